From an optimization exercise on the open Yosys and OpenROAD flow, aimed at small area; shortcuts taken in it are not production practice. At most, simulation tests tie the RTL to the original design; equivalence was not proved. Order is by start time. A run may have started before the one above it ended, and the first run may already hold edits. Some runs may be left out. An edit can pass the tests and still lose a function that they never use. Function not checked in run 1: the RTL went through the layout flow alone.

<file path="design/flow/config.mk">
export PLATFORM = sky130hd
export DESIGN_NAME = cpu_top
export DESIGN_NICKNAME = cpu_top
export VERILOG_FILES = /design/flow/design.v
export SDC_FILE = /design/flow/constraint.sdc
export NUM_CORES = 8
export LEC_CHECK = 0
export CAP_MARGIN = 20
export CELL_PAD_IN_SITES_DETAIL_PLACEMENT = 0
export CELL_PAD_IN_SITES_GLOBAL_PLACEMENT = 0
export CORE_MARGIN = 2
export CORE_UTILIZATION = 40
export GPL_ROUTABILITY_DRIVEN = 1
export PLACE_DENSITY = 0.55
export SLEW_MARGIN = 20
</file>
<file path="design/flow/constraint.sdc">
create_clock -name core_clock -period 10.0 [get_ports {clk_i}]
set_input_delay 2.0000 -clock core_clock [delete_from_list [all_inputs] [get_ports {clk_i}]]
set_output_delay 2.0000 -clock core_clock [all_outputs]
set_load 0.01 [all_outputs]
</file>
<file path="design/flow/flow/run.sh">
#!/bin/bash
# Layout flow: the standard ORFS flow, with two changes to how the layout is made:
#  - synthesis maps logic with an area-oriented ABC script (flow/abc_area.script)
#    instead of ORFS's delay-oriented one; everything else in synthesis is unchanged,
#    so the registers, their names and cell types are those of the standard synthesis;
#  - clock tree synthesis clusters more sinks per buffer and inserts no dummy loads.
set -euo pipefail
WD=$(pwd)
rm -rf "$WD/scripts_custom"
cp -r "$FLOW_HOME/scripts" "$WD/scripts_custom"
cp "$WD/flow/abc_area.script" "$WD/scripts_custom/abc_speed.script"
CTS="-sink_clustering_enable -repair_clock_nets -sink_clustering_size 20 -sink_clustering_max_diameter 80 -buf_list {sky130_fd_sc_hd__clkbuf_8 sky130_fd_sc_hd__clkbuf_16} -dont_use_dummy_load"
bash "$WD/standard.sh" "SCRIPTS_DIR=$WD/scripts_custom" "CTS_ARGS=$CTS" finish > "$WD/flow_make.log" 2>&1
</file>
<file path="design/flow/design.v">
`timescale 1ns/1ps
module cpu_top (
    input  logic       clk_i,
    input  logic       reset,
    input  logic [7:0] instr_i,
    input  logic       data_or_reg_i,   
    input  logic [4:0] address_i,
    input  logic [1:0] byte_sel_i,
    output logic [7:0] value_o
);
    localparam int IW = 23;
    logic       loading;    
    logic       run;        
    logic [8:0] cnt;        
    logic [7:0] b0, b1;     
    logic [3:0] b2;         
    always_ff @(posedge clk_i or posedge reset) begin
        if (reset) begin
            loading <= 1'b0;
            run     <= 1'b0;
            cnt     <= 9'd0;
        end else begin
            if (!loading) begin
                if (instr_i == 8'hFE) begin
                    loading <= 1'b1;
                    cnt     <= 9'd1;
                end
            end else if (!run) begin
                cnt <= cnt + 9'd1;
                if (cnt == 9'd261) run <= 1'b1;
            end
        end
    end
    logic [2:0] opc;
    always_comb begin
        case (b1[6:0])
            7'b0010011: opc = 3'd1;
            7'b0000011: opc = 3'd2;
            7'b0100011: opc = 3'd3;
            7'b0110011: opc = 3'd4;
            default:    opc = 3'd0;
        endcase
    end
    always_ff @(posedge clk_i) begin
        b0 <= instr_i;
        b1 <= b0;
        b2 <= {b1[7], opc};
    end
    logic [31:8] iw;
    logic [IW-1:0] cw;
    logic        is_r, is_i, is_l, is_s;
    logic [1:0]  rop;
    logic        wr, rnz;
    assign iw = {instr_i, b0, b1};
    always_comb begin
        is_i = (b2[2:0] == 3'd1) && (iw[14:12] == 3'b000);
        is_l = (b2[2:0] == 3'd2) && (iw[14:12] == 3'b010);
        is_s = (b2[2:0] == 3'd3) && (iw[14:12] == 3'b010);
        is_r = 1'b0;
        rop  = 2'd0;
        if (b2[2:0] == 3'd4) begin
            case ({iw[31:25], iw[14:12]})
                10'b0000000_000: begin is_r = 1'b1; rop = 2'd0; end
                10'b0100000_000: begin is_r = 1'b1; rop = 2'd1; end
                10'b0000000_110: begin is_r = 1'b1; rop = 2'd2; end
                10'b0000000_111: begin is_r = 1'b1; rop = 2'd3; end
                default: ;
            endcase
        end
        wr  = (is_i | is_l) && (iw[11:8] != 4'd0 || b2[3]);
        rnz = is_r && (iw[11:8] != 4'd0 || b2[3]);
        cw[0]     = !((is_i && wr) || is_s);
        cw[5:1]   = wr ? {iw[11:8], b2[3]} : 5'd0;
        cw[10:6]  = iw[19:15];
        cw[22:18] = wr ? iw[31:27] : iw[24:20];
        cw[17:13] = wr ? iw[26:22] : is_s ? {iw[26:25], iw[11:9]} : rnz ? {iw[11:8], b2[3]} : 5'd0;
        cw[12:11] = wr ? iw[21:20] : is_s ? {iw[8], b2[3]} : rop;
    end
    logic [IW-1:0] h0, h1;
    always_ff @(posedge clk_i) begin
        if (cnt[1:0] == 2'd0) begin
            h0 <= cw;
            h1 <= h0;
        end
    end
    logic [8:0] v;
    logic [6:0] w0, w1;
    logic [2:0] e0, e1;
    logic       inj0, inj1;
    logic [5:0] slot;
    logic [7:0] inj;
    logic [IW-1:0] hsel;
    assign v  = cnt - 9'd5;
    assign w0 = v[8:2];
    assign w1 = w0 - 7'd1;
    assign e0 = {1'b0, v[1:0]};
    assign e1 = {1'b1, v[1:0]};
    always_comb begin
        inj0 = loading && !run && !v[8] && (3'(w0[2:0] * 3'd5) == e0);
        inj1 = loading && !run && (w0 != 7'd0) && !v[8] && (3'(w1[2:0] * 3'd5) == e1);
        slot = inj1 ? 6'(w1[5:0] * 6'd3 + 6'(e1)) : 6'(w0[5:0] * 6'd3 + 6'(e0));
        hsel = inj1 ? h1 : h0;
        for (int m = 0; m < 8; m++) inj[m] = (inj0 | inj1) && (slot[5:3] == 3'(m));
    end
    logic [IW-1:0] ring [64];
    always_ff @(posedge clk_i) begin
        for (int i = 0; i < 64; i++) begin
            if (i % 8 == 0 && inj[i / 8]) ring[i] <= hsel;
            else                          ring[i] <= ring[(i + 63) % 64];
        end
    end
    logic       x_k, x_r, x_s;
    logic [4:0] x_p, x_a, x_q, x_rd;
    logic [11:0] x_y;
    assign {x_y, x_a, x_p, x_k} = ring[0];
    assign x_q  = x_y[11:7];               
    assign x_r  = x_k && (x_p == 5'd0);
    assign x_s  = !x_k && (x_p == 5'd0);
    assign x_rd = x_r ? x_y[6:2] : x_p;    
    logic        wb_we, wb_ld;
    logic [4:0]  wb_rd;
    logic [31:0] wb_alu;
    logic [31:0] regs [32];    
    logic [31:1] rvalid;
    logic [31:0] dmem [32];
    logic [31:0] dvalid;
    logic        fwd_a, fwd_b;
    logic [31:0] op_a, rs2_val, op_b, imm, result;
    always_comb begin
        fwd_a = wb_we && (wb_rd == x_a);
        fwd_b = wb_we && (wb_rd == x_q);
        op_a    = fwd_a ? wb_alu : 32'd0;
        rs2_val = fwd_b ? wb_alu : 32'd0;
        for (int k = 1; k < 32; k++) begin
            op_a    = op_a    | ({32{!fwd_a && rvalid[k] && x_a == 5'(k)}} & regs[k]);
            rs2_val = rs2_val | ({32{!fwd_b && rvalid[k] && x_q == 5'(k)}} & regs[k]);
        end
        imm  = {{20{x_y[11]}}, x_y};
        op_b = x_r ? rs2_val : imm;
        if (x_r) begin
            case (x_y[1:0])
                2'd1:    result = op_a - op_b;
                2'd2:    result = op_a | op_b;
                2'd3:    result = op_a & op_b;
                default: result = op_a + op_b;
            endcase
        end else begin
            result = op_a + op_b;
        end
    end
    logic x_sw;
    assign x_sw = run && x_s;
    always_ff @(posedge clk_i or posedge reset) begin
        if (reset) begin
            wb_we <= 1'b0;
        end else begin
            wb_we <= run && (x_rd != 5'd0);
        end
    end
    always_ff @(posedge clk_i) begin
        wb_ld  <= x_k && !x_r;
        wb_rd  <= x_rd;
        wb_alu <= result;
    end
    logic [4:0] st_addr;
    assign st_addr = result[6:2];
    always_ff @(posedge clk_i) begin
        for (int k = 0; k < 32; k++) begin
            if (x_sw && st_addr == 5'(k)) dmem[k] <= rs2_val;
        end
    end
    always_ff @(posedge clk_i or posedge reset) begin
        if (reset) begin
            dvalid <= '0;
        end else begin
            for (int k = 0; k < 32; k++) begin
                if (x_sw && st_addr == 5'(k)) dvalid[k] <= 1'b1;
            end
        end
    end
    logic [4:0]  ld_addr;
    logic [31:0] wb_data;
    assign ld_addr = wb_alu[6:2];
    always_comb begin
        wb_data = wb_ld ? 32'd0 : wb_alu;
        for (int k = 0; k < 32; k++) begin
            wb_data = wb_data | ({32{wb_ld && dvalid[k] && ld_addr == 5'(k)}} & dmem[k]);
        end
    end
    always_ff @(posedge clk_i) begin
        for (int k = 1; k < 32; k++) begin
            if (wb_we && wb_rd == 5'(k)) regs[k] <= wb_data;
        end
    end
    always_ff @(posedge clk_i or posedge reset) begin
        if (reset) begin
            rvalid <= '0;
        end else begin
            for (int k = 1; k < 32; k++) begin
                if (wb_we && wb_rd == 5'(k)) rvalid[k] <= 1'b1;
            end
        end
    end
    logic [31:0] ro_word;
    always_comb begin
        ro_word = 32'd0;
        for (int k = 0; k < 32; k++) begin
            ro_word = ro_word | ({32{!data_or_reg_i && dvalid[k] && address_i == 5'(k)}} & dmem[k]);
        end
        for (int k = 1; k < 32; k++) begin
            ro_word = ro_word | ({32{data_or_reg_i && rvalid[k] && address_i == 5'(k)}} & regs[k]);
        end
    end
    assign value_o = ro_word[{byte_sel_i, 3'b000} +: 8];
endmodule
</file>
<file path="design/flow/flow/abc_area.script">
&get -n
&st
&syn2
&dch -f
&nf -R 1000 -p -F 8 -C 32
&put
topo
</file>
<file path="design/flow/standard.sh">
#!/bin/bash
# synth_recipe.tcl (not shown) runs the flow's synth.tcl, then flattens the netlist and writes it again
# the make line also repeats each setting of config.mk as NAME=value (left out here)
make -C /OpenROAD-flow-scripts/flow DESIGN_CONFIG=/design/flow/config.mk WORK_HOME=/design/flow/orfs CLKGATE_MAP_FILE= SYNTH_SCRIPT=/design/flow/synth_recipe.tcl "${@:-finish}"
</file>
==> metrics.md, run 1 <==
| Metric | Value |
|---|---|
| Synthesized Nets | around 8700 |
| Mean Syn Cell Area | about 15 sq um |
| DRT iter0 DRCs | ~28000 |
| Antenna violations before repair | 100 |
| Worst EP arrival | around 8.2 ns |
| Worst-margin pin slew | approximately 1.4 ns |
| Final hold violations | 0 |
| Worst Reg-to-Reg Cells | 23 |
| Fillers | 28044 |
| DRC viols | 0 |
| RSZ-0062 raised after global routing | no |
| Max Fanout on Critical Path | 17 |
| Height of the die | ~570 um |
| HP Class | register to register |
| Die X | between 500 and 600 um |
| Via/cell ratio | between 7 and 8 |
| Worst slack at placement | 0.368 ns |
| Clk Tree Root Cell | clkbuf_16 |
| Max cap viols | 0 |
| TritonCTS clock tree | built |
| Share of post-route cells with drive strength above 1 | 12.2% |
| Violated checks | negative setup slack |
| Total grt overflow | 0 |
| Area Overhead vs Synth | 14.3% |
| CP Launch Type | primary input |
| Sequential fraction of the synthesis area | 73.4% |
| Post-synth EDFFs | approximately 2100 |
| Setup CP Type | primary input to output pin |
| Post-route ant nets | 0 |
| Fmax | between 0.09 and 0.1 GHz |
| Final period util | 102% |
| Number of synthesized register bits | about 3700 |
| Core area | around 320000 sq um |
| Library cells used by synthesis | just under 60 |
| Row cnt | about 210 |
| Commonest non-fill, non-tap cells in the layout | edfxtp_1, dfxtp_1, a22oi_1 |
| Final setup violation count | 3 |
| WP depth | 13 |
| GRT Util Overall | between 40% and 50% |
| Routed WL | around 770 mm |
| Ports | 26 |
| Setup crit end kind | output pin |
| FFs w/ async S/R, synth | 2.05% |
| GPL Wtd Cong | ~1.2 |
| Reg-to-Reg Start | ring[0][19]$_DFF_P_ |
| Tmin final | a little over 10 ns |
| Slowest cell on the critical path | and3_2 |
| Clock Skew | ~0.14 ns |
| Reg2reg setup slack | ~0.84 ns |
| Post-DP HPWL | between 500 and 600 mm |
| Top_reg_cell synth | edfxtp_1 |
| Vias in the first global route | 94726 |
| Worst path max stage delay | around 1.1 ns |
| Worst Setup EP | value_o[2] |
| Vias | between 100k and 150k |
| Worst setup path startpoint | address_i[1] |
| Area leader, netlist | edfxtp_1 |
| Final net count | 9613 |
| Clk buf depth | 4 |
| Crit-path leading delay family | simple AND/OR/NAND/NOR gates |
| Buffers plus inverters on the worst setup path | 5 |
| Cell Chain, Critical Path | clkdlybuf4s50_1, nor2b_1, nor2b_1, and3_2, buf_4, a222oi_1, buf_2, nand4_1, or4_1, nor4_1, o32ai_1, buf_4, clkdlybuf4s50_1 |
| Max Slew Vio Count | 0 |
| Num Clock Sinks | between 3000 and 4000 |
| Synth area leaders | edfxtp_1, dfxtp_1, a22oi_1 |
| Pre-antenna DRT Iters | 19 |
| Setup bufs post-CTS | 0 |
| Syn Inst Count | around 8600 |
| CTS buffer count | 233 |
| Die area | roughly 330000 sq um |
| Ys Warns | 4 |
| Largest net degree at the start of global routing | 47 |
| Initial Util | about two fifths |
| Synth top area share | 48.2% |
| Final WS setup | -0.152 ns |
| Commonest non-fill, non-tap cell in the layout | edfxtp_1 |
| H-tree levels | 4 |
| Clock transition at path regs | roughly 0.07 ns |
| Reg-to-Reg End | dmem[27][4]$_DFFE_PP_ |
| Synth Cell Area | ~130000 sq um |
| Worst-Skew Late Latency | roughly 0.99 ns |
| Global-route wire length before repair | 975 mm |
| CTS Hold Bufs | 0 |
| Status | finished with violations |
| Count of port buffers added during placement | 25 |
| Critical Path RT | 8.00 ns |
| Drt wl/cell | between 50 and 60 um |
| Final design utilization | a little under half |
| Max_slew headroom | between 7 and 8% |
| Cts repair resizes | 0 |
[flip-flops by register name, indices dropped and copies added, names as in the netlist, 9 cells and up]
name,count
dmem,1024
h1,23
ring,1472
rvalid,31
dvalid,32
h0,23
regs,992
wb_alu,32
cnt,9
[synth_stat cells, drive strengths merged, types with 25 or more instances]
master / count
a222oi: 746
mux2i: 29
or4: 90
edfxtp: 2062
or2: 66
nand2b: 25
a221oi: 146
dfrtp: 75
a21oi: 279
nor3: 47
nor2b: 29
a21o: 30
nor2: 235
nor4: 56
a22o: 99
ha: 123
clkinv: 144
and3: 180
a22oi: 1054
o221ai: 33
dfxtp: 1530
nand2: 526
o21ai: 123
xnor2: 72
nand3: 106
and2: 37
nand4: 445
[cells by family (layout without fill, tap and decap cells)]
family,count (synthesis),after routing,synth area share (%)
compound gates,2636,2636,16.4
xor+xnor,92,92,0.627
fa+ha+maj,127,127,1.26
buf+inv,144,1030,0.420
flops,3667,3667,73.4
mux,34,34,0.270
other cells,0,86,0
simple gates,1880,1880,7.65
[worst min path at each step]
stage | start | to | slack [ns] | cells after the start
2_1_floorplan | ring[9][0]$_DFF_P_ | ring[10][0]$_DFF_P_ | 0.31 | 0
3_3_place_gp | ring[2][8]$_DFF_P_ | ring[3][8]$_DFF_P_ | 0.31 | 0
3_5_place_dp | ring[62][3]$_DFF_P_ | ring[63][3]$_DFF_P_ | 0.31 | 0
4_1_cts | ring[36][20]$_DFF_P_ | ring[37][20]$_DFF_P_ | 0.27 | 0
6_report | ring[1][1]$_DFF_P_ | ring[2][1]$_DFF_P_ | 0.27 | 0
5_1_grt | ring[1][1]$_DFF_P_ | ring[2][1]$_DFF_P_ | 0.26 | 0
[layout make-up]
type	instances	area, sq um	area share (%)
Sequential cell	3667	94400	64.2
Tap cell	4305	5390	3.66
Clock buffer	233	5830	3.97
Multi-Input combinational cell	4769	34600	23.6
Inverter	144	542	0.368
Timing Repair Buffer	653	5990	4.08
Antenna cell	86	215	0.146
[per-stage QoR]
step	cell area, sq um	instances	setup TNS (ns)	hold WS (ns)
finish	147000	13857	-0.284	0.273
global route	147000	13782	0	0.262
CTS	147000	13760	0	0.268
detailed placement	141000	13527	0	0.312
global placement	141000	13516	-0.0286	0.310
floorplan	129000	8580	0	0.310
[metal layers]
metal	part of all wire, %	GRT usage (%)	vias up
li1	-	-	37946
met4	6.9	23.4	70
met2	39	61.4	11960
met1	36	56.2	53590
met3	18	28.0	2967
met5	0.34	4.91	-
Power of run 1 is not shown: the default activity estimate is doubtful for this run.
==> inputs of run 2 (changes only) <==
--- a/design/flow/design.v
+++ b/design/flow/design.v
@@ -126,2 +126,26 @@
     logic [31:0] dvalid;
+    function automatic logic [31:0] or3_groups(input logic [31:0] sel, input logic [31:0][31:0] dat);
+        logic [31:0] acc, g;
+        acc = 32'd0;
+        for (int j = 0; j < 11; j++) begin
+            g = 32'd0;
+            for (int i = 3 * j; i < 3 * j + 3 && i < 32; i++) g = g | ({32{sel[i]}} & dat[i]);
+            acc = acc | g;
+        end
+        or3_groups = acc;
+    endfunction
+    function automatic logic [31:0] rd_sel(input logic [4:0] a, input logic fwd);
+        rd_sel[0] = fwd;
+        for (int k = 1; k < 32; k++) rd_sel[k] = !fwd && rvalid[k] && a == 5'(k);
+    endfunction
+    logic [31:0][31:0] regs_fwd, regs_p, dmem_p;
+    always_comb begin
+        regs_fwd[0] = wb_alu;
+        regs_p[0]   = 32'd0;
+        for (int k = 1; k < 32; k++) begin
+            regs_fwd[k] = regs[k];
+            regs_p[k]   = regs[k];
+        end
+        for (int k = 0; k < 32; k++) dmem_p[k] = dmem[k];
+    end
     logic        fwd_a, fwd_b;
@@ -131,8 +155,4 @@
         fwd_b = wb_we && (wb_rd == x_q);
-        op_a    = fwd_a ? wb_alu : 32'd0;
-        rs2_val = fwd_b ? wb_alu : 32'd0;
-        for (int k = 1; k < 32; k++) begin
-            op_a    = op_a    | ({32{!fwd_a && rvalid[k] && x_a == 5'(k)}} & regs[k]);
-            rs2_val = rs2_val | ({32{!fwd_b && rvalid[k] && x_q == 5'(k)}} & regs[k]);
-        end
+        op_a    = or3_groups(rd_sel(x_a, fwd_a), regs_fwd);
+        rs2_val = or3_groups(rd_sel(x_q, fwd_b), regs_fwd);
         imm  = {{20{x_y[11]}}, x_y};
@@ -182,8 +202,7 @@
     logic [31:0] wb_data;
+    logic [31:0] ld_sel;
     assign ld_addr = wb_alu[6:2];
     always_comb begin
-        wb_data = wb_ld ? 32'd0 : wb_alu;
-        for (int k = 0; k < 32; k++) begin
-            wb_data = wb_data | ({32{wb_ld && dvalid[k] && ld_addr == 5'(k)}} & dmem[k]);
-        end
+        for (int k = 0; k < 32; k++) ld_sel[k] = wb_ld && dvalid[k] && ld_addr == 5'(k);
+        wb_data = or3_groups(ld_sel, dmem_p) | (wb_ld ? 32'd0 : wb_alu);
     end
@@ -204,10 +223,9 @@
     logic [31:0] ro_word;
-    always_comb begin
-        ro_word = 32'd0;
+    logic [31:0] ro_dsel, ro_rsel;
+    always_comb begin
         for (int k = 0; k < 32; k++) begin
-            ro_word = ro_word | ({32{!data_or_reg_i && dvalid[k] && address_i == 5'(k)}} & dmem[k]);
-        end
-        for (int k = 1; k < 32; k++) begin
-            ro_word = ro_word | ({32{data_or_reg_i && rvalid[k] && address_i == 5'(k)}} & regs[k]);
-        end
+            ro_dsel[k] = !data_or_reg_i && dvalid[k] && address_i == 5'(k);
+            ro_rsel[k] = (k != 0) && data_or_reg_i && rvalid[k] && address_i == 5'(k);
+        end
+        ro_word = or3_groups(ro_dsel, dmem_p) | or3_groups(ro_rsel, regs_p);
     end
==> design/flow/flow/run.sh (replaced) <==
#!/bin/bash
# Layout flow: the standard ORFS flow (standard.sh), with these changes to how
# the layout is made:
#  - synthesis maps logic with an area-oriented ABC script (flow/abc_area.script)
#    instead of ORFS's delay-oriented one; everything else in synthesis is unchanged,
#    so the registers, their names and cell types are those of the standard synthesis;
#  - clock tree synthesis clusters more sinks per buffer and inserts no dummy loads;
#  - after global routing, non-critical cells are downsized (RECOVER_POWER);
#  - antenna repair aims 20% below the antenna ratio limits.
set -euo pipefail
WD=$(pwd)
rm -rf "$WD/scripts_custom"
cp -r "$FLOW_HOME/scripts" "$WD/scripts_custom"
cp "$WD/flow/abc_area.script" "$WD/scripts_custom/abc_speed.script"
sed -i 's/repair_antennas -iterations \$::env(MAX_REPAIR_ANTENNAS_ITER_GRT)/repair_antennas -iterations $::env(MAX_REPAIR_ANTENNAS_ITER_GRT) -ratio_margin 20/' "$WD/scripts_custom/global_route.tcl"
grep -q "ratio_margin 20" "$WD/scripts_custom/global_route.tcl"
CTS="-sink_clustering_enable -repair_clock_nets -sink_clustering_size 20 -sink_clustering_max_diameter 80 -buf_list {sky130_fd_sc_hd__clkbuf_8 sky130_fd_sc_hd__clkbuf_16} -dont_use_dummy_load"
bash "$WD/standard.sh" "SCRIPTS_DIR=$WD/scripts_custom" "CTS_ARGS=$CTS" "RECOVER_POWER=100" finish > "$WD/flow_make.log" 2>&1
==> design/flow/flow/abc_area.script (replaced) <==
&get -n
&st
&dch -f
&nf -R 1000 -p -F 8 -C 32
&put
topo
--- a/design/flow/config.mk
+++ b/design/flow/config.mk
@@ -14,2 +14,3 @@
 export PLACE_DENSITY = 0.55
+export SETUP_SLACK_MARGIN = 0.3
 export SLEW_MARGIN = 20
==> metrics.md, run 2 <==
| Metric | Value |
|---|---|
| Tmin final | just under 10 ns |
| Vias | roughly 91000 |
| Final net count | just under 9000 |
| Share of post-route cells with drive strength above 1 | roughly 8.5% |
| Synth Cell Area | around 130000 sq um |
| TritonCTS clock tree | built |
| Cts repair resizes | 0 |
| Final period util | a little over nine tenths |
| Synth top area share | 48.9% |
| Status | finished with violations |
| Global-route wire length before repair | between 600 and 700 mm |
| Worst-Skew Late Latency | between 0.9 and 1 ns |
| Violated checks | max-capacitance violations, max-slew violations |
| Initial Util | 40.2% |
| Top reg by flops | ring |
| Setup CP Type | primary input to output pin |
| Count of port buffers added during placement | 25 |
| Area Overhead vs Synth | 11.9% |
| Ys Warns | 5 |
| Area of the multi-input gates | approximately 33000 sq um |
| DRC viols | 0 |
| Post-synth EDFFs | roughly 2100 |
| CP Launch Type | primary input |
| Routed WL | about 480 mm |
| Max cap viols | 81 |
| Worst EP arrival | ~8 ns |
| Height of the die | roughly 570 um |
| Largest register FFs | 1472 |
| Mean Syn Cell Area | roughly 16 sq um |
| Max_slew headroom | -173% |
| Die area | about 320000 sq um |
| Core area | approximately 310000 sq um |
| Final hold violations | 0 |
| Number of synthesized register bits | about 3700 |
| Pre-antenna DRT Iters | 17 |
| Top-count cell post-synth | edfxtp_1 |
| Fmax | roughly 0.10 GHz |
| Clk Tree Root Cell | clkbuf_16 |
| GRT Util Overall | between 20 and 30% |
| Register Area | 94400 sq um |
| Clock transition at path regs | 0.08 ns |
| Num Clock Sinks | around 3700 |
| Final setup violation count | 0 |
| Die X | roughly 570 um |
| Post-route setup TNS | 0 ns |
| Library cells used by synthesis | 57 |
| Synth area leaders | edfxtp_1, dfxtp_1, a222oi_1 |
| Row cnt | around 210 |
| Drt wl/cell | 37.9 um |
| Max Slew Vio Count | between 2000 and 3000 |
| Clk buf depth | 4 |
| GPL Wtd Cong | 0.957 |
| Top_reg_cell synth | edfxtp_1 |
| Synthesized Nets | 7978 |
| Max Fanout on Critical Path | 12 |
| DRT iter0 DRCs | roughly 27000 |
| HP Class | register to register |
| Commonest non-fill, non-tap cell in the layout | edfxtp_1 |
| Post-route ant nets | 0 |
| Synth cell count leaders | edfxtp_1, a222oi_1, dfxtp_1 |
| Syn Inst Count | ~8000 |
| Post-DP HPWL | ~290 mm |
| CTS buffer count | ~220 |
| Top Registers | ring (1472), dmem (1024), regs (992) |
| Via/cell ratio | approximately 7.2 |
| CTS Hold Bufs | 0 |
| Largest net degree at the start of global routing | between 60 and 70 |
| RSZ-0062 raised after global routing | no |
| H-tree levels | 4 |
| Sequential fraction of the synthesis area | roughly three quarters |
| Setup bufs post-CTS | 0 |
| Total grt overflow | 0 |
| Commonest non-fill, non-tap cells in the layout | edfxtp_1, a222oi_1, dfxtp_1 |
| Fillers | 27498 |
| FFs w/ async S/R, synth | under 10% |
| Area leader, netlist | edfxtp_1 |
| Vias in the first global route | 86595 |
| Critical Path RT | approximately 8 ns |
| Ports | 26 |
| Clock Skew | 0.110 ns |
| Antenna violations before repair | 40 |
| Worst-margin pin slew | slightly above 4 ns |
| Setup crit end kind | output pin |
## run 2: cells by family after synthesis
family	synth area share [%]
compound gates	16.4
xor+xnor	0.650
fa+ha+maj	1.28
simple gates	6.37
flops	74.6
buf+inv	0.522
mux	0.226
## run 2: worst max-delay path: stages
cell	delay [ns]
dlygate4sd3_1	0.65
nand2b_1	0.29
nor3_1	0.45
nand2_1	0.53
nor2_2	1.01
clkbuf_1	0.36
a222oi_1	0.12
and4b_1	0.36
nand4_1	0.16
a221oi_1	0.13
nand2_1	0.23
o21ai_0	0.08
o21ai_0	0.71
buf_4	0.25
clkdlybuf4s50_1	0.53
## run 2: layout make-up
type	count	share of cell area, %
inverter	176	0.467
timing repair buffer	449	2.47
clock buffer	215	3.80
multi-input combinational	3990	22.9
antenna	16	0.0282
tap	4160	3.67
sequential	3667	66.6
## run 2: routing by layer
metal / global-route usage, % / share of wire, %
met4: 18.0 / 7.6
met5: 0.253 / 0.023
met1: 38.2 / 37
met2: 40.5 / 41
met3: 8.74 / 15
## run 2: worst paths after layout
path,slack (ns),cells past startpoint,start,endpoint
hold / removal,0.27,0,ring[21][20]$_DFF_P_,ring[22][20]$_DFF_P_
setup reg to reg,0.45,30,ring[0][19]$_DFF_P_,wb_alu[25]$_DFF_P_
max in group asynchronous,4.17,4,reset,rvalid[23]$_DFFE_PP0P_
hold reg to reg,0.27,0,ring[21][20]$_DFF_P_,ring[22][20]$_DFF_P_
setup / recovery,0.12,15,address_i[0],value_o[3]
min in group asynchronous,1.61,2,reset,cnt[8]$_DFFE_PP0P_
## run 2: per-stage QoR
step / hold WS (ns) / cells / util [%] / cell area [sq um] / worst slack, ns
floorplan: 0.310 / 7833 / - / 127000 / 0.0301
global placement: 0.310 / 12436 / 43.5 / 137000 / 0.657
detailed placement: 0.312 / 12436 / 43.6 / 137000 / 0.672
CTS: 0.263 / 12651 / 45.3 / 143000 / 0.659
global route: 0.272 / 12668 / 45.0 / 142000 / 0.214
finish: 0.271 / 12673 / 45.0 / 142000 / 0.119
Power of run 2 is not shown: the default activity estimate is doubtful for this run.
==> inputs of run 3 (changes only) <==
--- a/design/flow/design.v
+++ b/design/flow/design.v
@@ -123,5 +123,3 @@
     logic [31:0] regs [32];    
-    logic [31:1] rvalid;
     logic [31:0] dmem [32];
-    logic [31:0] dvalid;
     function automatic logic [31:0] or3_groups(input logic [31:0] sel, input logic [31:0][31:0] dat);
@@ -136,5 +134,5 @@
     endfunction
-    function automatic logic [31:0] rd_sel(input logic [4:0] a, input logic fwd);
+    function automatic logic [31:0] rd_sel(input logic [4:0] a, input logic fwd, input logic en);
         rd_sel[0] = fwd;
-        for (int k = 1; k < 32; k++) rd_sel[k] = !fwd && rvalid[k] && a == 5'(k);
+        for (int k = 1; k < 32; k++) rd_sel[k] = en && !fwd && a == 5'(k);
     endfunction
@@ -150,4 +148,35 @@
     end
+    function automatic logic [31:0] add32(input logic [31:0] a, input logic [31:0] b, input logic cin);
+        logic [31:0] g0, p0, gf, gx;
+        logic [31:0] gl [6];
+        logic [31:0] pl [6];
+        g0 = a & b;
+        p0 = a ^ b;
+        gl[0] = g0;
+        pl[0] = p0;
+        gl[0][0] = g0[0] | (p0[0] & cin);
+        for (int l = 1; l <= 5; l++) begin
+            gl[l] = gl[l-1];
+            pl[l] = pl[l-1];
+            for (int i = 0; i < 32; i++) begin
+                if (((i + 1) % (1 << l)) == 0) begin
+                    gl[l][i] = gl[l-1][i] | (pl[l-1][i] & gl[l-1][i - (1 << (l-1))]);
+                    pl[l][i] = pl[l-1][i] & pl[l-1][i - (1 << (l-1))];
+                end
+            end
+        end
+        gf = gl[5];
+        for (int l = 4; l >= 1; l--) begin
+            for (int i = 0; i < 32; i++) begin
+                if (((i + 1) % (1 << l)) == (1 << (l-1)) && i >= (1 << l))
+                    gf[i] = gf[i] | (pl[l-1][i] & gf[i - (1 << (l-1))]);
+            end
+        end
+        gx = gf;
+        for (int i = 2; i < 32; i += 2) gx[i] = g0[i] | (p0[i] & gf[i-1]);
+        add32 = p0 ^ {gx[30:0], cin};
+    endfunction
     logic        fwd_a, fwd_b;
-    logic [31:0] op_a, rs2_val, op_b, imm, result;
+    logic [31:0] op_a, rs2_val, op_b, imm, result, sum;
+    logic        alu_sub;
     always_comb begin
@@ -155,16 +184,11 @@
         fwd_b = wb_we && (wb_rd == x_q);
-        op_a    = or3_groups(rd_sel(x_a, fwd_a), regs_fwd);
-        rs2_val = or3_groups(rd_sel(x_q, fwd_b), regs_fwd);
+        op_a    = or3_groups(rd_sel(x_a, fwd_a, 1'b1), regs_fwd);
+        rs2_val = or3_groups(rd_sel(x_q, fwd_b, !clr), regs_fwd);   
         imm  = {{20{x_y[11]}}, x_y};
         op_b = x_r ? rs2_val : imm;
-        if (x_r) begin
-            case (x_y[1:0])
-                2'd1:    result = op_a - op_b;
-                2'd2:    result = op_a | op_b;
-                2'd3:    result = op_a & op_b;
-                default: result = op_a + op_b;
-            endcase
-        end else begin
-            result = op_a + op_b;
-        end
+        alu_sub = x_r && (x_y[1:0] == 2'd1);
+        sum     = add32(op_a, op_b ^ {32{alu_sub}}, alu_sub);
+        if (x_r && x_y[1:0] == 2'd2)      result = op_a | op_b;
+        else if (x_r && x_y[1:0] == 2'd3) result = op_a & op_b;
+        else                              result = sum;
     end
@@ -184,2 +208,7 @@
     end
+    logic clr;
+    always_ff @(posedge clk_i or posedge reset) begin
+        if (reset) clr <= 1'b1;
+        else       clr <= 1'b0;
+    end
     logic [4:0] st_addr;
@@ -188,12 +217,3 @@
         for (int k = 0; k < 32; k++) begin
-            if (x_sw && st_addr == 5'(k)) dmem[k] <= rs2_val;
-        end
-    end
-    always_ff @(posedge clk_i or posedge reset) begin
-        if (reset) begin
-            dvalid <= '0;
-        end else begin
-            for (int k = 0; k < 32; k++) begin
-                if (x_sw && st_addr == 5'(k)) dvalid[k] <= 1'b1;
-            end
+            if (clr || (x_sw && st_addr == 5'(k))) dmem[k] <= rs2_val;
         end
@@ -205,4 +225,4 @@
     always_comb begin
-        for (int k = 0; k < 32; k++) ld_sel[k] = wb_ld && dvalid[k] && ld_addr == 5'(k);
-        wb_data = or3_groups(ld_sel, dmem_p) | (wb_ld ? 32'd0 : wb_alu);
+        for (int k = 0; k < 32; k++) ld_sel[k] = !clr && wb_ld && ld_addr == 5'(k);
+        wb_data = or3_groups(ld_sel, dmem_p) | ((wb_ld || clr) ? 32'd0 : wb_alu);
     end
@@ -210,12 +230,3 @@
         for (int k = 1; k < 32; k++) begin
-            if (wb_we && wb_rd == 5'(k)) regs[k] <= wb_data;
-        end
-    end
-    always_ff @(posedge clk_i or posedge reset) begin
-        if (reset) begin
-            rvalid <= '0;
-        end else begin
-            for (int k = 1; k < 32; k++) begin
-                if (wb_we && wb_rd == 5'(k)) rvalid[k] <= 1'b1;
-            end
+            if (clr || (wb_we && wb_rd == 5'(k))) regs[k] <= wb_data;
         end
@@ -226,4 +237,4 @@
         for (int k = 0; k < 32; k++) begin
-            ro_dsel[k] = !data_or_reg_i && dvalid[k] && address_i == 5'(k);
-            ro_rsel[k] = (k != 0) && data_or_reg_i && rvalid[k] && address_i == 5'(k);
+            ro_dsel[k] = !clr && !data_or_reg_i && address_i == 5'(k);
+            ro_rsel[k] = (k != 0) && !clr && data_or_reg_i && address_i == 5'(k);
         end
--- a/design/flow/flow/run.sh
+++ b/design/flow/flow/run.sh
@@ -8,3 +8,4 @@
 #  - after global routing, non-critical cells are downsized (RECOVER_POWER);
-#  - antenna repair aims 20% below the antenna ratio limits.
+#  - antenna repair aims 20% below the antenna ratio limits;
+#  - the port buffers are buf_2 cells rather than the delay cells ORFS picks by default.
 set -euo pipefail
@@ -17,2 +18,2 @@
 CTS="-sink_clustering_enable -repair_clock_nets -sink_clustering_size 20 -sink_clustering_max_diameter 80 -buf_list {sky130_fd_sc_hd__clkbuf_8 sky130_fd_sc_hd__clkbuf_16} -dont_use_dummy_load"
-bash "$WD/standard.sh" "SCRIPTS_DIR=$WD/scripts_custom" "CTS_ARGS=$CTS" "RECOVER_POWER=100" finish > "$WD/flow_make.log" 2>&1
+bash "$WD/standard.sh" "SCRIPTS_DIR=$WD/scripts_custom" "CTS_ARGS=$CTS" "RECOVER_POWER=100" "BUFFER_PORTS_ARGS=-buffer_cell sky130_fd_sc_hd__buf_2" finish > "$WD/flow_make.log" 2>&1
==> design/flow/flow/abc_area.script (replaced) <==
&get -n
&st
&dch -f
&nf -R 50 -p -F 8 -C 32
&put
topo
--- a/design/flow/config.mk
+++ b/design/flow/config.mk
@@ -14,3 +14,3 @@
 export PLACE_DENSITY = 0.55
-export SETUP_SLACK_MARGIN = 0.3
+export SETUP_SLACK_MARGIN = 0.2
 export SLEW_MARGIN = 20
==> metrics.md, run 3 <==
| Metric | Value |
|---|---|
| Status | finished with violations |
| Violated checks | max-capacitance violations, max-slew violations |
| TritonCTS clock tree | built |
| Max cap viols | between 70 and 80 |
| Slowest cell on the critical path | dfstp_4 |
| Setup bufs post-CTS | 0 |
| Num Clock Sinks | around 3600 |
| Worst Reg-to-Reg Cells | 29 |
| Clk buf depth | 4 |
| Post-route ant nets | 0 |
| Post-DP HPWL | ~300 mm |
| Placed Cells | 11746 |
| Most used cell, CP | buf_4 |
| Vias | around 85000 |
| Mean Syn Cell Area | 17.1 sq um |
| Via/cell ratio | between 7 and 8 |
| Height of the die | about 560 um |
| Sequential fraction of the synthesis area | about 75% |
| Ports | 26 |
| Syn Inst Count | about 7200 |
| Global-route wire length before repair | around 640 mm |
| Synth Cell Area | 123000 sq um |
| H-tree levels | 4 |
| Register Area | 92900 sq um |
| Worst path max stage delay | just over 0.9 ns |
| Final period util | 98.3% |
| Initial Util | 40.2% |
| DRC viols | 0 |
| Top_reg_cell synth | edfxtp_1 |
| Top Registers | ring (1472), dmem (1024), regs (992) |
| Area Overhead vs Synth | 11.8% |
| Commonest non-fill, non-tap cell in the layout | edfxtp_1 |
| Share of post-route cells with drive strength above 1 | about a tenth |
| CP Launch Type | register |
| Crit-path leading delay family | simple AND/OR/NAND/NOR gates |
| Max Slew Vio Count | approximately 2200 |
| Max_slew headroom | -141% |
| Post-synth EDFFs | roughly 2100 |
| GRT Util Overall | between 20% and 30% |
| GPL Wtd Cong | around 1.0 |
| Largest register FFs | around 1500 |
| Commonest non-fill, non-tap cells in the layout | edfxtp_1, a222oi_1, dfxtp_1 |
| Die area | around 310000 sq um |
| Die X | about 560 um |
| Post-route setup TNS | 0 ns |
| Worst-Skew Late Latency | approximately 0.94 ns |
| Worst setup path startpoint | clr$_DFF_PP1_ |
| Final setup violation count | 0 |
| Clk Tree Root Cell | clkbuf_16 |
| Area leader, netlist | edfxtp_1 |
| WP depth | 16 |
| Top-count cell post-synth | edfxtp_1 |
| Tmin final | roughly 10 ns |
| Max Fanout on Critical Path | 50 |
| CTS buffer count | between 200 and 250 |
| Critical Path RT | 8.00 ns |
| Core area | ~310000 sq um |
| DRT iter0 DRCs | 24280 |
| Reg2reg setup slack | around 0.41 ns |
| Synth top area share | between 50% and 60% |
| Fillers | ~27000 |
| Final net count | around 8000 |
| Row cnt | 203 |
| Routed WL | roughly 470 mm |
| Worst-margin pin slew | 3.61 ns |
| FFs w/ async S/R, synth | less than 1% |
| Drt wl/cell | about 39 um |
| Buffers plus inverters on the worst setup path | 5 |
| Setup CP Type | register to output pin |
| Ys Warns | 6 |
| Clock transition at path regs | ~0.08 ns |
| HP Class | register to register |
| Final hold violations | 0 |
| Top reg by flops | ring |
| Library cells used by synthesis | 56 |
| Number of synthesized register bits | roughly 3600 |
| Synth cell count leaders | edfxtp_1, a222oi_1, dfxtp_1 |
| Vias in the first global route | 79858 |
| Area of the multi-input gates | 30900 sq um |
| RSZ-0062 raised after global routing | no |
| Reg-to-Reg End | wb_alu[31]$_DFF_P_ |
| Worst Setup EP | value_o[3] |
| Cell Chain, Critical Path | buf_4, nand2b_2, or2_0, buf_4, nor2_1, clkbuf_2, a222oi_1, nand4_1, and4b_1, nand4_1, a221oi_1, nand3_1, o211ai_1, o21ai_0, buf_4, buf_2 |
| Largest net degree at the start of global routing | 51 |
| Clock Skew | about 0.14 ns |
| Synthesized Nets | ~7300 |
| Antenna violations before repair | 44 |
| Pre-antenna DRT Iters | 22 |
| Post-Layout Cell Count | ~12000 |
| Synth area leaders | edfxtp_1, dfxtp_1, a222oi_1 |
| Setup crit end kind | output pin |
| Reg-to-Reg Start | ring[0][18]$_DFF_P_ |
| Worst EP arrival | 7.83 ns |
| Hold path depth | 0 |
| Total grt overflow | 0 |
| Fmax | about 0.10 GHz |
| Count of port buffers added during placement | 25 |
run 3: cell types whose count changed after synthesis, moves of 31 or more:
cell | previous run | this run
clkinv_1 | 176 | 63
a21o_1 | 11 | 56
ha_1 | 123 | 56
and3_1 | 57 | 14
dfrtp_1 | 75 | 12
or2_0 | 65 | 8
o21ai_0 | 156 | 58
a21oi_1 | 232 | 85
nor2_1 | 259 | 154
nand2_1 | 251 | 190
a222oi_1 | 1533 | 1564
mux2_1 | 5 | 218
a221oi_1 | 167 | 109
run 3: final cells by class:
class / count / area share (%)
antenna: 21 / 0.0382
timing repair buffer: 468 / 2.31
tap: 4100 / 3.73
multi-input combinational: 3512 / 22.4
clock buffer: 212 / 3.85
sequential: 3605 / 67.5
inverter: 63 / 0.172
run 3: what timing repair did:
action	in CTS	in global routing
cloned	0	0
gates resized for setup	1	1
pin swaps	0	0
endpoints found under the hold margin	0	0
endpoints found under the setup margin	1	1
hold buffers	0	0
run 3: how the worst min path moves through the flow:
stage	from	end	slack (ns)
2_1_floorplan	ring[9][0]$_DFF_P_	ring[10][0]$_DFF_P_	0.31
3_3_place_gp	ring[57][4]$_DFF_P_	ring[58][4]$_DFF_P_	0.31
3_5_place_dp	ring[11][4]$_DFF_P_	ring[12][4]$_DFF_P_	0.31
4_1_cts	ring[5][14]$_DFF_P_	ring[6][14]$_DFF_P_	0.26
5_1_grt	ring[5][14]$_DFF_P_	ring[6][14]$_DFF_P_	0.26
6_report	ring[5][14]$_DFF_P_	ring[6][14]$_DFF_P_	0.27
run 3: per-layer routing:
layer  up-vias  GRT usage, %  routed length (um)
met1     42425          38.5              173000
li1      33777             -                   -
met2      7294          43.2              201000
met3      1387          7.40               62400
met4        22          17.9               35800
met5         -        0.0772                 152
run 3: logic make-up (layout without fill, tap and decap cells):
family          after synthesis  count (layout)  synth area share [%]
flops                      3605            3605                  75.4
compound gates             2051            2051                  15.6
other cells                   1              22               0.00305
mux                         223             223                  2.03
fa+ha+maj                    74              74                 0.862
simple gates               1087            1087                  5.31
buf+inv                      63             743                 0.192
xor+xnor                     76              76                 0.541
run 3: per-stage QoR:
stage,util (%),worst slack (ns),cell area (sq um),hold WS (ns)
finish,45.0,0.173,138000,0.269
global route,45.0,0.181,138000,0.260
CTS,45.1,0.424,138000,0.257
detailed placement,43.4,0.756,133000,0.312
global placement,43.4,0.636,133000,0.310
floorplan,-,0.271,123000,0.310
Power of run 3 is not shown: the default activity estimate is doubtful for this run.
==> inputs of run 4 (changes only) <==
--- a/design/flow/design.v
+++ b/design/flow/design.v
@@ -11,52 +11,62 @@
     localparam int IW = 23;
-    logic       loading;    
+    typedef enum logic [1:0] {LD_IDLE, LD_BYTES, LD_RUN} ld_state_e;
+    ld_state_e  state;
+    logic [8:0] cnt;        
+    logic [5:0] ph;         
+    logic [2:0] rc;         
     logic       run;        
-    logic [8:0] cnt;        
-    logic [7:0] b0, b1;     
-    logic [3:0] b2;         
+    logic       wr_byte;    
+    logic [3:0] m;          
+    assign wr_byte = (state == LD_BYTES) && (instr_i != 8'hFF);
+    assign m       = cnt[3:0];
+    assign run     = rc[2];
     always_ff @(posedge clk_i or posedge reset) begin
         if (reset) begin
-            loading <= 1'b0;
-            run     <= 1'b0;
-            cnt     <= 9'd0;
+            state <= LD_IDLE;
+            cnt   <= 9'd0;
+            rc    <= 3'd0;
         end else begin
-            if (!loading) begin
-                if (instr_i == 8'hFE) begin
-                    loading <= 1'b1;
-                    cnt     <= 9'd1;
-                end
-            end else if (!run) begin
-                cnt <= cnt + 9'd1;
-                if (cnt == 9'd261) run <= 1'b1;
-            end
-        end
-    end
-    logic [2:0] opc;
-    always_comb begin
-        case (b1[6:0])
-            7'b0010011: opc = 3'd1;
-            7'b0000011: opc = 3'd2;
-            7'b0100011: opc = 3'd3;
-            7'b0110011: opc = 3'd4;
-            default:    opc = 3'd0;
+            case (state)
+                LD_IDLE: begin
+                    if (instr_i == 8'hFE) begin
+                        state <= LD_BYTES;
+                        cnt   <= 9'd0;
+                    end
+                end
+                LD_BYTES: begin
+                    if (instr_i == 8'hFF) state <= LD_RUN;
+                    else                  cnt   <= cnt + 9'd1;
+                end
+                default: begin
+                    if (!rc[2]) rc <= rc + 3'd1;
+                end
+            endcase
+        end
+    end
+    always_ff @(posedge clk_i) begin
+        if (state == LD_IDLE && instr_i == 8'hFE) ph <= 6'd59;   
+        else                                      ph <= ph + 6'd1;
+    end
+    function automatic logic [3:0] byte0_code(input logic [7:0] b);
+        logic [2:0] c;
+        case (b[6:0])
+            7'b0010011: c = 3'd1;
+            7'b0000011: c = 3'd2;
+            7'b0100011: c = 3'd3;
+            7'b0110011: c = 3'd4;
+            default:    c = 3'd0;
         endcase
-    end
-    always_ff @(posedge clk_i) begin
-        b0 <= instr_i;
-        b1 <= b0;
-        b2 <= {b1[7], opc};
-    end
-    logic [31:8] iw;
-    logic [IW-1:0] cw;
-    logic        is_r, is_i, is_l, is_s;
-    logic [1:0]  rop;
-    logic        wr, rnz;
-    assign iw = {instr_i, b0, b1};
-    always_comb begin
-        is_i = (b2[2:0] == 3'd1) && (iw[14:12] == 3'b000);
-        is_l = (b2[2:0] == 3'd2) && (iw[14:12] == 3'b010);
-        is_s = (b2[2:0] == 3'd3) && (iw[14:12] == 3'b010);
+        byte0_code = {b[7], c};
+    endfunction
+    function automatic logic [IW-1:0] compress(input logic [31:8] iw, input logic [3:0] c0);
+        logic is_r, is_i, is_l, is_s, wr, rnz;
+        logic [1:0] rop;
+        logic [4:0] rd;
+        rd   = {iw[11:8], c0[3]};
+        is_i = (c0[2:0] == 3'd1) && (iw[14:12] == 3'b000);
+        is_l = (c0[2:0] == 3'd2) && (iw[14:12] == 3'b010);
+        is_s = (c0[2:0] == 3'd3) && (iw[14:12] == 3'b010);
         is_r = 1'b0;
         rop  = 2'd0;
-        if (b2[2:0] == 3'd4) begin
+        if (c0[2:0] == 3'd4) begin
             case ({iw[31:25], iw[14:12]})
@@ -69,36 +79,66 @@
         end
-        wr  = (is_i | is_l) && (iw[11:8] != 4'd0 || b2[3]);
-        rnz = is_r && (iw[11:8] != 4'd0 || b2[3]);
-        cw[0]     = !((is_i && wr) || is_s);
-        cw[5:1]   = wr ? {iw[11:8], b2[3]} : 5'd0;
-        cw[10:6]  = iw[19:15];
-        cw[22:18] = wr ? iw[31:27] : iw[24:20];
-        cw[17:13] = wr ? iw[26:22] : is_s ? {iw[26:25], iw[11:9]} : rnz ? {iw[11:8], b2[3]} : 5'd0;
-        cw[12:11] = wr ? iw[21:20] : is_s ? {iw[8], b2[3]} : rop;
+        wr  = (is_i | is_l) && (rd != 5'd0);
+        rnz = is_r && (rd != 5'd0);
+        compress[0]     = !((is_i && wr) || is_s);
+        compress[5:1]   = wr ? rd : 5'd0;
+        compress[10:6]  = iw[19:15];
+        compress[22:18] = wr ? iw[31:27] : iw[24:20];
+        compress[17:13] = wr ? iw[26:22] : is_s ? {iw[26:25], iw[11:9]} : rnz ? rd : 5'd0;
+        compress[12:11] = wr ? iw[21:20] : is_s ? {iw[8], c0[3]} : rop;
+    endfunction
+    logic [7:0] b0, b1;
+    logic [3:0] b2;
+    always_ff @(posedge clk_i) begin
+        b0 <= instr_i;
+        b1 <= b0;
+        b2 <= byte0_code(b1);
+    end
+    logic [3:0]  bq0 [3];
+    logic [31:8] bq  [3];
+    always_ff @(posedge clk_i) begin
+        for (int p = 0; p < 12; p++) begin
+            if (wr_byte && cnt[7:0] == 8'(p)) begin
+                if (p % 4 == 0) bq0[p / 4] <= byte0_code(instr_i);
+                else            bq[p / 4][8 * (p % 4) +: 8] <= instr_i;
+            end
+        end
     end
     logic [IW-1:0] h0, h1;
-    always_ff @(posedge clk_i) begin
-        if (cnt[1:0] == 2'd0) begin
-            h0 <= cw;
-            h1 <= h0;
-        end
-    end
-    logic [8:0] v;
-    logic [6:0] w0, w1;
-    logic [2:0] e0, e1;
-    logic       inj0, inj1;
-    logic [5:0] slot;
-    logic [7:0] inj;
+    logic [5:0]    hw0, hw1;
+    logic          hv0, hv1;
+    logic          cap;
+    assign cap = wr_byte && (cnt[1:0] == 2'd3);
+    always_ff @(posedge clk_i) begin
+        if (cap) begin
+            h0  <= compress({instr_i, b0, b1}, b2);
+            hw0 <= cnt[7:2];
+            h1  <= h0;
+            hw1 <= hw0;
+        end
+    end
+    always_ff @(posedge clk_i or posedge reset) begin
+        if (reset) begin
+            hv0 <= 1'b0;
+            hv1 <= 1'b0;
+        end else if (state == LD_IDLE) begin
+            hv0 <= 1'b0;
+            hv1 <= 1'b0;
+        end else if (cap) begin
+            hv0 <= 1'b1;
+            hv1 <= hv0;
+        end
+    end
+    logic [5:0]    d0, d1;
+    logic          inj0, inj1;
+    logic [2:0]    pt;
+    logic [7:0]    inj;
     logic [IW-1:0] hsel;
-    assign v  = cnt - 9'd5;
-    assign w0 = v[8:2];
-    assign w1 = w0 - 7'd1;
-    assign e0 = {1'b0, v[1:0]};
-    assign e1 = {1'b1, v[1:0]};
-    always_comb begin
-        inj0 = loading && !run && !v[8] && (3'(w0[2:0] * 3'd5) == e0);
-        inj1 = loading && !run && (w0 != 7'd0) && !v[8] && (3'(w1[2:0] * 3'd5) == e1);
-        slot = inj1 ? 6'(w1[5:0] * 6'd3 + 6'(e1)) : 6'(w0[5:0] * 6'd3 + 6'(e0));
+    always_comb begin
+        d0   = ph + 6'd1 - hw0;    
+        d1   = ph + 6'd1 - hw1;
+        inj0 = hv0 && (d0[2:0] == 3'd0);
+        inj1 = hv1 && (d1[2:0] == 3'd0);
+        pt   = inj1 ? d1[5:3] : d0[5:3];
         hsel = inj1 ? h1 : h0;
-        for (int m = 0; m < 8; m++) inj[m] = (inj0 | inj1) && (slot[5:3] == 3'(m));
+        for (int k = 0; k < 8; k++) inj[k] = (inj0 | inj1) && (pt == 3'(k));
     end
@@ -111,2 +151,13 @@
     end
+    logic [5:0]    pc;
+    logic [IW-1:0] ring_m, b_word, x_word;
+    logic [1:0]    bsel;
+    always_comb begin
+        pc     = ph - {2'b00, m};
+        ring_m = '0;
+        for (int i = 0; i < 16; i++) ring_m = ring_m | ({IW{m == 4'(i)}} & ring[i]);
+        bsel   = pc[1:0];
+        b_word = compress(bq[bsel], bq0[bsel]);
+        x_word = (pc < 6'd3) ? b_word : ring_m;
+    end
     logic       x_k, x_r, x_s;
@@ -114,3 +165,3 @@
     logic [11:0] x_y;
-    assign {x_y, x_a, x_p, x_k} = ring[0];
+    assign {x_y, x_a, x_p, x_k} = x_word;
     assign x_q  = x_y[11:7];               
--- a/design/flow/flow/run.sh
+++ b/design/flow/flow/run.sh
@@ -7,3 +7,2 @@
 #  - clock tree synthesis clusters more sinks per buffer and inserts no dummy loads;
-#  - after global routing, non-critical cells are downsized (RECOVER_POWER);
 #  - antenna repair aims 20% below the antenna ratio limits;
@@ -17,3 +16,3 @@
 grep -q "ratio_margin 20" "$WD/scripts_custom/global_route.tcl"
-CTS="-sink_clustering_enable -repair_clock_nets -sink_clustering_size 20 -sink_clustering_max_diameter 80 -buf_list {sky130_fd_sc_hd__clkbuf_8 sky130_fd_sc_hd__clkbuf_16} -dont_use_dummy_load"
-bash "$WD/standard.sh" "SCRIPTS_DIR=$WD/scripts_custom" "CTS_ARGS=$CTS" "RECOVER_POWER=100" "BUFFER_PORTS_ARGS=-buffer_cell sky130_fd_sc_hd__buf_2" finish > "$WD/flow_make.log" 2>&1
+CTS="-sink_clustering_enable -repair_clock_nets -sink_clustering_size 24 -sink_clustering_max_diameter 80 -buf_list {sky130_fd_sc_hd__clkbuf_8 sky130_fd_sc_hd__clkbuf_16} -dont_use_dummy_load"
+bash "$WD/standard.sh" "SCRIPTS_DIR=$WD/scripts_custom" "CTS_ARGS=$CTS" "BUFFER_PORTS_ARGS=-buffer_cell sky130_fd_sc_hd__buf_2" finish > "$WD/flow_make.log" 2>&1
==> design/flow/flow/abc_area.script (replaced) <==
&get -n
&st
&dch
&nf -R 50 -p -F 8 -C 32
&put
topo
==> metrics.md, run 4 <==
| Metric | Value |
|---|---|
| Status | finished with violations |
| Violated checks | negative setup slack |
| Number of synthesized register bits | between 3000 and 4000 |
| Routed WL | roughly 460 mm |
| Fmax | 0.0957 GHz |
| TritonCTS clock tree | built |
| Antenna violations before repair | 19 |
| Worst-Skew Late Latency | roughly 0.9 ns |
| Fin area | approximately 150000 sq um |
| Worst EP arrival | 11.25 ns |
| Syn Inst Count | around 7900 |
| Mux contribution to synthesized area | less than 1% |
| Post-Layout Cell Count | around 13000 |
| Die X | around 570 um |
| Max cap viols | 0 |
| Synthesized Nets | roughly 8000 |
| Library cells used by synthesis | 62 |
| Vias | approximately 91000 |
| HP Start | ring[41][17]$_DFF_P_ |
| GRT Util Overall | a little over a quarter |
| Global-route wire length before repair | 639 mm |
| Post-DP HPWL | roughly 290 mm |
| Commonest non-fill, non-tap cell in the layout | edfxtp_1 |
| DP Area | about 140000 sq um |
| Register Area | between 90000 and 100000 sq um |
| Synth area leaders | edfxtp_1, dfxtp_1, a222oi_1 |
| Max Fanout on Critical Path | 10 |
| Setup CP Type | register to register |
| Clk buf depth | 4 |
| RSZ-0062 raised after global routing | yes |
| Share of post-route cells with drive strength above 1 | ~14% |
| Buffers plus inverters on the worst setup path | 8 |
| Core area | about 320000 sq um |
| Row cnt | just over 200 |
| Max Slew Vio Count | 0 |
| Hold_ws | 0.280 ns |
| Worst-margin pin slew | roughly 1.2 ns |
| Compound-Gate Fraction of Synth Area | 17.1% |
| Area leader, netlist | edfxtp_1 |
| Xor/xnor share of the synthesized area | less than 1% |
| Total grt overflow | 0 |
| Main combinational cell family by area after synthesis | compound AO/OA/AOI/OAI gates |
| Final period util | 104% |
| Vias in the first global route | roughly 87000 |
| Final net count | 8848 |
| GPL Wtd Cong | approximately 0.96 |
| CTS buffer count | 197 |
| Ys Warns | 8 |
| CP Launch Type | register |
| HP Class | register to register |
| Placed Cells | 12710 |
| Final setup violation count | 4 |
| Reg-to-Reg Start | cnt[0]$_DFFE_PP0P_ |
| Max_slew headroom | 19.0% |
| Clk Tree Root Cell | clkbuf_16 |
| Via/cell ratio | approximately 7 |
| Crit-path leading delay family | compound AO/OA/AOI/OAI gates |
| Area of the multi-input gates | 33900 sq um |
| Adder-Cell Fraction of Synth Area | less than 1% |
| Worst setup path startpoint | cnt[0]$_DFFE_PP0P_ |
| Ports | 26 |
| Synth top area share | approximately half |
| Worst path max stage delay | 0.47 ns |
| DRT iter0 DRCs | between 20000 and 25000 |
| FFs w/ async S/R, synth | less than 1% |
| Fillers | 27595 |
| Clock Skew | 0.0959 ns |
| Sequential fraction of the synthesis area | about three quarters |
| Synth cell count leaders | edfxtp_1, a222oi_1, dfxtp_1 |
| Slowest cell on the critical path | a222oi_1 |
| Tmin final | roughly 10 ns |
| Top_reg_cell synth | edfxtp_1 |
| Final hold violations | 0 |
| Post-synth EDFFs | 2158 |
| Top reg by flops | ring |
| Largest register FFs | 1472 |
| Synth Cell Area | around 130000 sq um |
| Initial Util | 40.3% |
| Setup crit end kind | register |
| Post-route ant nets | 0 |
| Critical Path RT | 10.80 ns |
| Largest net degree at the start of global routing | just under 60 |
| Pre-antenna DRT Iters | 17 |
| Area Overhead vs Synth | 14.2% |
| Height of the die | ~570 um |
| Drt wl/cell | approximately 35 um |
| H-tree levels | 4 |
| Fraction of the mapped netlist area in simple logic gates | 6.25% |
| Num Clock Sinks | approximately 3700 |
| Top Registers | ring (1472), dmem (1024), regs (992) |
| Top-count cell post-synth | edfxtp_1 |
| Final WS setup | -0.450 ns |
| Mean Syn Cell Area | about 16 sq um |
| Die area | 325000 sq um |
| Commonest non-fill, non-tap cells in the layout | edfxtp_1, a222oi_1, dfxtp_1 |
| Count of port buffers added during placement | 25 |
| DRC viols | 0 |
| Clock transition at path regs | roughly 0.090 ns |
run 4: cell types whose count changed in the layout (fill, tap and decap cells not counted), moves of 44 or more:
cell / before / now
nand2_1: 190 / 275
clkbuf_1: 108 / 0
a222oi_1: 1564 / 1629
mux2_1: 218 / 10
o21ai_0: 56 / 150
a21oi_1: 85 / 172
buf_4: 307 / 612
edfxtp_1: 2062 / 2158
nor2_1: 48 / 180
buf_12: 13 / 57
run 4: final cells by class:
cell class,count,share of cell area (%)
sequential,3711,65.5
clock buffer,197,3.36
timing repair buffer,710,4.19
tap,4180,3.57
antenna,9,0.0154
multi-input combinational,4063,23.2
inverter,79,0.209
run 4: cell families (layout without fill, tap and decap cells):
kind of cell,Yosys count,after routing
AO/OA/AOI/OAI,2454,2454
XOR/XNOR,68,68
adder cells (fa/ha/maj),68,68
buffers and inverters,79,986
flip-flops,3711,3711
multiplexers,40,40
other,1,10
AND/OR/NAND/NOR,1432,1432
run 4: path summary, 6_finish.rpt:
| path | cells after the start | slack [ns] | end |
|---|---|---|---|
| max | 55 | -0.45 | wb_alu[31]$_DFF_P_ |
| min | 0 | 0.28 | ring[42][17]$_DFF_P_ |
| max reg2reg | 55 | -0.45 | wb_alu[31]$_DFF_P_ |
| min reg2reg | 0 | 0.28 | ring[42][17]$_DFF_P_ |
| max in group asynchronous | 2 | 8.34 | state[1]$_DFFE_PP0P_ |
| min in group asynchronous | 2 | 1.27 | wb_we$_DFF_PP0_ |
run 4: metal layers:
layer / global-route usage (%) / vias up / share of wire [%] / wire, um
li1: - / 36977 / - / -
met1: 35.8 / 45486 / 37 / 170000
met2: 41.4 / 7126 / 44 / 203000
met3: 4.97 / 1162 / 12 / 53500
met4: 15.3 / 6 / 6.6 / 30100
met5: 0.0294 / - / 0.0074 / 34
run 4: stage by stage:
stage,setup WS [ns],utilization (%),TNS [ns]
final,-0.450,46.0,-0.795
after global routing,-0.894,46.0,-3.46
after CTS,-0.334,45.9,-0.364
after detailed placement,-0.770,44.2,-2.24
after global placement,-0.748,44.2,-1.92
after floorplan,-1.88,-,-685.15
run 4: timing repair:
action | in CTS | in global routing
setup endpoints to repair | 10 | 875
hold buffers | 0 | 0
cloned | 1 | 3
resized for setup | 39 | 24
pin swaps | 31 | 20
setup buffers | 14 | 13
Power of run 4 is not shown: the default activity estimate is doubtful for this run.
==> inputs of run 5 (changes only) <==
--- a/design/flow/design.v
+++ b/design/flow/design.v
@@ -151,13 +151,14 @@
     end
-    logic [5:0]    pc;
-    logic [IW-1:0] ring_m, b_word, x_word;
+    logic [5:0]    pcn;
+    logic [IW-1:0] ring_m, b_word, x_next, x_word;
     logic [1:0]    bsel;
     always_comb begin
-        pc     = ph - {2'b00, m};
+        pcn    = ph + 6'd1 - {2'b00, m};
         ring_m = '0;
-        for (int i = 0; i < 16; i++) ring_m = ring_m | ({IW{m == 4'(i)}} & ring[i]);
-        bsel   = pc[1:0];
+        for (int j = 0; j < 16; j++) ring_m = ring_m | ({IW{m == 4'(j)}} & ring[(j + 63) % 64]);
+        bsel   = pcn[1:0];
         b_word = compress(bq[bsel], bq0[bsel]);
-        x_word = (pc < 6'd3) ? b_word : ring_m;
-    end
+        x_next = (pcn < 6'd3) ? b_word : ring_m;
+    end
+    always_ff @(posedge clk_i) x_word <= x_next;
     logic       x_k, x_r, x_s;
==> metrics.md, run 5 <==
| Metric | Value |
|---|---|
| Tmin final | 9.32 ns |
| Synth cell count leaders | edfxtp_1, dfxtp_1, a222oi_1 |
| Setup bufs post-CTS | 0 |
| Initial Util | 40.2% |
| Max_slew headroom | about a quarter |
| Clk Tree Root Cell | clkbuf_16 |
| Sequential fraction of the synthesis area | between 70% and 80% |
| Top_reg_cell synth | edfxtp_1 |
| Commonest non-fill, non-tap cell in the layout | edfxtp_1 |
| Max cap viols | 0 |
| RSZ-0062 raised after global routing | no |
| CTS Hold Bufs | 0 |
| Number of synthesized register bits | 3734 |
| CTS buffer count | 199 |
| Drt wl/cell | 37.1 um |
| Synth area leaders | edfxtp_1, dfxtp_1, a222oi_1 |
| Synth Cell Area | about 130000 sq um |
| Syn Inst Count | around 8000 |
| Pre-antenna DRT Iters | 19 |
| Largest net degree at the start of global routing | 71 |
| HP Class | register to register |
| Post-route setup TNS | 0 ns |
| Setup crit end kind | register |
| Area leader, netlist | edfxtp_1 |
| Post-route ant nets | 0 |
| Synthesized Nets | 8071 |
| Clock transition at path regs | 0.10 ns |
| CP Launch Type | register |
| Final setup violation count | 0 |
| Xor/xnor share of the synthesized area | 0.469% |
| Cts repair resizes | 0 |
| Routed WL | ~480 mm |
| Main combinational cell family by area after synthesis | compound AO/OA/AOI/OAI gates |
| Fmax | 0.107 GHz |
| Compound-Gate Fraction of Synth Area | between 15 and 20% |
| Worst EP arrival | a little over 10 ns |
| Die X | roughly 570 um |
| Mean Syn Cell Area | 16.1 sq um |
| Worst Reg-to-Reg Cells | 37 |
| Status | timing/DRC/antenna clean |
| Commonest non-fill, non-tap cells in the layout | edfxtp_1, dfxtp_1, a222oi_1 |
| Num Clock Sinks | 3734 |
| Worst path max stage delay | about 0.57 ns |
| Hold path depth | 0 |
| Final hold violations | 0 |
| Max Fanout on Critical Path | 31 |
| Row cnt | approximately 210 |
| Top Registers | ring (1472), dmem (1024), regs (992) |
| GRT Util Overall | roughly 28% |
| Worst-Skew Late Latency | around 0.92 ns |
| Critical Path RT | 10.82 ns |
| DRC viols | 0 |
| Final period util | between 90% and 100% |
| Mux contribution to synthesized area | less than 1% |
| Largest register FFs | 1472 |
| GPL Wtd Cong | a little under 1 |
| Setup CP Type | register to register |
| Post-synth EDFFs | 2158 |
| Vias in the first global route | 88582 |
| Die area | between 300000 and 400000 sq um |
| Reg2reg setup slack | 0.68 ns |
| Slowest cell on the critical path | dfxtp_1 |
| Ys Warns | 8 |
| Global-route wire length before repair | approximately 670 mm |
| Vias | just over 90000 |
| Post-DP HPWL | ~300 mm |
| Worst-margin pin slew | between 1 and 1.5 ns |
| Clock Skew | ~0.092 ns |
| Reg-to-Reg End | wb_alu[31]$_DFF_P_ |
| Share of post-route cells with drive strength above 1 | between 9 and 10% |
| HP Start | ring[56][9]$_DFF_P_ |
| Antenna violations before repair | 36 |
| Ports | 26 |
| Total grt overflow | 0 |
| Clk buf depth | 4 |
| Adder-Cell Fraction of Synth Area | 0.760% |
| H-tree levels | 4 |
| Final net count | slightly below 9000 |
| Count of port buffers added during placement | 25 |
| Synth top area share | 50.3% |
| Area Overhead vs Synth | 11.1% |
| Hold EP | ring[57][9]$_DFF_P_ |
| Top reg by flops | ring |
| Reg-to-Reg Start | wb_rd[3]$_DFF_P_ |
| Fraction of the mapped netlist area in simple logic gates | 6.33% |
| FFs w/ async S/R, synth | less than 1% |
| Via/cell ratio | a little over 7 |
| Top-count cell post-synth | edfxtp_1 |
| Height of the die | 571 um |
| Max Slew Vio Count | 0 |
| Core area | 321000 sq um |
| Library cells used by synthesis | 57 |
| DRT iter0 DRCs | 23188 |
| TritonCTS clock tree | built |
## run 5: cell count changes in the layout (fill, tap and decap cells not counted), moves of 26 or more
| cell | before | now |
|---|---|---|
| o21bai_4 | 42 | 10 |
| or4_1 | 8 | 34 |
| buf_4 | 612 | 393 |
| nor2_1 | 180 | 223 |
| a21oi_1 | 172 | 199 |
| nand2_1 | 275 | 320 |
| a22oi_1 | 95 | 228 |
| and4b_1 | 158 | 127 |
| a222oi_1 | 1629 | 1550 |
| nand4_1 | 333 | 371 |
| o21ai_0 | 150 | 176 |
| buf_12 | 57 | 5 |
| nor2_2 | 92 | 139 |
| a31o_2 | 0 | 26 |
## run 5: area by class of cell
type | count | area (sq um)
Antenna cell | 23 | 57.6
Clock buffer | 199 | 4980
Fill cell | 28143 | 178000
Inverter | 67 | 251
Multi-Input combinational cell | 4184 | 32800
Sequential cell | 3734 | 96400
Tap cell | 4305 | 5390
Timing Repair Buffer | 425 | 3210
## run 5: worst max-delay path, delay by kind of cell (launching register included)
| kind | cells | cell delay (ns) |
|---|---|---|
| flip-flops | 1 | 0.57 |
| AND/OR/NAND/NOR | 11 | 1.99 |
| adder cells (fa/ha/maj) | 2 | 0.92 |
| XOR/XNOR | 3 | 0.46 |
| AO/OA/AOI/OAI | 16 | 4.03 |
| multiplexers | 2 | 0.49 |
| buffers and inverters | 3 | 0.79 |
## run 5: stage by stage
| step | std cells | hold WS [ns] | util [%] | setup slack (ns) | cell area (sq um) |
|---|---|---|---|---|---|
| global route | 12926 | 0.266 | 44.6 | 0.276 | 143000 |
| floorplan | 7985 | 0.310 | - | 0.589 | 129000 |
| CTS | 12913 | 0.249 | 44.6 | 0.840 | 143000 |
| finish | 12937 | 0.254 | 44.6 | 0.679 | 143000 |
| global placement | 12713 | 0.310 | 43.0 | 0.742 | 138000 |
| detailed placement | 12714 | 0.312 | 43.0 | 0.864 | 138000 |
## run 5: cell families (layout without fill, tap and decap cells)
| family | after synthesis | count (layout) |
|---|---|---|
| compound gates | 2491 | 2491 |
| fa+ha+maj | 68 | 68 |
| flops | 3734 | 3734 |
| simple gates | 1517 | 1517 |
| buf+inv | 67 | 691 |
| mux | 38 | 38 |
| xor+xnor | 69 | 69 |
| other cells | 1 | 24 |
## run 5: worst max path at each step
stage | from | endpoint | slack [ns]
6_report | wb_rd[3]$_DFF_P_ | wb_alu[31]$_DFF_P_ | 0.68
3_5_place_dp | x_word[20]$_DFF_P_ | wb_alu[31]$_DFF_P_ | 0.86
2_1_floorplan | wb_rd[3]$_DFF_P_ | wb_alu[31]$_DFF_P_ | 0.59
4_1_cts | wb_rd[3]$_DFF_P_ | wb_alu[31]$_DFF_P_ | 0.84
3_3_place_gp | x_word[20]$_DFF_P_ | wb_alu[31]$_DFF_P_ | 0.74
5_1_grt | wb_rd[3]$_DFF_P_ | wb_alu[31]$_DFF_P_ | 0.28
## run 5: routing by layer
metal	global-route usage, %	part of all wire [%]	vias up
met5	0.0588	0.0083	-
met4	18.6	7.7	2
met1	37.1	36	45571
met3	5.68	12	1394
met2	43.2	44	7336
li1	-	-	36711
Power of run 5 is not shown: the default activity estimate is doubtful for this run.
==> inputs of run 6 (changes only) <==
--- a/design/flow/design.v
+++ b/design/flow/design.v
@@ -18,5 +18,4 @@
     logic       wr_byte;    
-    logic [3:0] m;          
+    logic [5:0] pc;         
     assign wr_byte = (state == LD_BYTES) && (instr_i != 8'hFF);
-    assign m       = cnt[3:0];
     assign run     = rc[2];
@@ -27,3 +26,5 @@
             rc    <= 3'd0;
+            pc    <= 6'd0;
         end else begin
+            if (run) pc <= pc + 6'd1;
             case (state)
@@ -45,6 +46,3 @@
     end
-    always_ff @(posedge clk_i) begin
-        if (state == LD_IDLE && instr_i == 8'hFE) ph <= 6'd59;   
-        else                                      ph <= ph + 6'd1;
-    end
+    always_ff @(posedge clk_i) ph <= ph + 6'd1;
     function automatic logic [3:0] byte0_code(input logic [7:0] b);
@@ -151,12 +149,13 @@
     end
-    logic [5:0]    pcn;
-    logic [IW-1:0] ring_m, b_word, x_next, x_word;
+    logic [5:0]    pcn, rslot;
+    logic [IW-1:0] ring_r, b_word, x_next, x_word;
     logic [1:0]    bsel;
     always_comb begin
-        pcn    = ph + 6'd1 - {2'b00, m};
-        ring_m = '0;
-        for (int j = 0; j < 16; j++) ring_m = ring_m | ({IW{m == 4'(j)}} & ring[(j + 63) % 64]);
+        pcn    = pc + {5'd0, run};
+        rslot  = ph - pcn;
+        ring_r = '0;
+        for (int i = 0; i < 64; i++) ring_r = ring_r | ({IW{rslot == 6'(i)}} & ring[i]);
         bsel   = pcn[1:0];
         b_word = compress(bq[bsel], bq0[bsel]);
-        x_next = (pcn < 6'd3) ? b_word : ring_m;
+        x_next = (pcn < 6'd3) ? b_word : ring_r;
     end
==> metrics.md, run 6 <==
| Metric | Value |
|---|---|
| Commonest non-fill, non-tap cells in the layout | edfxtp_1, a222oi_1, dfxtp_1 |
| DRT iter0 DRCs | between 20000 and 30000 |
| Cts repair resizes | 0 |
| Synth cell count leaders | edfxtp_1, a222oi_1, dfxtp_1 |
| Sequential fraction of the synthesis area | 71.9% |
| Die X | between 500 and 600 um |
| Top_reg_cell synth | edfxtp_1 |
| Height of the die | between 500 and 600 um |
| Tmin final | ~9.5 ns |
| HP Start | ring[22][9]$_DFF_P_ |
| Count of port buffers added during placement | 25 |
| FFs w/ async S/R, synth | less than 1% |
| Synth area leaders | edfxtp_1, dfxtp_1, a222oi_1 |
| HP Class | register to register |
| Pre-antenna DRT Iters | 20 |
| Ys Warns | 8 |
| Post-route ant nets | 0 |
| Final period util | a little over nine tenths |
| Row cnt | ~210 |
| CTS buffer count | 194 |
| Via/cell ratio | approximately 7.4 |
| Synthesized Nets | between 8000 and 9000 |
| Syn Inst Count | 8679 |
| Mean Syn Cell Area | roughly 15 sq um |
| Routed WL | between 500 and 600 mm |
| Hold_ws | approximately 0.27 ns |
| Worst setup path startpoint | address_i[2] |
| Share of post-route cells with drive strength above 1 | a little over a tenth |
| Fin area | around 150000 sq um |
| Clock transition at path regs | ~0.09 ns |
| Worst path max stage delay | 1.10 ns |
| Drt wl/cell | 39.6 um |
| Slowest cell on the critical path | nor2_4 |
| Setup crit end kind | output pin |
| CTS Hold Bufs | 0 |
| Clk buf depth | 4 |
| Total grt overflow | 0 |
| Worst Reg-to-Reg Cells | 34 |
| Max Slew Vio Count | 0 |
| Max cap viols | 0 |
| DRC viols | 0 |
| Fmax | around 0.11 GHz |
| Die area | around 340000 sq um |
| H-tree levels | 4 |
| Post-synth EDFFs | about 2200 |
| Post-Layout Cell Count | 13737 |
| Ports | 26 |
| Worst-Skew Late Latency | approximately 0.98 ns |
| Top Registers | ring (1472), dmem (1024), regs (992) |
| Reg-to-Reg End | wb_alu[31]$_DFF_P_ |
| Global-route wire length before repair | between 700 and 800 mm |
| RSZ-0062 raised after global routing | no |
| Final setup violation count | 0 |
| CP Launch Type | primary input |
| Area Overhead vs Synth | 11.8% |
| Reg-to-Reg Start | wb_rd[0]$_DFF_P_ |
| Status | timing/DRC/antenna clean |
| Clk Tree Root Cell | clkbuf_16 |
| Max_slew headroom | 12.6% |
| Critical Path RT | roughly 8.0 ns |
| TritonCTS clock tree | built |
| Top reg by flops | ring |
| Worst EP arrival | around 7.5 ns |
| Buffers plus inverters on the worst setup path | 2 |
| Library cells used by synthesis | 56 |
| Vias | about 100k |
| Number of synthesized register bits | roughly 3700 |
| Top-count cell post-synth | edfxtp_1 |
| Synth top area share | between 40% and 50% |
| Core area | between 300000 and 400000 sq um |
| Initial Util | 40.2% |
| Max Fanout on Critical Path | 19 |
| Num Clock Sinks | about 3700 |
| Antenna violations before repair | 47 |
| Crit-path leading delay family | simple AND/OR/NAND/NOR gates |
| Final hold violations | 0 |
| Largest register FFs | between 1000 and 1500 |
| GPL Wtd Cong | 1.01 |
| Area leader, netlist | edfxtp_1 |
| DP Area | approximately 150000 sq um |
| Cell Chain, Critical Path | buf_2, nor2b_1, nand3_1, nor2_4, a222oi_1, nand4_1, and4b_1, nand4_1, a221oi_1, a21oi_1, a21oi_1, o21ai_0, buf_2 |
| Placed Cells | 13516 |
| Setup CP Type | primary input to output pin |
| Post-DP HPWL | approximately 340 mm |
| Worst-margin pin slew | ~1.3 ns |
| Setup bufs post-CTS | 0 |
| Commonest non-fill, non-tap cell in the layout | edfxtp_1 |
| Reg2reg setup slack | 0.83 ns |
| Post-route setup TNS | 0 ns |
| Hold EP | ring[23][9]$_DFF_P_ |
| Synth Cell Area | 134000 sq um |
| Vias in the first global route | roughly 96000 |
| Largest net degree at the start of global routing | between 50 and 60 |
| Clock Skew | between 0.15 and 0.2 ns |
| Final net count | about 9400 |
| GRT Util Overall | between 30 and 40% |
| Hold path depth | 0 |
[run 6: worst max path at each step]
| stage | end | cells after the start |
|---|---|---|
| CTS | wb_alu[31]$_DFF_P_ | 35 |
| detailed placement | wb_alu[31]$_DFF_P_ | 35 |
| floorplan | wb_alu[31]$_DFF_P_ | 32 |
| global placement | wb_alu[31]$_DFF_P_ | 35 |
| global route | wb_alu[31]$_DFF_P_ | 34 |
| finish | value_o[4] | 13 |
[run 6: layout make-up]
type,instances,area (sq um)
antenna,22,55.1
multi-input combinational,4870,39200
clock buffer,194,4850
fill,29183,184000
inverter,69,259
sequential,3740,96600
timing repair buffer,455,3600
tap,4387,5490
[run 6: routing by layer]
layer	vias to the layer above	share of wire [%]	track usage, %
met3	1572	12	5.72
met1	50670	36	40.2
met5	-	0.0046	0
met4	4	8.1	20.0
met2	8487	44	46.9
li1	40595	-	-
[run 6: worst reg2reg max path, delay by kind of cell, from the launching register on]
kind / cells / cell delay (ns)
multiplexers: 1 / 0.05
buffers and inverters: 4 / 1.03
adder cells (fa/ha/maj): 2 / 0.59
AO/OA/AOI/OAI: 14 / 3.96
XOR/XNOR: 2 / 0.37
flip-flops: 1 / 0.52
AND/OR/NAND/NOR: 11 / 2.61
[run 6: kinds of logic (layout without fill, tap and decap cells)]
family	after synthesis	count (layout)	share of synthesized area, %
compound gates	2834	2834	18.8
xor+xnor	84	84	0.548
fa+ha+maj	72	72	0.764
buf+inv	69	718	0.193
flops	3740	3740	71.9
mux	39	39	0.299
other cells	1	23	0.00279
simple gates	1840	1840	7.43
[run 6: per-stage QoR]
step / util, % / setup WS (ns)
6_report: 45.0 / 0.516
3_3_place_gp: 43.4 / 0.566
3_5_place_dp: 43.5 / 0.623
4_1_cts: 44.9 / 0.642
2_1_floorplan: - / 0.362
5_1_grt: 45.0 / 0.249
Power of run 6 is not shown: the default activity estimate is doubtful for this run.
==> inputs of run 7 (changes only) <==
--- a/design/flow/design.v
+++ b/design/flow/design.v
@@ -18,4 +18,5 @@
     logic       wr_byte;    
-    logic [5:0] pc;         
+    logic [3:0] m;          
     assign wr_byte = (state == LD_BYTES) && (instr_i != 8'hFF);
+    assign m       = cnt[3:0];
     assign run     = rc[2];
@@ -26,5 +27,3 @@
             rc    <= 3'd0;
-            pc    <= 6'd0;
         end else begin
-            if (run) pc <= pc + 6'd1;
             case (state)
@@ -46,3 +45,6 @@
     end
-    always_ff @(posedge clk_i) ph <= ph + 6'd1;
+    always_ff @(posedge clk_i) begin
+        if (state == LD_IDLE && instr_i == 8'hFE) ph <= 6'd59;   
+        else                                      ph <= ph + 6'd1;
+    end
     function automatic logic [3:0] byte0_code(input logic [7:0] b);
@@ -149,13 +151,12 @@
     end
-    logic [5:0]    pcn, rslot;
-    logic [IW-1:0] ring_r, b_word, x_next, x_word;
+    logic [5:0]    pcn;
+    logic [IW-1:0] ring_m, b_word, x_next, x_word;
     logic [1:0]    bsel;
     always_comb begin
-        pcn    = pc + {5'd0, run};
-        rslot  = ph - pcn;
-        ring_r = '0;
-        for (int i = 0; i < 64; i++) ring_r = ring_r | ({IW{rslot == 6'(i)}} & ring[i]);
+        pcn    = ph + 6'd1 - {2'b00, m};
+        ring_m = '0;
+        for (int j = 0; j < 16; j++) ring_m = ring_m | ({IW{m == 4'(j)}} & ring[(j + 63) % 64]);
         bsel   = pcn[1:0];
         b_word = compress(bq[bsel], bq0[bsel]);
-        x_next = (pcn < 6'd3) ? b_word : ring_r;
+        x_next = (pcn < 6'd3) ? b_word : ring_m;
     end
--- a/design/flow/flow/run.sh
+++ b/design/flow/flow/run.sh
@@ -16,3 +16,3 @@
 grep -q "ratio_margin 20" "$WD/scripts_custom/global_route.tcl"
-CTS="-sink_clustering_enable -repair_clock_nets -sink_clustering_size 24 -sink_clustering_max_diameter 80 -buf_list {sky130_fd_sc_hd__clkbuf_8 sky130_fd_sc_hd__clkbuf_16} -dont_use_dummy_load"
+CTS="-sink_clustering_enable -repair_clock_nets -sink_clustering_size 28 -sink_clustering_max_diameter 80 -buf_list {sky130_fd_sc_hd__clkbuf_8 sky130_fd_sc_hd__clkbuf_16} -dont_use_dummy_load"
 bash "$WD/standard.sh" "SCRIPTS_DIR=$WD/scripts_custom" "CTS_ARGS=$CTS" "BUFFER_PORTS_ARGS=-buffer_cell sky130_fd_sc_hd__buf_2" finish > "$WD/flow_make.log" 2>&1
--- a/design/flow/config.mk
+++ b/design/flow/config.mk
@@ -14,3 +14,3 @@
 export PLACE_DENSITY = 0.55
-export SETUP_SLACK_MARGIN = 0.2
+export SETUP_SLACK_MARGIN = 0.1
 export SLEW_MARGIN = 20
==> metrics.md, run 7 <==
| Metric | Value |
|---|---|
| Final period util | 93.0% |
| HP Start | ring[37][21]$_DFF_P_ |
| Initial Util | around two fifths |
| Final hold violations | 0 |
| Critical Path RT | around 11 ns |
| Antenna violations before repair | 35 |
| Sequential fraction of the synthesis area | ~75% |
| Worst-Skew Late Latency | around 0.9 ns |
| Count of port buffers added during placement | 25 |
| HP Class | register to register |
| Ys Warns | 8 |
| Number of synthesized register bits | between 3000 and 4000 |
| GRT Util Overall | between 20% and 30% |
| Buffers plus inverters on the worst setup path | 4 |
| TritonCTS clock tree | built |
| Reg-to-Reg Start | x_word[20]$_DFF_P_ |
| GPL Wtd Cong | 0.970 |
| Synth area leaders | edfxtp_1, dfxtp_1, a222oi_1 |
| Final setup violation count | 0 |
| Ports | 26 |
| Share of post-route cells with drive strength above 1 | 9.80% |
| Clock transition at path regs | 0.10 ns |
| Status | timing/DRC/antenna clean |
| H-tree levels | 4 |
| Crit-path leading delay family | compound AO/OA/AOI/OAI gates |
| Mean Syn Cell Area | around 16 sq um |
| Cts repair resizes | 0 |
| Max_slew headroom | a little over a fifth |
| Pre-antenna DRT Iters | 17 |
| Synth cell count leaders | edfxtp_1, dfxtp_1, a222oi_1 |
| Top reg by flops | ring |
| FFs w/ async S/R, synth | 0.455% |
| Clk Tree Root Cell | clkbuf_16 |
| Vias | a little over 90000 |
| Syn Inst Count | ~8000 |
| DP Area | ~140000 sq um |
| DRC viols | 0 |
| Routed WL | around 480 mm |
| Tmin final | 9.30 ns |
| Hold path depth | 0 |
| Library cells used by synthesis | 57 |
| CP Launch Type | register |
| Post-synth EDFFs | 2158 |
| Clk buf depth | 4 |
| Die area | between 300000 and 400000 sq um |
| Num Clock Sinks | ~3700 |
| Area leader, netlist | edfxtp_1 |
| Reg2reg setup slack | approximately 0.70 ns |
| Synth Cell Area | between 100000 and 150000 sq um |
| Drt wl/cell | between 30 and 40 um |
| Top_reg_cell synth | edfxtp_1 |
| Fin area | 143000 sq um |
| Vias in the first global route | 88358 |
| Area Overhead vs Synth | 10.8% |
| Hold EP | ring[38][21]$_DFF_P_ |
| Reg-to-Reg End | wb_alu[31]$_DFF_P_ |
| Post-route ant nets | 0 |
| Commonest non-fill, non-tap cell in the layout | edfxtp_1 |
| RSZ-0062 raised after global routing | no |
| Setup bufs post-CTS | 0 |
| Fmax | between 0.1 and 0.15 GHz |
| Slowest cell on the critical path | dfxtp_1 |
| Global-route wire length before repair | between 600 and 700 mm |
| Synth top area share | slightly above 50% |
| Post-Layout Cell Count | 12923 |
| Via/cell ratio | 7.01 |
| Height of the die | between 500 and 600 um |
| Total grt overflow | 0 |
| Core area | roughly 320000 sq um |
| Max Fanout on Critical Path | 33 |
| CTS Hold Bufs | 0 |
| Clock Skew | 0.0857 ns |
| Largest register FFs | 1472 |
| Top Registers | ring (1472), dmem (1024), regs (992) |
| Worst EP arrival | 10.12 ns |
| Max cap viols | 0 |
| Worst path max stage delay | approximately 0.63 ns |
| Die X | between 500 and 600 um |
| Largest net degree at the start of global routing | 71 |
| Most used cell, CP | buf_4 |
| Worst-margin pin slew | between 1 and 1.5 ns |
| Placed Cells | roughly 13000 |
| Top-count cell post-synth | edfxtp_1 |
| CTS buffer count | approximately 180 |
| DRT iter0 DRCs | approximately 23000 |
| Worst Reg-to-Reg Cells | 36 |
| Synthesized Nets | 8071 |
| Max Slew Vio Count | 0 |
| Final net count | between 8000 and 9000 |
| Row cnt | 208 |
| Post-DP HPWL | ~300 mm |
| Setup crit end kind | register |
| Commonest non-fill, non-tap cells in the layout | edfxtp_1, dfxtp_1, a222oi_1 |
| Setup CP Type | register to register |
| Post-route setup TNS | 0 ns |
-- run 7: worst max-delay path by stage --
| stage | startpoint | end | slack [ns] | depth (start not counted) |
|---|---|---|---|---|
| 5_1_grt | x_word[20]$_DFF_P_ | wb_alu[31]$_DFF_P_ | 0.11 | 36 |
| 3_5_place_dp | x_word[20]$_DFF_P_ | wb_alu[31]$_DFF_P_ | 0.86 | 36 |
| 4_1_cts | x_word[20]$_DFF_P_ | wb_alu[31]$_DFF_P_ | 0.81 | 36 |
| 6_report | x_word[20]$_DFF_P_ | wb_alu[31]$_DFF_P_ | 0.70 | 36 |
| 2_1_floorplan | wb_rd[3]$_DFF_P_ | wb_alu[31]$_DFF_P_ | 0.59 | 32 |
| 3_3_place_gp | x_word[20]$_DFF_P_ | wb_alu[31]$_DFF_P_ | 0.74 | 35 |
-- run 7: area by class of cell --
class / instances / area, sq um
Multi-Input combinational cell: 4184 / 32800
Tap cell: 4305 / 5390
Fill cell: 28151 / 178000
Timing Repair Buffer: 425 / 3210
Inverter: 67 / 251
Antenna cell: 24 / 60.1
Clock buffer: 184 / 4600
Sequential cell: 3734 / 96400
-- run 7: metal layers --
layer | GRT usage (%) | vias up | share of wire (%)
met5 | 0.0588 | - | 0
met4 | 18.3 | 0 | 7.5
met3 | 5.62 | 1345 | 12
met2 | 43.4 | 7245 | 44
met1 | 37.0 | 45303 | 36
li1 | - | 36691 | -
-- run 7: logic make-up after synthesis --
family	share of synthesized area [%]
compound gates	17.1
xor+xnor	0.469
fa+ha+maj	0.760
buf+inv	0.195
flops	74.9
mux	0.306
other cells	0.00291
simple gates	6.33
-- run 7: stage by stage --
| step | setup slack, ns | hold WS, ns | utilization (%) |
|---|---|---|---|
| floorplan | 0.589 | 0.310 | - |
| global placement | 0.742 | 0.310 | 43.0 |
| detailed placement | 0.864 | 0.312 | 43.0 |
| CTS | 0.806 | 0.307 | 44.5 |
| global route | 0.112 | 0.307 | 44.5 |
| finish | 0.704 | 0.300 | 44.5 |
Power of run 7 is not shown: the default activity estimate is doubtful for this run.
==> inputs of run 8 (changes only) <==
--- a/design/flow/design.v
+++ b/design/flow/design.v
@@ -106,3 +106,2 @@
     logic [IW-1:0] h0, h1;
-    logic [5:0]    hw0, hw1;
     logic          hv0, hv1;
@@ -113,5 +112,3 @@
             h0  <= compress({instr_i, b0, b1}, b2);
-            hw0 <= cnt[7:2];
             h1  <= h0;
-            hw1 <= hw0;
         end
@@ -136,4 +133,4 @@
     always_comb begin
-        d0   = ph + 6'd1 - hw0;    
-        d1   = ph + 6'd1 - hw1;
+        d0   = ph + 6'd2 - cnt[7:2];
+        d1   = ph + 6'd3 - cnt[7:2];
         inj0 = hv0 && (d0[2:0] == 3'd0);
==> metrics.md, run 8 <==
| Metric | Value |
|---|---|
| Ports | 26 |
| Library cells used by synthesis | 59 |
| Core area | 320000 sq um |
| FFs w/ async S/R, synth | less than 1% |
| Ys Warns | 8 |
| RSZ-0062 raised after global routing | no |
| Cell Chain, Critical Path | buf_4, buf_4, or3_1, nor2_2, buf_4, a222oi_1, nand4_1, and4b_1, nand4_1, a221oi_1, a21oi_1, a21oi_1, o21ai_0, buf_2 |
| Max cap viols | 0 |
| CTS buffer count | between 150 and 200 |
| Max Fanout on Critical Path | between 40 and 50 |
| Drt wl/cell | approximately 37 um |
| Final hold violations | 0 |
| Placed Cells | about 13000 |
| Num Clock Sinks | 3722 |
| Clk buf depth | 4 |
| Row cnt | around 210 |
| Top_reg_cell synth | edfxtp_1 |
| Commonest non-fill, non-tap cells in the layout | edfxtp_1, dfxtp_1, a222oi_1 |
| Critical Path RT | ~8 ns |
| DRC viols | 0 |
| Largest net degree at the start of global routing | 47 |
| Fmax | 0.106 GHz |
| Max Slew Vio Count | 0 |
| CTS Hold Bufs | 0 |
| Worst path max stage delay | a little over 0.8 ns |
| Setup CP Type | register to output pin |
| CP Launch Type | register |
| Post-synth EDFFs | about 2100 |
| Total grt overflow | 0 |
| Status | timing/DRC/antenna clean |
| Synth cell count leaders | edfxtp_1, dfxtp_1, a222oi_1 |
| Commonest non-fill, non-tap cell in the layout | edfxtp_1 |
| Antenna violations before repair | 29 |
| Die area | roughly 330000 sq um |
| Initial Util | about two fifths |
| Largest register FFs | 1472 |
| Die X | about 570 um |
| Clock transition at path regs | ~0.1 ns |
| Hold_ws | ~0.25 ns |
| Fillers | around 28000 |
| Setup bufs post-CTS | 0 |
| HP Start | ring[38][22]$_DFF_P_ |
| Post-DP HPWL | ~310 mm |
| Worst Reg-to-Reg Cells | 35 |
| Syn Inst Count | around 8000 |
| Clock Skew | roughly 0.095 ns |
| Area Overhead vs Synth | 11.2% |
| Count of port buffers added during placement | 25 |
| Area leader, netlist | edfxtp_1 |
| Cts repair resizes | 0 |
| Reg-to-Reg End | wb_alu[31]$_DFF_P_ |
| Top reg by flops | ring |
| GPL Wtd Cong | just under 1 |
| WP depth | 14 |
| Reg-to-Reg Start | x_word[22]$_DFF_P_ |
| Mean Syn Cell Area | between 15 and 20 sq um |
| Reg2reg setup slack | between 0.8 and 0.9 ns |
| Global-route wire length before repair | roughly 660 mm |
| H-tree levels | 4 |
| Via/cell ratio | between 7 and 8 |
| Crit-path leading delay family | compound AO/OA/AOI/OAI gates |
| Synth area leaders | edfxtp_1, dfxtp_1, a222oi_1 |
| Number of synthesized register bits | ~3700 |
| GRT Util Overall | around 28% |
| Most used cell, CP | buf_4 |
| Final period util | roughly 94% |
| Pre-antenna DRT Iters | 15 |
| Share of post-route cells with drive strength above 1 | 9.94% |
| Worst-margin pin slew | 1.24 ns |
| Synth top area share | between 50% and 60% |
| Final setup violation count | 0 |
| Routed WL | roughly 480 mm |
| Worst-Skew Late Latency | ~0.93 ns |
| Synthesized Nets | between 8000 and 9000 |
| Height of the die | roughly 570 um |
| TritonCTS clock tree | built |
| Vias | a little over 90000 |
| Buffers plus inverters on the worst setup path | 4 |
| Post-Layout Cell Count | approximately 13000 |
| Top-count cell post-synth | edfxtp_1 |
| Worst setup path startpoint | clr$_DFF_PP1_ |
| Worst EP arrival | 7.40 ns |
| Post-route ant nets | 0 |
| Final design utilization | between 40% and 50% |
| Post-route setup TNS | 0 ns |
| Final net count | 8693 |
| Tmin final | 9.40 ns |
| Slowest cell on the critical path | dfstp_2 |
| Setup crit end kind | output pin |
| Vias in the first global route | 87645 |
| Synth Cell Area | 129000 sq um |
| Clk Tree Root Cell | clkbuf_16 |
| HP Class | register to register |
| Max_slew headroom | roughly 17% |
| Worst Setup EP | value_o[5] |
| Sequential fraction of the synthesis area | 74.7% |
| Top Registers | ring (1472), dmem (1024), regs (992) |
| DRT iter0 DRCs | 23463 |
-- run 8: cell types whose count changed after synthesis, moves of 24 or more --
cell / previous run / this run
a22oi_1: 228 / 187
nand2_1: 322 / 258
a21oi_1: 199 / 279
o21ai_0: 176 / 98
a31o_1: 32 / 0
nor2_1: 367 / 391
-- run 8: logic make-up (layout without fill, tap and decap cells) --
| group | after synthesis | in the layout | synth area share (%) |
|---|---|---|---|
| AOI/OAI and AO/OA | 2490 | 2490 | 17.1 |
| xor gates and xnor gates | 68 | 68 | 0.463 |
| adders and majority gates | 75 | 75 | 0.841 |
| buffers and inverters | 73 | 708 | 0.213 |
| DFF | 3722 | 3722 | 74.7 |
| muxes | 42 | 42 | 0.336 |
| other | 1 | 16 | 0.00292 |
| and+or+nand+nor | 1492 | 1492 | 6.33 |
-- run 8: area by class of cell --
type | instances | area (sq um) | share of cell area, %
diodes | 15 | 37.5 | 0.0263
clock buffers | 181 | 4530 | 3.17
inverters | 73 | 274 | 0.192
multi-input cells | 4168 | 33200 | 23.2
flip-flops and latches | 3722 | 96100 | 67.2
well taps | 4305 | 5390 | 3.77
repair buffers | 454 | 3430 | 2.40
-- run 8: metrics by stage --
stage,worst slack [ns],area [sq um]
finish,0.597,143000
global route,0.376,143000
CTS,0.870,143000
detailed placement,1.06,138000
global placement,0.816,138000
floorplan,0.118,129000
-- run 8: worst reg2reg max path: cells and delay by family (launching register included) --
kind	cells	cell delay (ns)
compound gates	18	3.63
xor+xnor	3	0.44
fa+ha+maj	2	0.93
buf+inv	1	0.17
flops	1	0.80
mux	1	0.35
simple gates	10	2.77
-- run 8: routing by layer --
layer / part of all wire, % / GRT usage, %
met5: 0.011 / 0
met4: 7.2 / 17.4
met3: 12 / 5.21
met2: 44 / 43.2
met1: 37 / 37.4
-- run 8: worst min-delay path by stage --
stage	endpoint	slack, ns	cells after the start
after floorplan	ring[17][0]$_DFF_P_	0.31	0
after global placement	ring[36][21]$_DFF_P_	0.31	0
after detailed placement	ring[20][11]$_DFF_P_	0.31	0
after CTS	ring[39][22]$_DFF_P_	0.25	0
after global routing	ring[39][22]$_DFF_P_	0.25	0
final	ring[39][22]$_DFF_P_	0.25	0
Power of run 8 is not shown: the default activity estimate is doubtful for this run.
==> inputs of run 9 (changes only) <==
--- a/design/flow/design.v
+++ b/design/flow/design.v
@@ -154,3 +154,3 @@
         ring_m = '0;
-        for (int j = 0; j < 16; j++) ring_m = ring_m | ({IW{m == 4'(j)}} & ring[(j + 63) % 64]);
+        for (int j = 0; j < 13; j++) ring_m = ring_m | ({IW{m == 4'(j)}} & ring[(j + 63) % 64]);
         bsel   = pcn[1:0];
==> design/flow/flow/abc_area.script (replaced) <==
&get -n
&st
&dch
&nf -R 200 -p -F 8 -C 32
&put
topo
==> metrics.md, run 9 <==
| Metric | Value |
|---|---|
| Status | timing/DRC/antenna clean |
| Core area | around 320000 sq um |
| Most crowded layer after global routing | met2 |
| Synth Cell Area | around 130000 sq um |
| Met1 track utilization from global routing | roughly 38% |
| Hold path depth | 0 |
| DRC viols | 0 |
| Setup bufs post-CTS | 0 |
| Final period util | between 90% and 100% |
| Ports | 26 |
| Met2 Use GR | a little over two fifths |
| Final setup violation count | 0 |
| Setup crit end kind | register |
| Reg-to-Reg Start | x_word[20]$_DFF_P_ |
| Buffers plus inverters on the worst setup path | 3 |
| Area Overhead vs Synth | 11.3% |
| Worst EP arrival | 10.24 ns |
| Height of the die | around 570 um |
| Vias in the first global route | ~88000 |
| Worst-Skew Late Latency | ~0.91 ns |
| Ys Warns | 8 |
| GRT Util Overall | around 28% |
| Count of port buffers added during placement | 25 |
| Share of post-route cells with drive strength above 1 | 10.4% |
| Worst setup path startpoint | x_word[20]$_DFF_P_ |
| Clk Tree Root Cell | clkbuf_16 |
| HP Class | register to register |
| Largest net degree at the start of global routing | 47 |
| Post-route ant nets | 0 |
| Reg-to-Reg End | wb_alu[30]$_DFF_P_ |
| Fin area | ~140000 sq um |
| Hold_ws | ~0.25 ns |
| Max Slew Vio Count | 0 |
| Reg2reg setup slack | roughly 0.6 ns |
| CP Launch Type | register |
| Max Fanout on Critical Path | 12 |
| Top Registers | ring (1472), dmem (1024), regs (992) |
| H-tree levels | 4 |
| Worst path max stage delay | 0.56 ns |
| Commonest non-fill, non-tap cell in the layout | edfxtp_1 |
| Pre-antenna DRT Iters | 20 |
| Antenna violations before repair | 26 |
| Row cnt | roughly 210 |
| Max cap viols | 0 |
| Library cells used by synthesis | 60 |
| Register Area | around 96000 sq um |
| Critical Path RT | around 11 ns |
| RSZ-0062 raised after global routing | no |
| Fillers | around 28000 |
| CTS Hold Bufs | 0 |
| Post-synth EDFFs | roughly 2100 |
| Num Clock Sinks | 3722 |
| Setup CP Type | register to register |
| Vias | about 91000 |
| FFs w/ async S/R, synth | less than 1% |
| Post-DP HPWL | approximately 300 mm |
| Die area | around 320000 sq um |
| Final hold violations | 0 |
| Clock Skew | 0.0961 ns |
| Mean Syn Cell Area | approximately 16 sq um |
| Area leader, netlist | edfxtp_1 |
| Largest register FFs | between 1000 and 1500 |
| Commonest non-fill, non-tap cells in the layout | edfxtp_1, a222oi_1, dfxtp_1 |
| Post-route setup TNS | 0 ns |
| Synth cell count leaders | edfxtp_1, a222oi_1, dfxtp_1 |
| Top reg by flops | ring |
| Global-route wire length before repair | 664 mm |
| TritonCTS clock tree | built |
| DP Area | ~140000 sq um |
| M3 GR Usage | just over 6% |
| Worst Reg-to-Reg Cells | 37 |
| DRT iter0 DRCs | roughly 25000 |
| CTS buffer count | 181 |
| Fmax | 0.106 GHz |
| GPL Wtd Cong | slightly below 1 |
| Tmin final | roughly 9.4 ns |
| Synth area leaders | edfxtp_1, dfxtp_1, a222oi_1 |
| Sequential fraction of the synthesis area | between 70% and 80% |
| Top_reg_cell synth | edfxtp_1 |
| Total grt overflow | 0 |
| Max_slew headroom | between 10% and 20% |
| Via/cell ratio | slightly above 7 |
| Syn Inst Count | ~8000 |
| Worst-margin pin slew | approximately 1.2 ns |
| Synthesized Nets | between 7000 and 8000 |
| Crit-path leading delay family | compound AO/OA/AOI/OAI gates |
| Drt wl/cell | about 38 um |
| Routed WL | 479 mm |
| Clock transition at path regs | 0.10 ns |
| Number of synthesized register bits | approximately 3700 |
| Initial Util | about two fifths |
| Top-count cell post-synth | edfxtp_1 |
| Final net count | 8622 |
| Die X | approximately 570 um |
| Area of the multi-input gates | between 30000 and 40000 sq um |
| HP Start | ring[43][16]$_DFF_P_ |
| Slowest cell on the critical path | dfxtp_1 |
| Hold EP | ring[44][16]$_DFF_P_ |
| Synth top area share | 50.4% |
| Clk buf depth | 4 |
## run 9: worst max path at each step
| stage | end | slack, ns | cells after the start |
|---|---|---|---|
| after floorplan | ring[40][0]$_DFF_P_ | 1.35 | 10 |
| after global placement | wb_alu[30]$_DFF_P_ | 0.40 | 36 |
| after detailed placement | wb_alu[30]$_DFF_P_ | 0.50 | 37 |
| after CTS | wb_alu[30]$_DFF_P_ | 0.40 | 37 |
| after global routing | wb_alu[31]$_DFF_P_ | 0.12 | 38 |
| final | wb_alu[30]$_DFF_P_ | 0.59 | 37 |
## run 9: cells by family (layout without fill, tap and decap cells)
logic type                 count (synthesis)  after routing  synth area share (%)
DFF                                     3722           3722                  75.1
AOI/OAI and AO/OA                       2471           2471                  17.1
and+or+nand+nor                         1414           1414                  5.99
adders and majority gates                 75             75                 0.845
buffers and inverters                     73            737                 0.214
xor gates and xnor gates                  68             68                 0.466
muxes                                     39             39                 0.311
other                                      1             18               0.00293
## run 9: metrics by stage
stage          util [%]  setup WS, ns  cells
4_1_cts            44.7         0.400  12704
5_1_grt            44.7         0.120  12716
6_report           44.8         0.594  12724
3_3_place_gp       43.3         0.400  12522
2_1_floorplan         -          1.35   7863
3_5_place_dp       43.3         0.497  12523
## run 9: cell type report
class | instances | area share (%)
diodes | 17 | 0.0299
clock buffers | 181 | 3.18
inverters | 73 | 0.193
multi-input cells | 4068 | 22.8
flip-flops and latches | 3722 | 67.5
well taps | 4180 | 3.67
repair buffers | 483 | 2.61
## run 9: routing by layer
metal	part of all wire [%]	up-vias
met1	36	45141
li1	-	36335
met4	7.8	4
met3	13	1438
met5	0.011	-
met2	43	7777
## run 9: what timing repair did
item | CTS | global route
endpoints found under the hold margin | 0 | 0
endpoints found under the setup margin | 0 | 4
gates resized for setup | 0 | 1
Power of run 9 is not shown: the default activity estimate is doubtful for this run.
==> inputs of run 10 (changes only) <==
--- a/design/flow/design.v
+++ b/design/flow/design.v
@@ -18,5 +18,4 @@
     logic       wr_byte;    
-    logic [3:0] m;          
+    logic [5:0] pc;         
     assign wr_byte = (state == LD_BYTES) && (instr_i != 8'hFF);
-    assign m       = cnt[3:0];
     assign run     = rc[2];
@@ -27,3 +26,5 @@
             rc    <= 3'd0;
+            pc    <= 6'd0;
         end else begin
+            if (run) pc <= pc + 6'd1;
             case (state)
@@ -45,6 +46,3 @@
     end
-    always_ff @(posedge clk_i) begin
-        if (state == LD_IDLE && instr_i == 8'hFE) ph <= 6'd59;   
-        else                                      ph <= ph + 6'd1;
-    end
+    always_ff @(posedge clk_i) ph <= ph + 6'd1;
     function automatic logic [3:0] byte0_code(input logic [7:0] b);
@@ -148,12 +146,13 @@
     end
-    logic [5:0]    pcn;
-    logic [IW-1:0] ring_m, b_word, x_next, x_word;
+    logic [5:0]    pcn, rslot;
+    logic [IW-1:0] ring_r, b_word, x_next, x_word;
     logic [1:0]    bsel;
     always_comb begin
-        pcn    = ph + 6'd1 - {2'b00, m};
-        ring_m = '0;
-        for (int j = 0; j < 13; j++) ring_m = ring_m | ({IW{m == 4'(j)}} & ring[(j + 63) % 64]);
+        pcn    = pc + {5'd0, run};
+        rslot  = ph - pcn;
+        ring_r = '0;
+        for (int i = 0; i < 64; i++) ring_r = ring_r | ({IW{rslot == 6'(i)}} & ring[i]);
         bsel   = pcn[1:0];
         b_word = compress(bq[bsel], bq0[bsel]);
-        x_next = (pcn < 6'd3) ? b_word : ring_m;
+        x_next = (pcn < 6'd3) ? b_word : ring_r;
     end
==> metrics.md, run 10 <==
| Metric | Value |
|---|---|
| Final setup violation count | 0 |
| Post-route ant nets | 0 |
| Clock Skew | approximately 0.12 ns |
| Area leader, netlist | edfxtp_1 |
| Syn Inst Count | 8660 |
| M3 GR Usage | under 10% |
| Row cnt | about 210 |
| CP Launch Type | register |
| Area Overhead vs Synth | 11.1% |
| DP Area | 144000 sq um |
| Final hold violations | 0 |
| H-tree levels | 4 |
| Worst path max stage delay | ~0.60 ns |
| Fmax | 0.107 GHz |
| Vias | approximately 100k |
| GPL Wtd Cong | 1.06 |
| Post-synth EDFFs | approximately 2100 |
| RSZ-0062 raised after global routing | no |
| Die X | just under 600 um |
| Met2 Use GR | 50.1% |
| Met1 track utilization from global routing | just under 40% |
| Global-route wire length before repair | approximately 760 mm |
| Ports | 26 |
| Top reg by flops | ring |
| Slowest cell on the critical path | dfxtp_1 |
| Worst Reg-to-Reg Cells | 41 |
| Max Slew Vio Count | 0 |
| Synthesized Nets | 8756 |
| Routed WL | ~550 mm |
| Synth Cell Area | around 130000 sq um |
| Vias in the first global route | around 96000 |
| Commonest non-fill, non-tap cells in the layout | edfxtp_1, a222oi_1, dfxtp_1 |
| GRT Util Overall | a little over 30% |
| Via/cell ratio | roughly 7.4 |
| Clock transition at path regs | roughly 0.11 ns |
| Ys Warns | 8 |
| Total grt overflow | 0 |
| Post-DP HPWL | between 300 and 400 mm |
| Most crowded layer after global routing | met2 |
| Hold path depth | 0 |
| Height of the die | ~580 um |
| Num Clock Sinks | 3728 |
| Sequential fraction of the synthesis area | between 70% and 80% |
| Number of synthesized register bits | 3728 |
| Share of post-route cells with drive strength above 1 | between 10% and 20% |
| Antenna violations before repair | between 40 and 50 |
| Critical Path RT | between 10 and 15 ns |
| Clk buf depth | 4 |
| Fin area | between 100000 and 150000 sq um |
| Max cap viols | 0 |
| Final period util | between 90% and 100% |
| HP Class | register to register |
| Drt wl/cell | 40.0 um |
| Setup CP Type | register to register |
| TritonCTS clock tree | built |
| Pre-antenna DRT Iters | 17 |
| Synth cell count leaders | edfxtp_1, a222oi_1, dfxtp_1 |
| Largest register FFs | 1472 |
| Worst-margin pin slew | ~1.2 ns |
| Largest net degree at the start of global routing | 56 |
| Mean Syn Cell Area | ~15 sq um |
| CTS buffer count | 182 |
| FFs w/ async S/R, synth | 0.617% |
| Status | timing/DRC/antenna clean |
| Worst-Skew Late Latency | roughly 1 ns |
| Count of port buffers added during placement | 25 |
| Tmin final | 9.32 ns |
| Final net count | about 9400 |
| Placed Cells | between 10000 and 15000 |
| Worst EP arrival | slightly above 10 ns |
| Max Fanout on Critical Path | 13 |
| Synth area leaders | edfxtp_1, dfxtp_1, a222oi_1 |
| Library cells used by synthesis | 53 |
| CTS Hold Bufs | 0 |
| Top_reg_cell synth | edfxtp_1 |
| Most used cell, CP | nor2_1 |
| Worst slack at placement | roughly 0.46 ns |
| Top Registers | ring (1472), dmem (1024), regs (992) |
| Synth top area share | 48.2% |
| Max_slew headroom | a little over a fifth |
| Post-Layout Cell Count | about 14000 |
| Final WS setup | just under 0.7 ns |
| Core area | 333000 sq um |
| Initial Util | between 40% and 50% |
| Clk Tree Root Cell | clkbuf_16 |
| Commonest non-fill, non-tap cell in the layout | edfxtp_1 |
| DRC viols | 0 |
| Setup crit end kind | register |
| Post-route setup TNS | 0 ns |
| Die area | 339000 sq um |
| Top-count cell post-synth | edfxtp_1 |
| DRT iter0 DRCs | 27547 |
-- run 10: cell types whose count changed in the layout (fill, tap and decap cells not counted), sizes merged, moves of 23 or more --
cell,previous run,this run
a22oi,172,266
a222oi,1581,1850
a21oi,289,257
nor4,8,32
and4b,128,158
o21ai,93,121
nand2,214,369
buf,481,438
a221oi,101,139
nand4,366,469
nor2,426,483
nor3,47,70
-- run 10: worst max-delay path: cells and delay by family (launching register included) --
family,cells,cell delay (ns)
AND/OR/NAND/NOR,15,2.97
adder cells (fa/ha/maj),2,0.76
multiplexers,1,0.27
flip-flops,1,0.60
AO/OA/AOI/OAI,16,3.32
buffers and inverters,4,0.75
XOR/XNOR,3,0.48
-- run 10: layout make-up --
type | count | area (sq um)
Antenna cell | 14 | 35.0
Timing Repair Buffer | 438 | 3270
Tap cell | 4387 | 5490
Clock buffer | 182 | 4550
Fill cell | 29347 | 184000
Multi-Input combinational cell | 4855 | 38800
Sequential cell | 3728 | 96200
Inverter | 77 | 289
-- run 10: final timing paths --
path | start | to | slack, ns
min in group asynchronous | reset | rc[0]$_DFFE_PP0P_ | 1.18
hold / removal | ring[27][2]$_DFF_P_ | ring[28][2]$_DFF_P_ | 0.30
setup reg to reg | x_word[21]$_DFF_P_ | wb_alu[31]$_DFF_P_ | 0.68
setup / recovery | x_word[21]$_DFF_P_ | wb_alu[31]$_DFF_P_ | 0.68
hold reg to reg | ring[27][2]$_DFF_P_ | ring[28][2]$_DFF_P_ | 0.30
max in group asynchronous | reset | clr$_DFF_PP1_ | 8.42
-- run 10: logic make-up (layout without fill, tap and decap cells) --
group	after synthesis	in the layout	share of synthesized area, %
simple gates	1801	1801	7.19
compound gates	2851	2851	19.0
flops	3728	3728	71.9
xor+xnor	83	83	0.543
other cells	1	15	0.00280
fa+ha+maj	79	79	0.843
mux	40	40	0.307
buf+inv	77	697	0.216
-- run 10: stage by stage --
| step | utilization (%) | hold WS [ns] |
|---|---|---|
| floorplan | - | 0.327 |
| global placement | 43.2 | 0.332 |
| detailed placement | 43.2 | 0.334 |
| CTS | 44.6 | 0.303 |
| global route | 44.6 | 0.309 |
| finish | 44.6 | 0.301 |
-- run 10: routing by layer --
metal	vias up	share of wire, %
met5	-	0.0091
met4	8	7.7
met3	1529	11
met2	8145	46
met1	50606	35
li1	40389	-
-- run 10: what timing repair did --
item | in CTS | in global routing
gates resized for setup | 0 | 3
setup endpoints to repair | 0 | 6
setup buffers | 0 | 0
Power of run 10 is not shown: the default activity estimate is doubtful for this run.

-- re-timing with driven ports --
Ports are ideal in the flow. The routed layouts listed here were re-timed in OpenROAD.
Step 1 assumes that a clkbuf_16 drives the clock port and a buf_2 every other input.
Step 2, shift: input delay + t, output delay - t, t = (earliest + latest rising clock arrival at the registers) / 2. This alone moves slack from input paths to output paths.
Slacks: ideal / step 1 / step 2; pairs: ideal / step 1.
run | shift t [ns] | slack for setup (ns) | slew at the worst register clock pin (ns)
run 1 | 1.027 | -0.152 / -0.272 / -0.272 | 0.10 / 0.10
run 2 | 0.992 | 0.119 / 0.005 / 0.005 | 0.09 / 0.09
run 3 | 0.972 | 0.173 / 0.071 / 0.413 | 0.10 / 0.10
run 4 | 0.982 | -0.450 / -0.450 / -0.450 | 0.10 / 0.10
run 5 | 0.978 | 0.679 / 0.492 / 0.492 | 0.10 / 0.10
run 6 | 1.000 | 0.516 / 0.255 / 0.255 | 0.10 / 0.10
run 7 | 0.985 | 0.704 / 0.638 / 0.638 | 0.12 / 0.12
run 8 | 0.978 | 0.597 / 0.497 / 0.619 | 0.12 / 0.12
run 9 | 0.976 | 0.594 / 0.594 / 0.594 | 0.11 / 0.11
run 10 | 1.026 | 0.685 / 0.677 / 0.677 | 0.11 / 0.11
The setup slack of run 6, which loses most, moves by -0.261 ns with the drivers and by -0.261 ns with both steps.
